This design comes from an exercise in tuning for small area on the open sky130 flow, not from production work.
Only simulation tests tie the RTL to the original design; equivalence was not proved.
The runs stand in the order in which they began. Some may have run side by side, so a run need not build on the results above it, and the first need not be the original design.
Not every run is shown, and edits may drop behaviour that the tests do not exercise.
Power figures rest on the tool's default switching activity, not on a simulated workload.

==> flow/design.v <==
`timescale 1ns/100ps
package map_pkg;
    localparam int BRICK_SIZE = 16;
    localparam int IRON_SIZE  = 32;
    localparam int STOP_GAP   = 2;
    localparam int STOP_REACH = 32;
    localparam logic [9:0] WALL_MIN_X = 10'd32;
    localparam logic [9:0] WALL_MAX_X = 10'd607;
    localparam logic [9:0] WALL_MIN_Y = 10'd32;
    localparam logic [9:0] WALL_MAX_Y = 10'd447;
    localparam int NUM_IRON         = 9;
    localparam int NUM_EAGLE_BRICKS = 20;
    localparam logic [9:0] GRID_START_X = 10'd32;
    localparam logic [9:0] GRID_START_Y = 10'd96;
    localparam logic [9:0] GRID_LIMIT_X = 10'd527;
    localparam logic [9:0] GRID_ROW_STEP = 10'd64;
    localparam logic [9:0] GRID_WRAP_ODD = 10'd368;
    localparam logic [9:0] GRID_WRAP_EVEN = 10'd288;
    localparam logic [9:0] IRON_Y = 10'd256;
endpackage
    function automatic logic [9:0] IRON_X(int idx);
        case (idx)
            0: IRON_X = 10'd128;
            1: IRON_X = 10'd160;
            2: IRON_X = 10'd192;
            3: IRON_X = 10'd288;
            4: IRON_X = 10'd320;
            5: IRON_X = 10'd352;
            6: IRON_X = 10'd448;
            7: IRON_X = 10'd480;
            default: IRON_X = 10'd512;
        endcase
    endfunction
    function automatic logic [9:0] EAGLE_X(int idx);
        case (idx)
            0, 1, 2:         EAGLE_X = 10'd288;
            3, 4, 5, 6:      EAGLE_X = 10'd304;
            7, 8, 9:         EAGLE_X = 10'd320;
            10, 11, 12:      EAGLE_X = 10'd336;
            13, 14, 15, 16:  EAGLE_X = 10'd352;
            default:         EAGLE_X = 10'd368;
        endcase
    endfunction
    function automatic logic [9:0] EAGLE_Y(int idx);
        case (idx)
            0, 3, 13, 17:        EAGLE_Y = 10'd432;
            1, 4, 14, 18:        EAGLE_Y = 10'd416;
            2, 5, 7, 10, 15, 19: EAGLE_Y = 10'd400;
            6, 8, 11, 16:        EAGLE_Y = 10'd384;
            default:             EAGLE_Y = 10'd368;
        endcase
    endfunction
    function automatic int grid_row_len(int start);
        grid_row_len = (int'(GRID_LIMIT_X) - BRICK_SIZE - start) / BRICK_SIZE + 2;
    endfunction
    function automatic logic [9:0] brick_coord(int idx, bit want_y);
        logic [9:0] px;
        logic [9:0] py;
        int rem;
        int start;
        int row;
        if (idx < NUM_EAGLE_BRICKS) begin
            px = EAGLE_X(idx);
            py = EAGLE_Y(idx);
        end else begin
            rem = idx - NUM_EAGLE_BRICKS;
            start = int'(GRID_START_X);
            row = 0;
            while (rem >= grid_row_len(start)) begin
                rem = rem - grid_row_len(start);
                row = row + 1;
                start = row[0] ? int'(GRID_WRAP_ODD) : int'(GRID_WRAP_EVEN);
            end
            px = 10'(start + rem * BRICK_SIZE);
            py = 10'(int'(GRID_START_Y) + row * int'(GRID_ROW_STEP));
        end
        brick_coord = want_y ? py : px;
    endfunction
    function automatic logic [9:0] block_edge(int idx, int num_brick, int side);
        logic [9:0] px;
        logic [9:0] py;
        logic [9:0] ext;
        if (idx < num_brick) begin
            px = brick_coord(idx, 1'b0);
            py = brick_coord(idx, 1'b1);
            ext = 10'(BRICK_SIZE - 1);
        end else begin
            px = IRON_X(idx - num_brick);
            py = IRON_Y;
            ext = 10'(IRON_SIZE - 1);
        end
        case (side)
            0:       block_edge = px;
            1:       block_edge = px + ext;
            2:       block_edge = py;
            default: block_edge = py + ext;
        endcase
    endfunction
`timescale 1ns/100ps
module brick_state #(
    parameter int num_brick = 100
) (
    input  logic                 clk_50MHz,
    input  logic                 reset,
    input  logic [num_brick-1:0] brick_kill,
    output logic [num_brick-1:0] brick_alive
);
    always_ff @(posedge clk_50MHz or negedge reset) begin
        if (!reset) begin
            brick_alive <= '1;
        end else begin
            brick_alive <= brick_alive & ~brick_kill;
        end
    end
endmodule
`timescale 1ns/100ps
import map_pkg::*;
module bullet_collide
#(
    parameter int num_brick   = 100,
    parameter int bullet_size = 4
) (
    input  logic                 clk_50MHz,
    input  logic                 reset,
    input  logic                 refresh_tick,
    input  logic [9:0]          bullet_x,
    input  logic [9:0]          bullet_y,
    input  logic [num_brick-1:0] brick_alive,
    output logic [num_brick-1:0] brick_kill,
    output logic                 hit
);
    function automatic logic [9:0] IRON_X(int idx);
        case (idx)
            0: IRON_X = 10'd128;
            1: IRON_X = 10'd160;
            2: IRON_X = 10'd192;
            3: IRON_X = 10'd288;
            4: IRON_X = 10'd320;
            5: IRON_X = 10'd352;
            6: IRON_X = 10'd448;
            7: IRON_X = 10'd480;
            default: IRON_X = 10'd512;
        endcase
    endfunction
    function automatic logic [9:0] EAGLE_X(int idx);
        case (idx)
            0, 1, 2:         EAGLE_X = 10'd288;
            3, 4, 5, 6:      EAGLE_X = 10'd304;
            7, 8, 9:         EAGLE_X = 10'd320;
            10, 11, 12:      EAGLE_X = 10'd336;
            13, 14, 15, 16:  EAGLE_X = 10'd352;
            default:         EAGLE_X = 10'd368;
        endcase
    endfunction
    function automatic logic [9:0] EAGLE_Y(int idx);
        case (idx)
            0, 3, 13, 17:        EAGLE_Y = 10'd432;
            1, 4, 14, 18:        EAGLE_Y = 10'd416;
            2, 5, 7, 10, 15, 19: EAGLE_Y = 10'd400;
            6, 8, 11, 16:        EAGLE_Y = 10'd384;
            default:             EAGLE_Y = 10'd368;
        endcase
    endfunction
    function automatic int grid_row_len(int start);
        grid_row_len = (int'(GRID_LIMIT_X) - BRICK_SIZE - start) / BRICK_SIZE + 2;
    endfunction
    function automatic logic [9:0] brick_coord(int idx, bit want_y);
        logic [9:0] px;
        logic [9:0] py;
        int rem;
        int start;
        int row;
        if (idx < NUM_EAGLE_BRICKS) begin
            px = EAGLE_X(idx);
            py = EAGLE_Y(idx);
        end else begin
            rem = idx - NUM_EAGLE_BRICKS;
            start = int'(GRID_START_X);
            row = 0;
            while (rem >= grid_row_len(start)) begin
                rem = rem - grid_row_len(start);
                row = row + 1;
                start = row[0] ? int'(GRID_WRAP_ODD) : int'(GRID_WRAP_EVEN);
            end
            px = 10'(start + rem * BRICK_SIZE);
            py = 10'(int'(GRID_START_Y) + row * int'(GRID_ROW_STEP));
        end
        brick_coord = want_y ? py : px;
    endfunction
    function automatic logic [9:0] block_edge(int idx, int num_brick, int side);
        logic [9:0] px;
        logic [9:0] py;
        logic [9:0] ext;
        if (idx < num_brick) begin
            px = brick_coord(idx, 1'b0);
            py = brick_coord(idx, 1'b1);
            ext = 10'(BRICK_SIZE - 1);
        end else begin
            px = IRON_X(idx - num_brick);
            py = IRON_Y;
            ext = 10'(IRON_SIZE - 1);
        end
        case (side)
            0:       block_edge = px;
            1:       block_edge = px + ext;
            2:       block_edge = py;
            default: block_edge = py + ext;
        endcase
    endfunction
    localparam int NUM_BLOCK = num_brick + NUM_IRON;
    localparam logic [9:0] BULLET_EXT = 10'(bullet_size - 1);
    logic [9:0] bullet_r;
    logic [9:0] bullet_b;
    logic [NUM_BLOCK-1:0] live;
    logic [NUM_BLOCK-1:0] overlap;
    assign bullet_r = bullet_x + BULLET_EXT;
    assign bullet_b = bullet_y + BULLET_EXT;
    assign live = {{NUM_IRON{1'b1}}, brick_alive};
    for (genvar k = 0; k < NUM_BLOCK; k++) begin : g_block
        localparam logic [9:0] BLK_L = block_edge(k, num_brick, 0);
        localparam logic [9:0] BLK_R = block_edge(k, num_brick, 1);
        localparam logic [9:0] BLK_T = block_edge(k, num_brick, 2);
        localparam logic [9:0] BLK_B = block_edge(k, num_brick, 3);
        assign overlap[k] = live[k]
                         && (bullet_y < BLK_B) && (bullet_b > BLK_T)
                         && (bullet_x < BLK_R) && (bullet_r > BLK_L);
    end
    assign brick_kill = refresh_tick ? overlap[num_brick-1:0] : '0;
    always_ff @(posedge clk_50MHz or negedge reset) begin
        if (!reset) begin
            hit <= 1'b0;
        end else begin
            hit <= refresh_tick && (|overlap);
        end
    end
endmodule
`timescale 1ns/100ps
import map_pkg::*;
module block_stop
#(
    parameter int num_brick = 100
) (
    input  logic [9:0]          tank_l,
    input  logic [9:0]          tank_r,
    input  logic [9:0]          tank_t,
    input  logic [9:0]          tank_b,
    input  logic [num_brick-1:0]            brick_alive,
    output logic [num_brick+NUM_IRON-1:0]   stop_up,
    output logic [num_brick+NUM_IRON-1:0]   stop_down,
    output logic [num_brick+NUM_IRON-1:0]   stop_left,
    output logic [num_brick+NUM_IRON-1:0]   stop_right
);
    function automatic logic [9:0] IRON_X(int idx);
        case (idx)
            0: IRON_X = 10'd128;
            1: IRON_X = 10'd160;
            2: IRON_X = 10'd192;
            3: IRON_X = 10'd288;
            4: IRON_X = 10'd320;
            5: IRON_X = 10'd352;
            6: IRON_X = 10'd448;
            7: IRON_X = 10'd480;
            default: IRON_X = 10'd512;
        endcase
    endfunction
    function automatic logic [9:0] EAGLE_X(int idx);
        case (idx)
            0, 1, 2:         EAGLE_X = 10'd288;
            3, 4, 5, 6:      EAGLE_X = 10'd304;
            7, 8, 9:         EAGLE_X = 10'd320;
            10, 11, 12:      EAGLE_X = 10'd336;
            13, 14, 15, 16:  EAGLE_X = 10'd352;
            default:         EAGLE_X = 10'd368;
        endcase
    endfunction
    function automatic logic [9:0] EAGLE_Y(int idx);
        case (idx)
            0, 3, 13, 17:        EAGLE_Y = 10'd432;
            1, 4, 14, 18:        EAGLE_Y = 10'd416;
            2, 5, 7, 10, 15, 19: EAGLE_Y = 10'd400;
            6, 8, 11, 16:        EAGLE_Y = 10'd384;
            default:             EAGLE_Y = 10'd368;
        endcase
    endfunction
    function automatic int grid_row_len(int start);
        grid_row_len = (int'(GRID_LIMIT_X) - BRICK_SIZE - start) / BRICK_SIZE + 2;
    endfunction
    function automatic logic [9:0] brick_coord(int idx, bit want_y);
        logic [9:0] px;
        logic [9:0] py;
        int rem;
        int start;
        int row;
        if (idx < NUM_EAGLE_BRICKS) begin
            px = EAGLE_X(idx);
            py = EAGLE_Y(idx);
        end else begin
            rem = idx - NUM_EAGLE_BRICKS;
            start = int'(GRID_START_X);
            row = 0;
            while (rem >= grid_row_len(start)) begin
                rem = rem - grid_row_len(start);
                row = row + 1;
                start = row[0] ? int'(GRID_WRAP_ODD) : int'(GRID_WRAP_EVEN);
            end
            px = 10'(start + rem * BRICK_SIZE);
            py = 10'(int'(GRID_START_Y) + row * int'(GRID_ROW_STEP));
        end
        brick_coord = want_y ? py : px;
    endfunction
    function automatic logic [9:0] block_edge(int idx, int num_brick, int side);
        logic [9:0] px;
        logic [9:0] py;
        logic [9:0] ext;
        if (idx < num_brick) begin
            px = brick_coord(idx, 1'b0);
            py = brick_coord(idx, 1'b1);
            ext = 10'(BRICK_SIZE - 1);
        end else begin
            px = IRON_X(idx - num_brick);
            py = IRON_Y;
            ext = 10'(IRON_SIZE - 1);
        end
        case (side)
            0:       block_edge = px;
            1:       block_edge = px + ext;
            2:       block_edge = py;
            default: block_edge = py + ext;
        endcase
    endfunction
    localparam int NUM_BLOCK = num_brick + NUM_IRON;
    logic [NUM_BLOCK-1:0] live;
    assign live = {{NUM_IRON{1'b1}}, brick_alive};
    for (genvar k = 0; k < NUM_BLOCK; k++) begin : g_block
        localparam logic [9:0] BLK_L = block_edge(k, num_brick, 0);
        localparam logic [9:0] BLK_R = block_edge(k, num_brick, 1);
        localparam logic [9:0] BLK_T = block_edge(k, num_brick, 2);
        localparam logic [9:0] BLK_B = block_edge(k, num_brick, 3);
        localparam logic [9:0] EDGE_UP    = BLK_B + 10'(STOP_GAP);
        localparam logic [9:0] EDGE_DOWN  = BLK_T - 10'(STOP_GAP);
        localparam logic [9:0] EDGE_LEFT  = BLK_R + 10'(STOP_GAP);
        localparam logic [9:0] EDGE_RIGHT = BLK_L - 10'(STOP_GAP);
        localparam logic [9:0] REACH_L = BLK_L - 10'(STOP_REACH);
        localparam logic [9:0] REACH_R = BLK_R + 10'(STOP_REACH);
        localparam logic [9:0] REACH_T = BLK_T - 10'(STOP_REACH);
        localparam logic [9:0] REACH_B = BLK_B + 10'(STOP_REACH);
        logic in_x;
        logic in_y;
        assign in_x = (tank_r <= REACH_R) && (tank_l >= REACH_L);
        assign in_y = (tank_b <= REACH_B) && (tank_t >= REACH_T);
        assign stop_up[k]    = live[k] && (tank_t == EDGE_UP) && in_x;
        assign stop_down[k]  = live[k] && (tank_b == EDGE_DOWN) && in_x;
        assign stop_left[k]  = live[k] && (tank_l == EDGE_LEFT) && in_y;
        assign stop_right[k] = live[k] && (tank_r == EDGE_RIGHT) && in_y;
    end
endmodule
`timescale 1ns/100ps
import map_pkg::*;
module pixel_map
#(
    parameter int num_brick = 100
) (
    input  logic [9:0] x,
    input  logic [9:0] y,
    input  logic [num_brick-1:0]   brick_alive,
    output logic [num_brick-1:0]   brick_on,
    output logic [NUM_IRON-1:0]    iron_on,
    output logic                   wall_on
);
    function automatic logic [9:0] IRON_X(int idx);
        case (idx)
            0: IRON_X = 10'd128;
            1: IRON_X = 10'd160;
            2: IRON_X = 10'd192;
            3: IRON_X = 10'd288;
            4: IRON_X = 10'd320;
            5: IRON_X = 10'd352;
            6: IRON_X = 10'd448;
            7: IRON_X = 10'd480;
            default: IRON_X = 10'd512;
        endcase
    endfunction
    function automatic logic [9:0] EAGLE_X(int idx);
        case (idx)
            0, 1, 2:         EAGLE_X = 10'd288;
            3, 4, 5, 6:      EAGLE_X = 10'd304;
            7, 8, 9:         EAGLE_X = 10'd320;
            10, 11, 12:      EAGLE_X = 10'd336;
            13, 14, 15, 16:  EAGLE_X = 10'd352;
            default:         EAGLE_X = 10'd368;
        endcase
    endfunction
    function automatic logic [9:0] EAGLE_Y(int idx);
        case (idx)
            0, 3, 13, 17:        EAGLE_Y = 10'd432;
            1, 4, 14, 18:        EAGLE_Y = 10'd416;
            2, 5, 7, 10, 15, 19: EAGLE_Y = 10'd400;
            6, 8, 11, 16:        EAGLE_Y = 10'd384;
            default:             EAGLE_Y = 10'd368;
        endcase
    endfunction
    function automatic int grid_row_len(int start);
        grid_row_len = (int'(GRID_LIMIT_X) - BRICK_SIZE - start) / BRICK_SIZE + 2;
    endfunction
    function automatic logic [9:0] brick_coord(int idx, bit want_y);
        logic [9:0] px;
        logic [9:0] py;
        int rem;
        int start;
        int row;
        if (idx < NUM_EAGLE_BRICKS) begin
            px = EAGLE_X(idx);
            py = EAGLE_Y(idx);
        end else begin
            rem = idx - NUM_EAGLE_BRICKS;
            start = int'(GRID_START_X);
            row = 0;
            while (rem >= grid_row_len(start)) begin
                rem = rem - grid_row_len(start);
                row = row + 1;
                start = row[0] ? int'(GRID_WRAP_ODD) : int'(GRID_WRAP_EVEN);
            end
            px = 10'(start + rem * BRICK_SIZE);
            py = 10'(int'(GRID_START_Y) + row * int'(GRID_ROW_STEP));
        end
        brick_coord = want_y ? py : px;
    endfunction
    function automatic logic [9:0] block_edge(int idx, int num_brick, int side);
        logic [9:0] px;
        logic [9:0] py;
        logic [9:0] ext;
        if (idx < num_brick) begin
            px = brick_coord(idx, 1'b0);
            py = brick_coord(idx, 1'b1);
            ext = 10'(BRICK_SIZE - 1);
        end else begin
            px = IRON_X(idx - num_brick);
            py = IRON_Y;
            ext = 10'(IRON_SIZE - 1);
        end
        case (side)
            0:       block_edge = px;
            1:       block_edge = px + ext;
            2:       block_edge = py;
            default: block_edge = py + ext;
        endcase
    endfunction
    localparam int NUM_BLOCK = num_brick + NUM_IRON;
    logic [NUM_BLOCK-1:0] live;
    logic [NUM_BLOCK-1:0] block_on;
    assign live = {{NUM_IRON{1'b1}}, brick_alive};
    for (genvar k = 0; k < NUM_BLOCK; k++) begin : g_block
        localparam logic [9:0] BLK_L = block_edge(k, num_brick, 0);
        localparam logic [9:0] BLK_R = block_edge(k, num_brick, 1);
        localparam logic [9:0] BLK_T = block_edge(k, num_brick, 2);
        localparam logic [9:0] BLK_B = block_edge(k, num_brick, 3);
        assign block_on[k] = live[k]
                          && (x >= BLK_L) && (x <= BLK_R)
                          && (y >= BLK_T) && (y <= BLK_B);
    end
    assign brick_on = block_on[num_brick-1:0];
    assign iron_on  = block_on[NUM_BLOCK-1:num_brick];
    assign wall_on = !((x >= WALL_MIN_X) && (x <= WALL_MAX_X)
                    && (y >= WALL_MIN_Y) && (y <= WALL_MAX_Y));
endmodule
`timescale 1ns/100ps
import map_pkg::*;
module map_top
#(
    parameter int num_brick          = 100,
    parameter int player_bullet_size = 4
) (
    input  logic                          clk_50MHz,
    input  logic                          reset,
    input  logic [9:0]        x,
    input  logic [9:0]        y,
    input  logic                          refresh_tick,
    input  logic [9:0]        tank_l,
    input  logic [9:0]        tank_r,
    input  logic [9:0]        tank_t,
    input  logic [9:0]        tank_b,
    input  logic [9:0]        enemy_l,
    input  logic [9:0]        enemy_r,
    input  logic [9:0]        enemy_t,
    input  logic [9:0]        enemy_b,
    input  logic [9:0]        bullet_x,
    input  logic [9:0]        bullet_y,
    input  logic [9:0]        enemy_bullet_x,
    input  logic [9:0]        enemy_bullet_y,
    output logic                          hit,
    output logic                          enemy_hit,
    output logic [num_brick+NUM_IRON-1:0] stop_up,
    output logic [num_brick+NUM_IRON-1:0] stop_down,
    output logic [num_brick+NUM_IRON-1:0] stop_left,
    output logic [num_brick+NUM_IRON-1:0] stop_right,
    output logic [num_brick+NUM_IRON-1:0] enemy_stop_up,
    output logic [num_brick+NUM_IRON-1:0] enemy_stop_down,
    output logic [num_brick+NUM_IRON-1:0] enemy_stop_left,
    output logic [num_brick+NUM_IRON-1:0] enemy_stop_right,
    output logic [num_brick-1:0]          brick_on,
    output logic [NUM_IRON-1:0]           iron_on,
    output logic                          wall_on
);
    localparam int ENEMY_BULLET_SIZE = 4;
    logic [num_brick-1:0] brick_alive;
    logic [num_brick-1:0] player_kill;
    logic [num_brick-1:0] enemy_kill;
    logic [num_brick-1:0] brick_kill;
    assign brick_kill = player_kill | enemy_kill;
    brick_state #(
        .num_brick(num_brick)
    ) u_brick_state (
        .clk_50MHz  (clk_50MHz),
        .reset      (reset),
        .brick_kill (brick_kill),
        .brick_alive(brick_alive)
    );
    bullet_collide #(
        .num_brick  (num_brick),
        .bullet_size(player_bullet_size)
    ) u_player_bullet (
        .clk_50MHz   (clk_50MHz),
        .reset       (reset),
        .refresh_tick(refresh_tick),
        .bullet_x    (bullet_x),
        .bullet_y    (bullet_y),
        .brick_alive (brick_alive),
        .brick_kill  (player_kill),
        .hit         (hit)
    );
    bullet_collide #(
        .num_brick  (num_brick),
        .bullet_size(ENEMY_BULLET_SIZE)
    ) u_enemy_bullet (
        .clk_50MHz   (clk_50MHz),
        .reset       (reset),
        .refresh_tick(refresh_tick),
        .bullet_x    (enemy_bullet_x),
        .bullet_y    (enemy_bullet_y),
        .brick_alive (brick_alive),
        .brick_kill  (enemy_kill),
        .hit         (enemy_hit)
    );
    block_stop #(
        .num_brick(num_brick)
    ) u_player_stop (
        .tank_l     (tank_l),
        .tank_r     (tank_r),
        .tank_t     (tank_t),
        .tank_b     (tank_b),
        .brick_alive(brick_alive),
        .stop_up    (stop_up),
        .stop_down  (stop_down),
        .stop_left  (stop_left),
        .stop_right (stop_right)
    );
    block_stop #(
        .num_brick(num_brick)
    ) u_enemy_stop (
        .tank_l     (enemy_l),
        .tank_r     (enemy_r),
        .tank_t     (enemy_t),
        .tank_b     (enemy_b),
        .brick_alive(brick_alive),
        .stop_up    (enemy_stop_up),
        .stop_down  (enemy_stop_down),
        .stop_left  (enemy_stop_left),
        .stop_right (enemy_stop_right)
    );
    pixel_map #(
        .num_brick(num_brick)
    ) u_pixel_map (
        .x          (x),
        .y          (y),
        .brick_alive(brick_alive),
        .brick_on   (brick_on),
        .iron_on    (iron_on),
        .wall_on    (wall_on)
    );
endmodule
==> flow/run.sh <==
#!/bin/bash
# synth_recipe.tcl (not shown) runs the flow's synth.tcl, then flattens the netlist and writes it again
# the make line also repeats each setting of config.mk as NAME=value (left out here)
make -C /OpenROAD-flow-scripts/flow DESIGN_CONFIG=/design/flow/config.mk WORK_HOME=/design/flow/orfs CLKGATE_MAP_FILE= SYNTH_SCRIPT=/design/flow/synth_recipe.tcl finish
==> flow/config.mk <==
export PLATFORM = sky130hd
export DESIGN_NAME = map_top
export DESIGN_NICKNAME = map_top
export VERILOG_FILES = /design/flow/design.v
export SDC_FILE = /design/flow/constraint.sdc
export NUM_CORES = 4
export LEC_CHECK = 0
export CAP_MARGIN = 20
export CORE_AREA = 5 5 415 415
export DIE_AREA = 0 0 420 420
export SLEW_MARGIN = 20
==> flow/constraint.sdc <==
create_clock -name core_clock -period 10.0 [get_ports {clk_50MHz}]
set_input_delay 2.0000 -clock core_clock [delete_from_list [all_inputs] [get_ports {clk_50MHz}]]
set_output_delay 2.0000 -clock core_clock [all_outputs]
set_load 0.01 [all_outputs]
==> reports/summary.txt, run 1 <==
Status - finished clean
Final period utilization - 82.1%
Layout net count - 4592
Worst setup EP type - output port
Worst VDD drop - 0.000118 V
Worst path top cell family by delay - simple AND/OR/NAND/NOR gates
Syn Inst Count - 3463
Slowest stage cell, crit path - clkdlybuf4s50_1
Worst Skew - 0.0233 ns
GRT Total Usage - 32.8%
Filler-free cell count of the finished design - 6856
R2r endpoint - u_enemy_bullet.hit
Post-synth EDFFs - 0
H-tree levels - 3
Cts repair resizes - 0
Detailed Routing Iterations Pass 1 - 9
Worst reg2reg setup slack - 6.40 ns
Buf/Inv on CP - 2
CP Data Arrival Time - 6.21 ns
Overall Power - 2560 uW
Final Slew Violations - 0
First-pass GRT wire length - 382000 um
Clock sink count - 102
CP Capture Point - stop_down[55]
Mean Syn Cell Area - 6.06 um2
Area delta synth->final - 70.6%
WL/cell - 45.3 um
CTS buffer count - 9
Worst-skew pair later-pin latency - 0.37 ns
Multi-input gate area - 17000 um2
Worst rel slew slack - 11.5%
Cell variety after synth - 109
Reg area - 2680 um2
Hold Fails Final Rpt - 0
DRT iter0 DRCs - 6878
Largest net degree at the start of global routing - 77
P_leak - 0.0127 uW
Mapped cell area - 21000 um2
Hold_buf cts - 0
CTS tree - done
Routed wire length - 311000 um
Vias in the first global route - 35100
Synth area leader - and3_1
Ys Warns - 2
PortBufs - 1118
Design area - 35800 um2
Die area - 176000 um2
Post-CTS Setup Repair Bufs - 0
Max_cap viols - 0
Syn Nets - 3618
Chip width - 420 um
Crit start category - input pin
Post-synthesis sequential area ratio - 12.8%
Dominant synthesized flop cell - dfstp_2
CP max stage delay - 0.92 ns
Placed instance area - 35000 um2
Clock Path Buffers - 2
Worst Reg-to-Reg Cells - 7
Routability cong. - 1.07
Total Neg Setup Slack - 0 ns
Clk slew on worst S/H paths - 0.07 ns
Commonest cells after routing, fill and taps aside - clkdlybuf4s50_1 (1116), nor2_1 (667), and3_1 (525), nand2_1 (396), a21oi_1 (153)
Top-area cell type share of the netlist area - 15.7%
CP max FO - 17
Hold crit path type - register to register
Vias - 40200
Critical path class - input pin to output port
Total congestion overflow - 0
Post-layout min period - 8.21 ns
Root Buffer - clkbuf_16
Worst Path Required - 8.00 ns
HPWL after DPL - 241000 um
Core Area - 167000 um2
Core Rows - 150
Ys async rst share - 100%
Total placed cells including tap cells - 6630
DR vias/cell - 5.87
Critical Path Stages - 8
Leading cell type in the layout, fill and taps excluded - clkdlybuf4s50_1
DRC Markers - 0
PD cells - 71.4 nW/um2
Largest cells by area after synthesis - and3_1 (16%), dfstp_2 (13%), nor2_1 (12%)
Reg-to-Reg Start - u_brick_state.brick_alive[21]
Share of cells above drive strength 1 - 8.33%
Fillers - 19100
Flops & latches, synth - 102
RSZ-0062 raised after global routing - no
Least-Margin Pin Slew - 1.32 ns
F_max - 122 MHz
Chip Height - 420 um
Final setup violation count - 0
IO Pins - 1127
Remaining antenna violation count after routing - 0
Starting Density - 12.5%
Critical Path Source - tank_l[9]
Initial antenna violation count - 101
Critical path cell sequence - clkdlybuf4s50_1 > nand2b_1 > nor2_1 > a21oi_1 > a211oi_1 > nand2_1 > nor2_1 > clkdlybuf4s50_1
Hold slack final - 0.485 ns
cell type report:
class | count | area share, %
multi-input cells | 2977 | 47.4
diodes | 210 | 1.47
inverters | 84 | 0.881
well taps | 2204 | 7.70
repair buffers | 1263 | 34.3
clock buffers | 12 | 0.688
flip-flops and latches | 102 | 7.48
clock inverters | 4 | 0.0874
layer usage:
metal	GRT usage, %	routed length (um)
met2	48.6	133000
met3	14.2	39200
met4	20.1	20400
met1	38.7	117000
met5	1.44	671
kinds of logic (layout without fill, tap and decap cells):
family / after synthesis / count (layout) / share of synthesized area (%)
xor gates and xnor gates: 20 / 20 / 0.835
buffers and inverters: 384 / 1363 / 7.49
AOI/OAI and AO/OA: 755 / 755 / 25.3
adders and majority gates: 12 / 12 / 0.715
muxes: 4 / 4 / 0.221
and+or+nand+nor: 2186 / 2186 / 52.7
DFF: 102 / 102 / 12.8
other: 0 / 210 / 0
Yosys cell counts, drive strengths merged (20+ instances only):
| cell | n |
|---|---|
| and3 | 526 |
| a22oi | 23 |
| o22ai | 99 |
| inv | 82 |
| nor2 | 672 |
| a21o | 25 |
| a21oi | 154 |
| nor4 | 63 |
| buf | 77 |
| o211ai | 24 |
| and2 | 41 |
| o2111ai | 26 |
| or2 | 36 |
| nand4 | 41 |
| nand2b | 45 |
| nand2 | 399 |
| nor2b | 37 |
| nand3b | 20 |
| o21ai | 92 |
| clkbuf | 223 |
| nand3 | 73 |
| nor3 | 119 |
| a21boi | 46 |
| dfstp | 100 |
| a31oi | 26 |
| nand4b | 20 |
power by group:
| group | switching, uW | leakage (uW) | internal, uW |
|---|---|---|---|
| combinational | 973 | 0.0115 | 250 |
| clock | 177 | 0.000138 | 178 |
| sequential | 468 | 0.00107 | 510 |
| total | 1620 | 0.0127 | 938 |
stage by stage:
step,utilization [%],setup WS (ns)
final,21.4,1.79
after global routing,21.2,1.98
after CTS,21.1,2.10
after detailed placement,20.9,2.11
after global placement,20.9,2.05
after floorplan,-,4.06
registers in the layout (all words and copies together), names as in the netlist:
register and count:
u_player_bullet.hit 1, u_brick_state.brick_alive 100, u_enemy_bullet.hit 1
how the worst min path moves through the flow:
stage / slack, ns / cells past startpoint / from / end
after floorplan: 0.47 / 2 / u_brick_state.brick_alive[71] / u_brick_state.brick_alive[71]
after global placement: 0.47 / 1 / u_brick_state.brick_alive[67] / u_brick_state.brick_alive[67]
after detailed placement: 0.48 / 1 / u_brick_state.brick_alive[67] / u_brick_state.brick_alive[67]
after CTS: 0.49 / 1 / u_brick_state.brick_alive[67] / u_brick_state.brick_alive[67]
after global routing: 0.51 / 1 / u_brick_state.brick_alive[67] / u_brick_state.brick_alive[67]
final: 0.49 / 1 / u_brick_state.brick_alive[67] / u_brick_state.brick_alive[67]
==> run 2, diff against run 1 <==
==> flow/design.v (replaced) <==
`timescale 1ns/100ps
package map_pkg;
    localparam int NUM_IRON  = 9;
    localparam int NUM_BRICK = 100;
    localparam int NUM_BLOCK = NUM_BRICK + NUM_IRON;
endpackage
    localparam logic [653:0] BLK_LH = {6'd32, 6'd30, 6'd28, 6'd22, 6'd20, 6'd18, 6'd12, 6'd10, 6'd8, 6'd31, 6'd30, 6'd29, 6'd28, 6'd27, 6'd26, 6'd25, 6'd24, 6'd23, 6'd22, 6'd21, 6'd20, 6'd19, 6'd18, 6'd32, 6'd31, 6'd30, 6'd29, 6'd28, 6'd27, 6'd26, 6'd25, 6'd24, 6'd23, 6'd32, 6'd31, 6'd30, 6'd29, 6'd28, 6'd27, 6'd26, 6'd25, 6'd24, 6'd23, 6'd22, 6'd21, 6'd20, 6'd19, 6'd18, 6'd32, 6'd31, 6'd30, 6'd29, 6'd28, 6'd27, 6'd26, 6'd25, 6'd24, 6'd23, 6'd32, 6'd31, 6'd30, 6'd29, 6'd28, 6'd27, 6'd26, 6'd25, 6'd24, 6'd23, 6'd22, 6'd21, 6'd20, 6'd19, 6'd18, 6'd17, 6'd16, 6'd15, 6'd14, 6'd13, 6'd12, 6'd11, 6'd10, 6'd9, 6'd8, 6'd7, 6'd6, 6'd5, 6'd4, 6'd3, 6'd2, 6'd23, 6'd23, 6'd23, 6'd22, 6'd22, 6'd22, 6'd22, 6'd21, 6'd21, 6'd21, 6'd20, 6'd20, 6'd20, 6'd19, 6'd19, 6'd19, 6'd19, 6'd18, 6'd18, 6'd18};
    localparam logic [653:0] BLK_TH = {6'd16, 6'd16, 6'd16, 6'd16, 6'd16, 6'd16, 6'd16, 6'd16, 6'd16, 6'd22, 6'd22, 6'd22, 6'd22, 6'd22, 6'd22, 6'd22, 6'd22, 6'd22, 6'd22, 6'd22, 6'd22, 6'd22, 6'd22, 6'd18, 6'd18, 6'd18, 6'd18, 6'd18, 6'd18, 6'd18, 6'd18, 6'd18, 6'd18, 6'd14, 6'd14, 6'd14, 6'd14, 6'd14, 6'd14, 6'd14, 6'd14, 6'd14, 6'd14, 6'd14, 6'd14, 6'd14, 6'd14, 6'd14, 6'd10, 6'd10, 6'd10, 6'd10, 6'd10, 6'd10, 6'd10, 6'd10, 6'd10, 6'd10, 6'd6, 6'd6, 6'd6, 6'd6, 6'd6, 6'd6, 6'd6, 6'd6, 6'd6, 6'd6, 6'd6, 6'd6, 6'd6, 6'd6, 6'd6, 6'd6, 6'd6, 6'd6, 6'd6, 6'd6, 6'd6, 6'd6, 6'd6, 6'd6, 6'd6, 6'd6, 6'd6, 6'd6, 6'd6, 6'd6, 6'd6, 6'd25, 6'd26, 6'd27, 6'd24, 6'd25, 6'd26, 6'd27, 6'd23, 6'd24, 6'd25, 6'd23, 6'd24, 6'd25, 6'd24, 6'd25, 6'd26, 6'd27, 6'd25, 6'd26, 6'd27};
    localparam logic [653:0] BLK_SZ = {6'd2, 6'd2, 6'd2, 6'd2, 6'd2, 6'd2, 6'd2, 6'd2, 6'd2, 6'd1, 6'd1, 6'd1, 6'd1, 6'd1, 6'd1, 6'd1, 6'd1, 6'd1, 6'd1, 6'd1, 6'd1, 6'd1, 6'd1, 6'd1, 6'd1, 6'd1, 6'd1, 6'd1, 6'd1, 6'd1, 6'd1, 6'd1, 6'd1, 6'd1, 6'd1, 6'd1, 6'd1, 6'd1, 6'd1, 6'd1, 6'd1, 6'd1, 6'd1, 6'd1, 6'd1, 6'd1, 6'd1, 6'd1, 6'd1, 6'd1, 6'd1, 6'd1, 6'd1, 6'd1, 6'd1, 6'd1, 6'd1, 6'd1, 6'd1, 6'd1, 6'd1, 6'd1, 6'd1, 6'd1, 6'd1, 6'd1, 6'd1, 6'd1, 6'd1, 6'd1, 6'd1, 6'd1, 6'd1, 6'd1, 6'd1, 6'd1, 6'd1, 6'd1, 6'd1, 6'd1, 6'd1, 6'd1, 6'd1, 6'd1, 6'd1, 6'd1, 6'd1, 6'd1, 6'd1, 6'd1, 6'd1, 6'd1, 6'd1, 6'd1, 6'd1, 6'd1, 6'd1, 6'd1, 6'd1, 6'd1, 6'd1, 6'd1, 6'd1, 6'd1, 6'd1, 6'd1, 6'd1, 6'd1, 6'd1};
`timescale 1ns/100ps
module brick_state #(
    parameter int num_brick = 100
) (
    input  logic                 clk_50MHz,
    input  logic                 reset,
    input  logic [num_brick-1:0] brick_kill,
    output logic [num_brick-1:0] brick_dead
);
    always_ff @(posedge clk_50MHz or negedge reset) begin
        if (!reset) begin
            brick_dead <= '0;
        end else begin
            brick_dead <= brick_dead | brick_kill;
        end
    end
endmodule
`timescale 1ns/100ps
import map_pkg::*;
module bullet_collide (
    input  logic [9:0]           bullet_x,
    input  logic [9:0]           bullet_y,
    input  logic [NUM_BRICK-1:0] brick_dead,
    output logic [NUM_BLOCK-1:0] overlap,
    output logic                 any_live
);
    localparam logic [653:0] BLK_LH = {6'd32, 6'd30, 6'd28, 6'd22, 6'd20, 6'd18, 6'd12, 6'd10, 6'd8, 6'd31, 6'd30, 6'd29, 6'd28, 6'd27, 6'd26, 6'd25, 6'd24, 6'd23, 6'd22, 6'd21, 6'd20, 6'd19, 6'd18, 6'd32, 6'd31, 6'd30, 6'd29, 6'd28, 6'd27, 6'd26, 6'd25, 6'd24, 6'd23, 6'd32, 6'd31, 6'd30, 6'd29, 6'd28, 6'd27, 6'd26, 6'd25, 6'd24, 6'd23, 6'd22, 6'd21, 6'd20, 6'd19, 6'd18, 6'd32, 6'd31, 6'd30, 6'd29, 6'd28, 6'd27, 6'd26, 6'd25, 6'd24, 6'd23, 6'd32, 6'd31, 6'd30, 6'd29, 6'd28, 6'd27, 6'd26, 6'd25, 6'd24, 6'd23, 6'd22, 6'd21, 6'd20, 6'd19, 6'd18, 6'd17, 6'd16, 6'd15, 6'd14, 6'd13, 6'd12, 6'd11, 6'd10, 6'd9, 6'd8, 6'd7, 6'd6, 6'd5, 6'd4, 6'd3, 6'd2, 6'd23, 6'd23, 6'd23, 6'd22, 6'd22, 6'd22, 6'd22, 6'd21, 6'd21, 6'd21, 6'd20, 6'd20, 6'd20, 6'd19, 6'd19, 6'd19, 6'd19, 6'd18, 6'd18, 6'd18};
    localparam logic [653:0] BLK_TH = {6'd16, 6'd16, 6'd16, 6'd16, 6'd16, 6'd16, 6'd16, 6'd16, 6'd16, 6'd22, 6'd22, 6'd22, 6'd22, 6'd22, 6'd22, 6'd22, 6'd22, 6'd22, 6'd22, 6'd22, 6'd22, 6'd22, 6'd22, 6'd18, 6'd18, 6'd18, 6'd18, 6'd18, 6'd18, 6'd18, 6'd18, 6'd18, 6'd18, 6'd14, 6'd14, 6'd14, 6'd14, 6'd14, 6'd14, 6'd14, 6'd14, 6'd14, 6'd14, 6'd14, 6'd14, 6'd14, 6'd14, 6'd14, 6'd10, 6'd10, 6'd10, 6'd10, 6'd10, 6'd10, 6'd10, 6'd10, 6'd10, 6'd10, 6'd6, 6'd6, 6'd6, 6'd6, 6'd6, 6'd6, 6'd6, 6'd6, 6'd6, 6'd6, 6'd6, 6'd6, 6'd6, 6'd6, 6'd6, 6'd6, 6'd6, 6'd6, 6'd6, 6'd6, 6'd6, 6'd6, 6'd6, 6'd6, 6'd6, 6'd6, 6'd6, 6'd6, 6'd6, 6'd6, 6'd6, 6'd25, 6'd26, 6'd27, 6'd24, 6'd25, 6'd26, 6'd27, 6'd23, 6'd24, 6'd25, 6'd23, 6'd24, 6'd25, 6'd24, 6'd25, 6'd26, 6'd27, 6'd25, 6'd26, 6'd27};
    localparam logic [653:0] BLK_SZ = {6'd2, 6'd2, 6'd2, 6'd2, 6'd2, 6'd2, 6'd2, 6'd2, 6'd2, 6'd1, 6'd1, 6'd1, 6'd1, 6'd1, 6'd1, 6'd1, 6'd1, 6'd1, 6'd1, 6'd1, 6'd1, 6'd1, 6'd1, 6'd1, 6'd1, 6'd1, 6'd1, 6'd1, 6'd1, 6'd1, 6'd1, 6'd1, 6'd1, 6'd1, 6'd1, 6'd1, 6'd1, 6'd1, 6'd1, 6'd1, 6'd1, 6'd1, 6'd1, 6'd1, 6'd1, 6'd1, 6'd1, 6'd1, 6'd1, 6'd1, 6'd1, 6'd1, 6'd1, 6'd1, 6'd1, 6'd1, 6'd1, 6'd1, 6'd1, 6'd1, 6'd1, 6'd1, 6'd1, 6'd1, 6'd1, 6'd1, 6'd1, 6'd1, 6'd1, 6'd1, 6'd1, 6'd1, 6'd1, 6'd1, 6'd1, 6'd1, 6'd1, 6'd1, 6'd1, 6'd1, 6'd1, 6'd1, 6'd1, 6'd1, 6'd1, 6'd1, 6'd1, 6'd1, 6'd1, 6'd1, 6'd1, 6'd1, 6'd1, 6'd1, 6'd1, 6'd1, 6'd1, 6'd1, 6'd1, 6'd1, 6'd1, 6'd1, 6'd1, 6'd1, 6'd1, 6'd1, 6'd1, 6'd1, 6'd1};
    logic [NUM_BLOCK-1:0] live_ov;
    for (genvar k = 0; k < NUM_BLOCK; k++) begin : g_block
        localparam logic [9:0] X_LO = {BLK_LH[6*k +: 6], 4'd0} - 10'd2;
        localparam logic [9:0] X_HI = {BLK_LH[6*k +: 6] + BLK_SZ[6*k +: 6], 4'd0} - 10'd2;
        localparam logic [9:0] Y_LO = {BLK_TH[6*k +: 6], 4'd0} - 10'd2;
        localparam logic [9:0] Y_HI = {BLK_TH[6*k +: 6] + BLK_SZ[6*k +: 6], 4'd0} - 10'd2;
        assign overlap[k] = (bullet_x >= X_LO) && (bullet_x <= X_HI)
                         && (bullet_y >= Y_LO) && (bullet_y <= Y_HI);
        if (k < NUM_BRICK) begin : g_brick
            assign live_ov[k] = overlap[k] && !brick_dead[k];
        end else begin : g_iron
            assign live_ov[k] = overlap[k];
        end
    end
    assign any_live = |live_ov;
endmodule
`timescale 1ns/100ps
import map_pkg::*;
module block_stop (
    input  logic [9:0]           tank_l,
    input  logic [9:0]           tank_r,
    input  logic [9:0]           tank_t,
    input  logic [9:0]           tank_b,
    input  logic [NUM_BRICK-1:0] brick_dead,
    output logic [NUM_BLOCK-1:0] stop_up,
    output logic [NUM_BLOCK-1:0] stop_down,
    output logic [NUM_BLOCK-1:0] stop_left,
    output logic [NUM_BLOCK-1:0] stop_right
);
    localparam logic [653:0] BLK_LH = {6'd32, 6'd30, 6'd28, 6'd22, 6'd20, 6'd18, 6'd12, 6'd10, 6'd8, 6'd31, 6'd30, 6'd29, 6'd28, 6'd27, 6'd26, 6'd25, 6'd24, 6'd23, 6'd22, 6'd21, 6'd20, 6'd19, 6'd18, 6'd32, 6'd31, 6'd30, 6'd29, 6'd28, 6'd27, 6'd26, 6'd25, 6'd24, 6'd23, 6'd32, 6'd31, 6'd30, 6'd29, 6'd28, 6'd27, 6'd26, 6'd25, 6'd24, 6'd23, 6'd22, 6'd21, 6'd20, 6'd19, 6'd18, 6'd32, 6'd31, 6'd30, 6'd29, 6'd28, 6'd27, 6'd26, 6'd25, 6'd24, 6'd23, 6'd32, 6'd31, 6'd30, 6'd29, 6'd28, 6'd27, 6'd26, 6'd25, 6'd24, 6'd23, 6'd22, 6'd21, 6'd20, 6'd19, 6'd18, 6'd17, 6'd16, 6'd15, 6'd14, 6'd13, 6'd12, 6'd11, 6'd10, 6'd9, 6'd8, 6'd7, 6'd6, 6'd5, 6'd4, 6'd3, 6'd2, 6'd23, 6'd23, 6'd23, 6'd22, 6'd22, 6'd22, 6'd22, 6'd21, 6'd21, 6'd21, 6'd20, 6'd20, 6'd20, 6'd19, 6'd19, 6'd19, 6'd19, 6'd18, 6'd18, 6'd18};
    localparam logic [653:0] BLK_TH = {6'd16, 6'd16, 6'd16, 6'd16, 6'd16, 6'd16, 6'd16, 6'd16, 6'd16, 6'd22, 6'd22, 6'd22, 6'd22, 6'd22, 6'd22, 6'd22, 6'd22, 6'd22, 6'd22, 6'd22, 6'd22, 6'd22, 6'd22, 6'd18, 6'd18, 6'd18, 6'd18, 6'd18, 6'd18, 6'd18, 6'd18, 6'd18, 6'd18, 6'd14, 6'd14, 6'd14, 6'd14, 6'd14, 6'd14, 6'd14, 6'd14, 6'd14, 6'd14, 6'd14, 6'd14, 6'd14, 6'd14, 6'd14, 6'd10, 6'd10, 6'd10, 6'd10, 6'd10, 6'd10, 6'd10, 6'd10, 6'd10, 6'd10, 6'd6, 6'd6, 6'd6, 6'd6, 6'd6, 6'd6, 6'd6, 6'd6, 6'd6, 6'd6, 6'd6, 6'd6, 6'd6, 6'd6, 6'd6, 6'd6, 6'd6, 6'd6, 6'd6, 6'd6, 6'd6, 6'd6, 6'd6, 6'd6, 6'd6, 6'd6, 6'd6, 6'd6, 6'd6, 6'd6, 6'd6, 6'd25, 6'd26, 6'd27, 6'd24, 6'd25, 6'd26, 6'd27, 6'd23, 6'd24, 6'd25, 6'd23, 6'd24, 6'd25, 6'd24, 6'd25, 6'd26, 6'd27, 6'd25, 6'd26, 6'd27};
    localparam logic [653:0] BLK_SZ = {6'd2, 6'd2, 6'd2, 6'd2, 6'd2, 6'd2, 6'd2, 6'd2, 6'd2, 6'd1, 6'd1, 6'd1, 6'd1, 6'd1, 6'd1, 6'd1, 6'd1, 6'd1, 6'd1, 6'd1, 6'd1, 6'd1, 6'd1, 6'd1, 6'd1, 6'd1, 6'd1, 6'd1, 6'd1, 6'd1, 6'd1, 6'd1, 6'd1, 6'd1, 6'd1, 6'd1, 6'd1, 6'd1, 6'd1, 6'd1, 6'd1, 6'd1, 6'd1, 6'd1, 6'd1, 6'd1, 6'd1, 6'd1, 6'd1, 6'd1, 6'd1, 6'd1, 6'd1, 6'd1, 6'd1, 6'd1, 6'd1, 6'd1, 6'd1, 6'd1, 6'd1, 6'd1, 6'd1, 6'd1, 6'd1, 6'd1, 6'd1, 6'd1, 6'd1, 6'd1, 6'd1, 6'd1, 6'd1, 6'd1, 6'd1, 6'd1, 6'd1, 6'd1, 6'd1, 6'd1, 6'd1, 6'd1, 6'd1, 6'd1, 6'd1, 6'd1, 6'd1, 6'd1, 6'd1, 6'd1, 6'd1, 6'd1, 6'd1, 6'd1, 6'd1, 6'd1, 6'd1, 6'd1, 6'd1, 6'd1, 6'd1, 6'd1, 6'd1, 6'd1, 6'd1, 6'd1, 6'd1, 6'd1, 6'd1};
    logic [5:0] lh, rh, th, bh;
    logic l1, r14, t1, b14;
    assign lh = tank_l[9:4];
    assign rh = tank_r[9:4];
    assign th = tank_t[9:4];
    assign bh = tank_b[9:4];
    assign l1  = tank_l[3:0] == 4'd1;
    assign r14 = tank_r[3:0] == 4'd14;
    assign t1  = tank_t[3:0] == 4'd1;
    assign b14 = tank_b[3:0] == 4'd14;
    for (genvar k = 0; k < NUM_BLOCK; k++) begin : g_block
        localparam logic [5:0] LH = BLK_LH[6*k +: 6];
        localparam logic [5:0] TH = BLK_TH[6*k +: 6];
        localparam logic [5:0] SZ = BLK_SZ[6*k +: 6];
        logic live, in_x, in_y;
        if (k < NUM_BRICK) begin : g_brick
            assign live = !brick_dead[k];
        end else begin : g_iron
            assign live = 1'b1;
        end
        assign in_x = (rh <= LH + SZ + 6'd1) && (lh >= LH - 6'd2);
        assign in_y = (bh <= TH + SZ + 6'd1) && (th >= TH - 6'd2);
        assign stop_up[k]    = live && in_x && t1  && (th == TH + SZ);
        assign stop_down[k]  = live && in_x && b14 && (bh == TH - 6'd1);
        assign stop_left[k]  = live && in_y && l1  && (lh == LH + SZ);
        assign stop_right[k] = live && in_y && r14 && (rh == LH - 6'd1);
    end
endmodule
`timescale 1ns/100ps
import map_pkg::*;
module pixel_map (
    input  logic [9:0]           x,
    input  logic [9:0]           y,
    input  logic [NUM_BRICK-1:0] brick_dead,
    output logic [NUM_BRICK-1:0] brick_on,
    output logic [NUM_IRON-1:0]  iron_on,
    output logic                 wall_on
);
    localparam logic [653:0] BLK_LH = {6'd32, 6'd30, 6'd28, 6'd22, 6'd20, 6'd18, 6'd12, 6'd10, 6'd8, 6'd31, 6'd30, 6'd29, 6'd28, 6'd27, 6'd26, 6'd25, 6'd24, 6'd23, 6'd22, 6'd21, 6'd20, 6'd19, 6'd18, 6'd32, 6'd31, 6'd30, 6'd29, 6'd28, 6'd27, 6'd26, 6'd25, 6'd24, 6'd23, 6'd32, 6'd31, 6'd30, 6'd29, 6'd28, 6'd27, 6'd26, 6'd25, 6'd24, 6'd23, 6'd22, 6'd21, 6'd20, 6'd19, 6'd18, 6'd32, 6'd31, 6'd30, 6'd29, 6'd28, 6'd27, 6'd26, 6'd25, 6'd24, 6'd23, 6'd32, 6'd31, 6'd30, 6'd29, 6'd28, 6'd27, 6'd26, 6'd25, 6'd24, 6'd23, 6'd22, 6'd21, 6'd20, 6'd19, 6'd18, 6'd17, 6'd16, 6'd15, 6'd14, 6'd13, 6'd12, 6'd11, 6'd10, 6'd9, 6'd8, 6'd7, 6'd6, 6'd5, 6'd4, 6'd3, 6'd2, 6'd23, 6'd23, 6'd23, 6'd22, 6'd22, 6'd22, 6'd22, 6'd21, 6'd21, 6'd21, 6'd20, 6'd20, 6'd20, 6'd19, 6'd19, 6'd19, 6'd19, 6'd18, 6'd18, 6'd18};
    localparam logic [653:0] BLK_TH = {6'd16, 6'd16, 6'd16, 6'd16, 6'd16, 6'd16, 6'd16, 6'd16, 6'd16, 6'd22, 6'd22, 6'd22, 6'd22, 6'd22, 6'd22, 6'd22, 6'd22, 6'd22, 6'd22, 6'd22, 6'd22, 6'd22, 6'd22, 6'd18, 6'd18, 6'd18, 6'd18, 6'd18, 6'd18, 6'd18, 6'd18, 6'd18, 6'd18, 6'd14, 6'd14, 6'd14, 6'd14, 6'd14, 6'd14, 6'd14, 6'd14, 6'd14, 6'd14, 6'd14, 6'd14, 6'd14, 6'd14, 6'd14, 6'd10, 6'd10, 6'd10, 6'd10, 6'd10, 6'd10, 6'd10, 6'd10, 6'd10, 6'd10, 6'd6, 6'd6, 6'd6, 6'd6, 6'd6, 6'd6, 6'd6, 6'd6, 6'd6, 6'd6, 6'd6, 6'd6, 6'd6, 6'd6, 6'd6, 6'd6, 6'd6, 6'd6, 6'd6, 6'd6, 6'd6, 6'd6, 6'd6, 6'd6, 6'd6, 6'd6, 6'd6, 6'd6, 6'd6, 6'd6, 6'd6, 6'd25, 6'd26, 6'd27, 6'd24, 6'd25, 6'd26, 6'd27, 6'd23, 6'd24, 6'd25, 6'd23, 6'd24, 6'd25, 6'd24, 6'd25, 6'd26, 6'd27, 6'd25, 6'd26, 6'd27};
    localparam logic [653:0] BLK_SZ = {6'd2, 6'd2, 6'd2, 6'd2, 6'd2, 6'd2, 6'd2, 6'd2, 6'd2, 6'd1, 6'd1, 6'd1, 6'd1, 6'd1, 6'd1, 6'd1, 6'd1, 6'd1, 6'd1, 6'd1, 6'd1, 6'd1, 6'd1, 6'd1, 6'd1, 6'd1, 6'd1, 6'd1, 6'd1, 6'd1, 6'd1, 6'd1, 6'd1, 6'd1, 6'd1, 6'd1, 6'd1, 6'd1, 6'd1, 6'd1, 6'd1, 6'd1, 6'd1, 6'd1, 6'd1, 6'd1, 6'd1, 6'd1, 6'd1, 6'd1, 6'd1, 6'd1, 6'd1, 6'd1, 6'd1, 6'd1, 6'd1, 6'd1, 6'd1, 6'd1, 6'd1, 6'd1, 6'd1, 6'd1, 6'd1, 6'd1, 6'd1, 6'd1, 6'd1, 6'd1, 6'd1, 6'd1, 6'd1, 6'd1, 6'd1, 6'd1, 6'd1, 6'd1, 6'd1, 6'd1, 6'd1, 6'd1, 6'd1, 6'd1, 6'd1, 6'd1, 6'd1, 6'd1, 6'd1, 6'd1, 6'd1, 6'd1, 6'd1, 6'd1, 6'd1, 6'd1, 6'd1, 6'd1, 6'd1, 6'd1, 6'd1, 6'd1, 6'd1, 6'd1, 6'd1, 6'd1, 6'd1, 6'd1, 6'd1};
    for (genvar k = 0; k < NUM_BRICK; k++) begin : g_brick
        assign brick_on[k] = !brick_dead[k]
                          && (x[9:4] == BLK_LH[6*k +: 6]) && (y[9:4] == BLK_TH[6*k +: 6]);
    end
    for (genvar i = 0; i < NUM_IRON; i++) begin : g_iron
        localparam int K = NUM_BRICK + i;
        assign iron_on[i] = (x[9:5] == BLK_LH[6*K+1 +: 5]) && (y[9:5] == BLK_TH[6*K+1 +: 5]);
    end
    assign wall_on = !((x >= 10'd32) && (x <= 10'd607) && (y >= 10'd32) && (y <= 10'd447));
endmodule
`timescale 1ns/100ps
import map_pkg::*;
module map_top
#(
    parameter int num_brick          = 100,
    parameter int player_bullet_size = 4
) (
    input  logic                          clk_50MHz,
    input  logic                          reset,
    input  logic [9:0]        x,
    input  logic [9:0]        y,
    input  logic                          refresh_tick,
    input  logic [9:0]        tank_l,
    input  logic [9:0]        tank_r,
    input  logic [9:0]        tank_t,
    input  logic [9:0]        tank_b,
    input  logic [9:0]        enemy_l,
    input  logic [9:0]        enemy_r,
    input  logic [9:0]        enemy_t,
    input  logic [9:0]        enemy_b,
    input  logic [9:0]        bullet_x,
    input  logic [9:0]        bullet_y,
    input  logic [9:0]        enemy_bullet_x,
    input  logic [9:0]        enemy_bullet_y,
    output logic                          hit,
    output logic                          enemy_hit,
    output logic [num_brick+NUM_IRON-1:0] stop_up,
    output logic [num_brick+NUM_IRON-1:0] stop_down,
    output logic [num_brick+NUM_IRON-1:0] stop_left,
    output logic [num_brick+NUM_IRON-1:0] stop_right,
    output logic [num_brick+NUM_IRON-1:0] enemy_stop_up,
    output logic [num_brick+NUM_IRON-1:0] enemy_stop_down,
    output logic [num_brick+NUM_IRON-1:0] enemy_stop_left,
    output logic [num_brick+NUM_IRON-1:0] enemy_stop_right,
    output logic [num_brick-1:0]          brick_on,
    output logic [NUM_IRON-1:0]           iron_on,
    output logic                          wall_on
);
    logic [NUM_BRICK-1:0] brick_dead;
    logic [NUM_BLOCK-1:0] player_ov, enemy_ov;
    logic                 player_any, enemy_any;
    logic [NUM_BRICK-1:0] brick_kill;
    assign brick_kill = refresh_tick ? (player_ov[NUM_BRICK-1:0] | enemy_ov[NUM_BRICK-1:0]) : '0;
    brick_state #(
        .num_brick(NUM_BRICK)
    ) u_brick_state (
        .clk_50MHz  (clk_50MHz),
        .reset      (reset),
        .brick_kill (brick_kill),
        .brick_dead (brick_dead)
    );
    bullet_collide u_player_bullet (
        .bullet_x  (bullet_x),
        .bullet_y  (bullet_y),
        .brick_dead(brick_dead),
        .overlap   (player_ov),
        .any_live  (player_any)
    );
    bullet_collide u_enemy_bullet (
        .bullet_x  (enemy_bullet_x),
        .bullet_y  (enemy_bullet_y),
        .brick_dead(brick_dead),
        .overlap   (enemy_ov),
        .any_live  (enemy_any)
    );
    always_ff @(posedge clk_50MHz or negedge reset) begin
        if (!reset) begin
            hit       <= 1'b0;
            enemy_hit <= 1'b0;
        end else begin
            hit       <= refresh_tick && player_any;
            enemy_hit <= refresh_tick && enemy_any;
        end
    end
    block_stop u_player_stop (
        .tank_l    (tank_l),
        .tank_r    (tank_r),
        .tank_t    (tank_t),
        .tank_b    (tank_b),
        .brick_dead(brick_dead),
        .stop_up   (stop_up),
        .stop_down (stop_down),
        .stop_left (stop_left),
        .stop_right(stop_right)
    );
    block_stop u_enemy_stop (
        .tank_l    (enemy_l),
        .tank_r    (enemy_r),
        .tank_t    (enemy_t),
        .tank_b    (enemy_b),
        .brick_dead(brick_dead),
        .stop_up   (enemy_stop_up),
        .stop_down (enemy_stop_down),
        .stop_left (enemy_stop_left),
        .stop_right(enemy_stop_right)
    );
    pixel_map u_pixel_map (
        .x         (x),
        .y         (y),
        .brick_dead(brick_dead),
        .brick_on  (brick_on),
        .iron_on   (iron_on),
        .wall_on   (wall_on)
    );
endmodule
==> flow/flow/run.sh (new file) <==
#!/bin/bash
# The standard layout, with the ports buffered by the smallest buffer instead of the
# default choice. Every tool's output is kept in the ORFS logs and in standard.log.
set -euo pipefail
export BUFFER_PORTS_ARGS="-buffer_cell sky130_fd_sc_hd__buf_1"
bash standard.sh > standard.log 2>&1
==> flow/standard.sh (new file) <==
#!/bin/bash
# synth_recipe.tcl (not shown) runs the flow's synth.tcl, then flattens the netlist and writes it again
# the make line also repeats each setting of config.mk as NAME=value (left out here)
make -C /OpenROAD-flow-scripts/flow DESIGN_CONFIG=/design/flow/config.mk WORK_HOME=/design/flow/orfs CLKGATE_MAP_FILE= SYNTH_SCRIPT=/design/flow/synth_recipe.tcl "${@:-finish}"
--- a/flow/config.mk
+++ b/flow/config.mk
@@ -7,5 +7,5 @@
 export LEC_CHECK = 0
 export CAP_MARGIN = 20
-export CORE_AREA = 5 5 415 415
-export DIE_AREA = 0 0 420 420
+export CORE_AREA = 5 5 205 205
+export DIE_AREA = 0 0 210 210
 export SLEW_MARGIN = 20
removed: flow/run.sh
==> run 2 against run 1 <==
Synthesized area is 19% lower; the flow now stops in 3_2_place_iop; synthesized cell count is 18% lower.
==> reports/summary.txt, run 2 <==
Mean Syn Cell Area - 5.99 um2
Status - stopped before the end
Starting Density - 42.9%
Synth top cells by count - nor3_1 (822), nor2_1 (333), clkbuf_1 (271), nand2_1 (215), o22ai_1 (137)
Ys async rst share - 100%
Syn Inst Count - 2837
Stop Error - [ERROR PPL-0024] Number of IO pins (1127) exceeds maximum number of available positions (754). Increase the die perimeter from 840.00um to 1532.72um.
Chip width - 210 um
Top-area cell type share of the netlist area - 24.2%
Cell variety after synth - 85
Compound-gate portion of the synthesized area - 23.7%
Failed at - 3_2_place_iop
Mux cell area share after synthesis - 0.0589%
Xor and xnor area share after synthesis - 0.0515%
Ys Warns - 2
Flops & latches, synth - 102
Main combinational cell family by area after synthesis - simple AND/OR/NAND/NOR gates
Dominant synthesized flop cell - dfrtp_1
Synth area leader - nor3_1
Post-synthesis adder-cell area fraction - 0%
Syn Nets - 2980
Simple-Gate Fraction of Synth Area - 53.2%
Core Rows - 73
Mapped cell area - 17000 um2
Most numerous cell in the Yosys netlist - nor3_1
Largest cells by area after synthesis - nor3_1 (24%), dfrtp_1 (15%), nor2_1 (7.4%)
Chip Height - 210 um
Post-synth EDFFs - 0
Post-synthesis sequential area ratio - 15.0%
run 2: changes by cell type after synthesis, moves of 33 or more:
| cell | change |
|---|---|
| nor3_1 | +706 |
| and3_1 | -512 |
| nor2_1 | -339 |
| nand2_1 | -182 |
| dfrtp_1 | +100 |
| dfstp_2 | -100 |
| a21oi_1 | -98 |
| a21o_1 | +80 |
| inv_1 | -53 |
| clkbuf_1 | +51 |
| a21boi_0 | -40 |
| o22ai_1 | +38 |
| and2_1 | -33 |
run 2: kinds of logic after synthesis:
| family | after synthesis |
|---|---|
| AOI/OAI and AO/OA | 575 |
| buffers and inverters | 351 |
| DFF | 102 |
| xor gates and xnor gates | 1 |
| muxes | 1 |
| and+or+nand+nor | 1807 |
## Run 3: large edit since run 2, in outline
flow/design.v: 226 -> 1420 lines; modules unchanged: 1
  bullet_collide: edited, 26 -> 284 lines, not shown
  block_stop: edited, 42 -> 785 lines, shown in part
  pixel_map: edited, 21 -> 217 lines
  map_top: edited, 103 -> 103 lines
  code outside the modules changed too, not shown
==> module block_stop as of run 3, first 44 of 785 lines <==
module block_stop (
    input  logic [9:0]           tank_l,
    input  logic [9:0]           tank_r,
    input  logic [9:0]           tank_t,
    input  logic [9:0]           tank_b,
    input  logic [NUM_BRICK-1:0] brick_dead,
    output logic [NUM_BLOCK-1:0] stop_up,
    output logic [NUM_BLOCK-1:0] stop_down,
    output logic [NUM_BLOCK-1:0] stop_left,
    output logic [NUM_BLOCK-1:0] stop_right
);
    logic l1, r14, t1, b14;
    assign l1  = tank_l[3:0] == 4'd1;
    assign r14 = tank_r[3:0] == 4'd14;
    assign t1  = tank_t[3:0] == 4'd1;
    assign b14 = tank_b[3:0] == 4'd14;
    logic [7:0] l_h, l_l, l_gth, l_lth, l_gel, l_lel;
    assign l_h[0] = tank_l[9:7] == 3'd0;
    assign l_l[0] = tank_l[6:4] == 3'd0;
    assign l_gth[0] = tank_l[9:7] > 3'd0;
    assign l_lth[0] = tank_l[9:7] < 3'd0;
    assign l_gel[0] = tank_l[6:4] >= 3'd0;
    assign l_lel[0] = tank_l[6:4] <= 3'd0;
    assign l_h[1] = tank_l[9:7] == 3'd1;
    assign l_l[1] = tank_l[6:4] == 3'd1;
    assign l_gth[1] = tank_l[9:7] > 3'd1;
    assign l_lth[1] = tank_l[9:7] < 3'd1;
    assign l_gel[1] = tank_l[6:4] >= 3'd1;
    assign l_lel[1] = tank_l[6:4] <= 3'd1;
    assign l_h[2] = tank_l[9:7] == 3'd2;
    assign l_l[2] = tank_l[6:4] == 3'd2;
    assign l_gth[2] = tank_l[9:7] > 3'd2;
    assign l_lth[2] = tank_l[9:7] < 3'd2;
    assign l_gel[2] = tank_l[6:4] >= 3'd2;
    assign l_lel[2] = tank_l[6:4] <= 3'd2;
    assign l_h[3] = tank_l[9:7] == 3'd3;
    assign l_l[3] = tank_l[6:4] == 3'd3;
    assign l_gth[3] = tank_l[9:7] > 3'd3;
    assign l_lth[3] = tank_l[9:7] < 3'd3;
    assign l_gel[3] = tank_l[6:4] >= 3'd3;
    assign l_lel[3] = tank_l[6:4] <= 3'd3;
    assign l_h[4] = tank_l[9:7] == 3'd4;
    assign l_l[4] = tank_l[6:4] == 3'd4;
    assign l_gth[4] = tank_l[9:7] > 3'd4;
==> module pixel_map as of run 3 <==
module pixel_map (
    input  logic [9:0]           x,
    input  logic [9:0]           y,
    input  logic [NUM_BRICK-1:0] brick_dead,
    output logic [NUM_BRICK-1:0] brick_on,
    output logic [NUM_IRON-1:0]  iron_on,
    output logic                 wall_on
);
    logic [7:0] x_h, x_l, x_gth, x_lth, x_gel, x_lel;
    assign x_h[0] = x[9:7] == 3'd0;
    assign x_l[0] = x[6:4] == 3'd0;
    assign x_gth[0] = x[9:7] > 3'd0;
    assign x_lth[0] = x[9:7] < 3'd0;
    assign x_gel[0] = x[6:4] >= 3'd0;
    assign x_lel[0] = x[6:4] <= 3'd0;
    assign x_h[1] = x[9:7] == 3'd1;
    assign x_l[1] = x[6:4] == 3'd1;
    assign x_gth[1] = x[9:7] > 3'd1;
    assign x_lth[1] = x[9:7] < 3'd1;
    assign x_gel[1] = x[6:4] >= 3'd1;
    assign x_lel[1] = x[6:4] <= 3'd1;
    assign x_h[2] = x[9:7] == 3'd2;
    assign x_l[2] = x[6:4] == 3'd2;
    assign x_gth[2] = x[9:7] > 3'd2;
    assign x_lth[2] = x[9:7] < 3'd2;
    assign x_gel[2] = x[6:4] >= 3'd2;
    assign x_lel[2] = x[6:4] <= 3'd2;
    assign x_h[3] = x[9:7] == 3'd3;
    assign x_l[3] = x[6:4] == 3'd3;
    assign x_gth[3] = x[9:7] > 3'd3;
    assign x_lth[3] = x[9:7] < 3'd3;
    assign x_gel[3] = x[6:4] >= 3'd3;
    assign x_lel[3] = x[6:4] <= 3'd3;
    assign x_h[4] = x[9:7] == 3'd4;
    assign x_l[4] = x[6:4] == 3'd4;
    assign x_gth[4] = x[9:7] > 3'd4;
    assign x_lth[4] = x[9:7] < 3'd4;
    assign x_gel[4] = x[6:4] >= 3'd4;
    assign x_lel[4] = x[6:4] <= 3'd4;
    assign x_h[5] = x[9:7] == 3'd5;
    assign x_l[5] = x[6:4] == 3'd5;
    assign x_gth[5] = x[9:7] > 3'd5;
    assign x_lth[5] = x[9:7] < 3'd5;
    assign x_gel[5] = x[6:4] >= 3'd5;
    assign x_lel[5] = x[6:4] <= 3'd5;
    assign x_h[6] = x[9:7] == 3'd6;
    assign x_l[6] = x[6:4] == 3'd6;
    assign x_gth[6] = x[9:7] > 3'd6;
    assign x_lth[6] = x[9:7] < 3'd6;
    assign x_gel[6] = x[6:4] >= 3'd6;
    assign x_lel[6] = x[6:4] <= 3'd6;
    assign x_h[7] = x[9:7] == 3'd7;
    assign x_l[7] = x[6:4] == 3'd7;
    assign x_gth[7] = x[9:7] > 3'd7;
    assign x_lth[7] = x[9:7] < 3'd7;
    assign x_gel[7] = x[6:4] >= 3'd7;
    assign x_lel[7] = x[6:4] <= 3'd7;
    logic [7:0] y_h, y_l, y_gth, y_lth, y_gel, y_lel;
    assign y_h[0] = y[9:7] == 3'd0;
    assign y_l[0] = y[6:4] == 3'd0;
    assign y_gth[0] = y[9:7] > 3'd0;
    assign y_lth[0] = y[9:7] < 3'd0;
    assign y_gel[0] = y[6:4] >= 3'd0;
    assign y_lel[0] = y[6:4] <= 3'd0;
    assign y_h[1] = y[9:7] == 3'd1;
    assign y_l[1] = y[6:4] == 3'd1;
    assign y_gth[1] = y[9:7] > 3'd1;
    assign y_lth[1] = y[9:7] < 3'd1;
    assign y_gel[1] = y[6:4] >= 3'd1;
    assign y_lel[1] = y[6:4] <= 3'd1;
    assign y_h[2] = y[9:7] == 3'd2;
    assign y_l[2] = y[6:4] == 3'd2;
    assign y_gth[2] = y[9:7] > 3'd2;
    assign y_lth[2] = y[9:7] < 3'd2;
    assign y_gel[2] = y[6:4] >= 3'd2;
    assign y_lel[2] = y[6:4] <= 3'd2;
    assign y_h[3] = y[9:7] == 3'd3;
    assign y_l[3] = y[6:4] == 3'd3;
    assign y_gth[3] = y[9:7] > 3'd3;
    assign y_lth[3] = y[9:7] < 3'd3;
    assign y_gel[3] = y[6:4] >= 3'd3;
    assign y_lel[3] = y[6:4] <= 3'd3;
    assign y_h[4] = y[9:7] == 3'd4;
    assign y_l[4] = y[6:4] == 3'd4;
    assign y_gth[4] = y[9:7] > 3'd4;
    assign y_lth[4] = y[9:7] < 3'd4;
    assign y_gel[4] = y[6:4] >= 3'd4;
    assign y_lel[4] = y[6:4] <= 3'd4;
    assign y_h[5] = y[9:7] == 3'd5;
    assign y_l[5] = y[6:4] == 3'd5;
    assign y_gth[5] = y[9:7] > 3'd5;
    assign y_lth[5] = y[9:7] < 3'd5;
    assign y_gel[5] = y[6:4] >= 3'd5;
    assign y_lel[5] = y[6:4] <= 3'd5;
    assign y_h[6] = y[9:7] == 3'd6;
    assign y_l[6] = y[6:4] == 3'd6;
    assign y_gth[6] = y[9:7] > 3'd6;
    assign y_lth[6] = y[9:7] < 3'd6;
    assign y_gel[6] = y[6:4] >= 3'd6;
    assign y_lel[6] = y[6:4] <= 3'd6;
    assign y_h[7] = y[9:7] == 3'd7;
    assign y_l[7] = y[6:4] == 3'd7;
    assign y_gth[7] = y[9:7] > 3'd7;
    assign y_lth[7] = y[9:7] < 3'd7;
    assign y_gel[7] = y[6:4] >= 3'd7;
    assign y_lel[7] = y[6:4] <= 3'd7;
    assign brick_on[0] = !brick_dead[0] & (x_h[2] & x_l[2]) & (y_h[3] & y_l[3]);
    assign brick_on[1] = !brick_dead[1] & (x_h[2] & x_l[2]) & (y_h[3] & y_l[2]);
    assign brick_on[2] = !brick_dead[2] & (x_h[2] & x_l[2]) & (y_h[3] & y_l[1]);
    assign brick_on[3] = !brick_dead[3] & (x_h[2] & x_l[3]) & (y_h[3] & y_l[3]);
    assign brick_on[4] = !brick_dead[4] & (x_h[2] & x_l[3]) & (y_h[3] & y_l[2]);
    assign brick_on[5] = !brick_dead[5] & (x_h[2] & x_l[3]) & (y_h[3] & y_l[1]);
    assign brick_on[6] = !brick_dead[6] & (x_h[2] & x_l[3]) & (y_h[3] & y_l[0]);
    assign brick_on[7] = !brick_dead[7] & (x_h[2] & x_l[4]) & (y_h[3] & y_l[1]);
    assign brick_on[8] = !brick_dead[8] & (x_h[2] & x_l[4]) & (y_h[3] & y_l[0]);
    assign brick_on[9] = !brick_dead[9] & (x_h[2] & x_l[4]) & (y_h[2] & y_l[7]);
    assign brick_on[10] = !brick_dead[10] & (x_h[2] & x_l[5]) & (y_h[3] & y_l[1]);
    assign brick_on[11] = !brick_dead[11] & (x_h[2] & x_l[5]) & (y_h[3] & y_l[0]);
    assign brick_on[12] = !brick_dead[12] & (x_h[2] & x_l[5]) & (y_h[2] & y_l[7]);
    assign brick_on[13] = !brick_dead[13] & (x_h[2] & x_l[6]) & (y_h[3] & y_l[3]);
    assign brick_on[14] = !brick_dead[14] & (x_h[2] & x_l[6]) & (y_h[3] & y_l[2]);
    assign brick_on[15] = !brick_dead[15] & (x_h[2] & x_l[6]) & (y_h[3] & y_l[1]);
    assign brick_on[16] = !brick_dead[16] & (x_h[2] & x_l[6]) & (y_h[3] & y_l[0]);
    assign brick_on[17] = !brick_dead[17] & (x_h[2] & x_l[7]) & (y_h[3] & y_l[3]);
    assign brick_on[18] = !brick_dead[18] & (x_h[2] & x_l[7]) & (y_h[3] & y_l[2]);
    assign brick_on[19] = !brick_dead[19] & (x_h[2] & x_l[7]) & (y_h[3] & y_l[1]);
    assign brick_on[20] = !brick_dead[20] & (x_h[0] & x_l[2]) & (y_h[0] & y_l[6]);
    assign brick_on[21] = !brick_dead[21] & (x_h[0] & x_l[3]) & (y_h[0] & y_l[6]);
    assign brick_on[22] = !brick_dead[22] & (x_h[0] & x_l[4]) & (y_h[0] & y_l[6]);
    assign brick_on[23] = !brick_dead[23] & (x_h[0] & x_l[5]) & (y_h[0] & y_l[6]);
    assign brick_on[24] = !brick_dead[24] & (x_h[0] & x_l[6]) & (y_h[0] & y_l[6]);
    assign brick_on[25] = !brick_dead[25] & (x_h[0] & x_l[7]) & (y_h[0] & y_l[6]);
    assign brick_on[26] = !brick_dead[26] & (x_h[1] & x_l[0]) & (y_h[0] & y_l[6]);
    assign brick_on[27] = !brick_dead[27] & (x_h[1] & x_l[1]) & (y_h[0] & y_l[6]);
    assign brick_on[28] = !brick_dead[28] & (x_h[1] & x_l[2]) & (y_h[0] & y_l[6]);
    assign brick_on[29] = !brick_dead[29] & (x_h[1] & x_l[3]) & (y_h[0] & y_l[6]);
    assign brick_on[30] = !brick_dead[30] & (x_h[1] & x_l[4]) & (y_h[0] & y_l[6]);
    assign brick_on[31] = !brick_dead[31] & (x_h[1] & x_l[5]) & (y_h[0] & y_l[6]);
    assign brick_on[32] = !brick_dead[32] & (x_h[1] & x_l[6]) & (y_h[0] & y_l[6]);
    assign brick_on[33] = !brick_dead[33] & (x_h[1] & x_l[7]) & (y_h[0] & y_l[6]);
    assign brick_on[34] = !brick_dead[34] & (x_h[2] & x_l[0]) & (y_h[0] & y_l[6]);
    assign brick_on[35] = !brick_dead[35] & (x_h[2] & x_l[1]) & (y_h[0] & y_l[6]);
    assign brick_on[36] = !brick_dead[36] & (x_h[2] & x_l[2]) & (y_h[0] & y_l[6]);
    assign brick_on[37] = !brick_dead[37] & (x_h[2] & x_l[3]) & (y_h[0] & y_l[6]);
    assign brick_on[38] = !brick_dead[38] & (x_h[2] & x_l[4]) & (y_h[0] & y_l[6]);
    assign brick_on[39] = !brick_dead[39] & (x_h[2] & x_l[5]) & (y_h[0] & y_l[6]);
    assign brick_on[40] = !brick_dead[40] & (x_h[2] & x_l[6]) & (y_h[0] & y_l[6]);
    assign brick_on[41] = !brick_dead[41] & (x_h[2] & x_l[7]) & (y_h[0] & y_l[6]);
    assign brick_on[42] = !brick_dead[42] & (x_h[3] & x_l[0]) & (y_h[0] & y_l[6]);
    assign brick_on[43] = !brick_dead[43] & (x_h[3] & x_l[1]) & (y_h[0] & y_l[6]);
    assign brick_on[44] = !brick_dead[44] & (x_h[3] & x_l[2]) & (y_h[0] & y_l[6]);
    assign brick_on[45] = !brick_dead[45] & (x_h[3] & x_l[3]) & (y_h[0] & y_l[6]);
    assign brick_on[46] = !brick_dead[46] & (x_h[3] & x_l[4]) & (y_h[0] & y_l[6]);
    assign brick_on[47] = !brick_dead[47] & (x_h[3] & x_l[5]) & (y_h[0] & y_l[6]);
    assign brick_on[48] = !brick_dead[48] & (x_h[3] & x_l[6]) & (y_h[0] & y_l[6]);
    assign brick_on[49] = !brick_dead[49] & (x_h[3] & x_l[7]) & (y_h[0] & y_l[6]);
    assign brick_on[50] = !brick_dead[50] & (x_h[4] & x_l[0]) & (y_h[0] & y_l[6]);
    assign brick_on[51] = !brick_dead[51] & (x_h[2] & x_l[7]) & (y_h[1] & y_l[2]);
    assign brick_on[52] = !brick_dead[52] & (x_h[3] & x_l[0]) & (y_h[1] & y_l[2]);
    assign brick_on[53] = !brick_dead[53] & (x_h[3] & x_l[1]) & (y_h[1] & y_l[2]);
    assign brick_on[54] = !brick_dead[54] & (x_h[3] & x_l[2]) & (y_h[1] & y_l[2]);
    assign brick_on[55] = !brick_dead[55] & (x_h[3] & x_l[3]) & (y_h[1] & y_l[2]);
    assign brick_on[56] = !brick_dead[56] & (x_h[3] & x_l[4]) & (y_h[1] & y_l[2]);
    assign brick_on[57] = !brick_dead[57] & (x_h[3] & x_l[5]) & (y_h[1] & y_l[2]);
    assign brick_on[58] = !brick_dead[58] & (x_h[3] & x_l[6]) & (y_h[1] & y_l[2]);
    assign brick_on[59] = !brick_dead[59] & (x_h[3] & x_l[7]) & (y_h[1] & y_l[2]);
    assign brick_on[60] = !brick_dead[60] & (x_h[4] & x_l[0]) & (y_h[1] & y_l[2]);
    assign brick_on[61] = !brick_dead[61] & (x_h[2] & x_l[2]) & (y_h[1] & y_l[6]);
    assign brick_on[62] = !brick_dead[62] & (x_h[2] & x_l[3]) & (y_h[1] & y_l[6]);
    assign brick_on[63] = !brick_dead[63] & (x_h[2] & x_l[4]) & (y_h[1] & y_l[6]);
    assign brick_on[64] = !brick_dead[64] & (x_h[2] & x_l[5]) & (y_h[1] & y_l[6]);
    assign brick_on[65] = !brick_dead[65] & (x_h[2] & x_l[6]) & (y_h[1] & y_l[6]);
    assign brick_on[66] = !brick_dead[66] & (x_h[2] & x_l[7]) & (y_h[1] & y_l[6]);
    assign brick_on[67] = !brick_dead[67] & (x_h[3] & x_l[0]) & (y_h[1] & y_l[6]);
    assign brick_on[68] = !brick_dead[68] & (x_h[3] & x_l[1]) & (y_h[1] & y_l[6]);
    assign brick_on[69] = !brick_dead[69] & (x_h[3] & x_l[2]) & (y_h[1] & y_l[6]);
    assign brick_on[70] = !brick_dead[70] & (x_h[3] & x_l[3]) & (y_h[1] & y_l[6]);
    assign brick_on[71] = !brick_dead[71] & (x_h[3] & x_l[4]) & (y_h[1] & y_l[6]);
    assign brick_on[72] = !brick_dead[72] & (x_h[3] & x_l[5]) & (y_h[1] & y_l[6]);
    assign brick_on[73] = !brick_dead[73] & (x_h[3] & x_l[6]) & (y_h[1] & y_l[6]);
    assign brick_on[74] = !brick_dead[74] & (x_h[3] & x_l[7]) & (y_h[1] & y_l[6]);
    assign brick_on[75] = !brick_dead[75] & (x_h[4] & x_l[0]) & (y_h[1] & y_l[6]);
    assign brick_on[76] = !brick_dead[76] & (x_h[2] & x_l[7]) & (y_h[2] & y_l[2]);
    assign brick_on[77] = !brick_dead[77] & (x_h[3] & x_l[0]) & (y_h[2] & y_l[2]);
    assign brick_on[78] = !brick_dead[78] & (x_h[3] & x_l[1]) & (y_h[2] & y_l[2]);
    assign brick_on[79] = !brick_dead[79] & (x_h[3] & x_l[2]) & (y_h[2] & y_l[2]);
    assign brick_on[80] = !brick_dead[80] & (x_h[3] & x_l[3]) & (y_h[2] & y_l[2]);
    assign brick_on[81] = !brick_dead[81] & (x_h[3] & x_l[4]) & (y_h[2] & y_l[2]);
    assign brick_on[82] = !brick_dead[82] & (x_h[3] & x_l[5]) & (y_h[2] & y_l[2]);
    assign brick_on[83] = !brick_dead[83] & (x_h[3] & x_l[6]) & (y_h[2] & y_l[2]);
    assign brick_on[84] = !brick_dead[84] & (x_h[3] & x_l[7]) & (y_h[2] & y_l[2]);
    assign brick_on[85] = !brick_dead[85] & (x_h[4] & x_l[0]) & (y_h[2] & y_l[2]);
    assign brick_on[86] = !brick_dead[86] & (x_h[2] & x_l[2]) & (y_h[2] & y_l[6]);
    assign brick_on[87] = !brick_dead[87] & (x_h[2] & x_l[3]) & (y_h[2] & y_l[6]);
    assign brick_on[88] = !brick_dead[88] & (x_h[2] & x_l[4]) & (y_h[2] & y_l[6]);
    assign brick_on[89] = !brick_dead[89] & (x_h[2] & x_l[5]) & (y_h[2] & y_l[6]);
    assign brick_on[90] = !brick_dead[90] & (x_h[2] & x_l[6]) & (y_h[2] & y_l[6]);
    assign brick_on[91] = !brick_dead[91] & (x_h[2] & x_l[7]) & (y_h[2] & y_l[6]);
    assign brick_on[92] = !brick_dead[92] & (x_h[3] & x_l[0]) & (y_h[2] & y_l[6]);
    assign brick_on[93] = !brick_dead[93] & (x_h[3] & x_l[1]) & (y_h[2] & y_l[6]);
    assign brick_on[94] = !brick_dead[94] & (x_h[3] & x_l[2]) & (y_h[2] & y_l[6]);
    assign brick_on[95] = !brick_dead[95] & (x_h[3] & x_l[3]) & (y_h[2] & y_l[6]);
    assign brick_on[96] = !brick_dead[96] & (x_h[3] & x_l[4]) & (y_h[2] & y_l[6]);
    assign brick_on[97] = !brick_dead[97] & (x_h[3] & x_l[5]) & (y_h[2] & y_l[6]);
    assign brick_on[98] = !brick_dead[98] & (x_h[3] & x_l[6]) & (y_h[2] & y_l[6]);
    assign brick_on[99] = !brick_dead[99] & (x_h[3] & x_l[7]) & (y_h[2] & y_l[6]);
    assign iron_on[0] = (x[9:5] == 5'd4) & (y[9:5] == 5'd8);
    assign iron_on[1] = (x[9:5] == 5'd5) & (y[9:5] == 5'd8);
    assign iron_on[2] = (x[9:5] == 5'd6) & (y[9:5] == 5'd8);
    assign iron_on[3] = (x[9:5] == 5'd9) & (y[9:5] == 5'd8);
    assign iron_on[4] = (x[9:5] == 5'd10) & (y[9:5] == 5'd8);
    assign iron_on[5] = (x[9:5] == 5'd11) & (y[9:5] == 5'd8);
    assign iron_on[6] = (x[9:5] == 5'd14) & (y[9:5] == 5'd8);
    assign iron_on[7] = (x[9:5] == 5'd15) & (y[9:5] == 5'd8);
    assign iron_on[8] = (x[9:5] == 5'd16) & (y[9:5] == 5'd8);
    assign wall_on = !((x >= 10'd32) && (x <= 10'd607) && (y >= 10'd32) && (y <= 10'd447));
endmodule
==> module map_top, changes in run 3 <==
@@ -36,8 +36,8 @@
 );
     logic [NUM_BRICK-1:0] brick_dead;
-    logic [NUM_BLOCK-1:0] player_ov, enemy_ov;
+    logic [NUM_BRICK-1:0] player_ov, enemy_ov;
     logic                 player_any, enemy_any;
     logic [NUM_BRICK-1:0] brick_kill;
-    assign brick_kill = refresh_tick ? (player_ov[NUM_BRICK-1:0] | enemy_ov[NUM_BRICK-1:0]) : '0;
+    assign brick_kill = refresh_tick ? (player_ov | enemy_ov) : '0;
     brick_state #(
         .num_brick(NUM_BRICK)
==> flow/flow/run.sh (replaced) <==
#!/bin/bash
# The standard layout, with the ports buffered by the smallest buffer instead of the
# default choice, and IO pins allowed on neighbouring tracks so that the die can be small.
# Every tool's output is kept in the ORFS logs and in standard.log.
set -euo pipefail
export BUFFER_PORTS_ARGS="-buffer_cell sky130_fd_sc_hd__buf_1"
export PLACE_PINS_ARGS="-min_distance 1 -min_distance_in_tracks"
bash standard.sh > standard.log 2>&1
--- a/flow/config.mk
+++ b/flow/config.mk
@@ -7,5 +7,5 @@
 export LEC_CHECK = 0
 export CAP_MARGIN = 20
-export CORE_AREA = 5 5 205 205
-export DIE_AREA = 0 0 210 210
+export CORE_AREA = 3 3 197 197
+export DIE_AREA = 0 0 200 200
 export SLEW_MARGIN = 20
==> run 3 against run 2 <==
The run fails in 5_1_grt; synthesized area decreased by 4.2%; synthesized cell count decreased by 5.6%.
==> reports/summary.txt, run 3 <==
Routability cong. - 1.32
GRT Total Usage - 81.1%
Syn Inst Count - 2679
Clock Path Buffers - 2
Status - stopped before the end
Root Buffer - clkbuf_16
Mean Syn Cell Area - 6.08 um2
Most numerous cell in the Yosys netlist - nor3_1
Failed at - 5_1_grt
Clock sink count - 102
Largest cells by area after synthesis - nor3_1 (26%), dfrtp_1 (16%), nor2_1 (6.0%)
IO Pins - 1127
Total congestion overflow - 42
Core Rows - 70
Dominant synthesized flop cell - dfrtp_1
H-tree levels - 3
Stop Error - [ERROR GRT-0116] Global routing finished with congestion. Check the congestion regions in the DRC Viewer.
Post-CTS Setup Repair Bufs - 0
Top-area cell type share of the netlist area - 26.1%
Post-synthesis sequential area ratio - 15.7%
Cts repair resizes - 0
Ys Warns - 2
Vias in the first global route - 31000
HPWL after DPL - 120000 um
Ys async rst share - 100%
First-pass GRT wire length - 233000 um
PortBufs - 1118
Synth area leader - nor3_1
CTS buffer count - 9
Hold_buf cts - 0
Cell variety after synth - 82
Chip Height - 200 um
Synth top cells by count - nor3_1 (850), nor2_1 (262), clkbuf_1 (260), nand2_1 (238), o22ai_1 (127)
Flops & latches, synth - 102
Largest net degree at the start of global routing - 97
Syn Nets - 2822
Chip width - 200 um
Starting Density - 44.1%
Post-synth EDFFs - 0
Mapped cell area - 16300 um2
[run 3: power groups by stage]
stage | Clock (uW) | Combinational (uW) | Sequential, uW
after detailed placement | 0 | 413 | 479
after global placement | 0 | 408 | 479
after floorplan | 0 | 249 | 432
after CTS | 363 | 414 | 471
[run 3: metrics by stage]
step | instance area [um2] | setup WS [ns] | utilization, % | instances | power (uW)
after detailed placement | 20600 | 3.32 | 55.8 | 4077 | 892
after floorplan | 16300 | 4.19 | - | 2679 | 680
after CTS | 20900 | 3.31 | 56.7 | 4093 | 1250
after global placement | 20600 | 3.37 | 55.8 | 4077 | 887
[run 3: worst max-delay path by stage]
stage / slack, ns / cells after the start / end
after detailed placement: 3.32 / 9 / enemy_stop_up[57]
after CTS: 3.31 / 9 / enemy_stop_up[57]
after floorplan: 4.19 / 5 / enemy_stop_up[31]
after global placement: 3.37 / 9 / enemy_stop_up[57]
[run 3: logic make-up after synthesis]
logic type             count (synthesis)  share of synthesized area (%)
and+or+nand+nor                     1726                           52.4
AOI/OAI and AO/OA                    494                           21.7
buffers and inverters                319                           7.63
DFF                                  102                           15.7
muxes                                 38                           2.56
[run 3: per-layer routing]
metal / overflow / GRT usage, %
met5: 0 / 45.5
met4: 11 / 76.7
met3: 2 / 73.8
met2: 27 / 90.8
met1: 2 / 82.5
==> run 4, diff against run 3 <==
--- a/flow/config.mk
+++ b/flow/config.mk
@@ -7,5 +7,5 @@
 export LEC_CHECK = 0
 export CAP_MARGIN = 20
-export CORE_AREA = 3 3 197 197
-export DIE_AREA = 0 0 200 200
+export CORE_AREA = 3 3 247 247
+export DIE_AREA = 0 0 250 250
 export SLEW_MARGIN = 20
==> run 4 against run 3 <==
The run again fails in 5_1_grt; synthesized cell count unchanged; synthesized area unchanged.
==> reports/summary.txt, run 4 <==
CTS buffer count - 9
Top-area cell type share of the netlist area - 26.1%
First-pass GRT wire length - 249000 um
Dominant synthesized flop cell - dfrtp_1
Starting Density - 27.9%
HPWL after DPL - 138000 um
Largest net degree at the start of global routing - 57
Cell variety after synth - 82
Stop Error - [ERROR GRT-0116] Global routing finished with congestion. Check the congestion regions in the DRC Viewer.
Cts repair resizes - 0
H-tree levels - 3
Syn Inst Count - 2679
Post-synth EDFFs - 0
Root Buffer - clkbuf_16
Most numerous cell in the Yosys netlist - nor3_1
Status - stopped before the end
Failed at - 5_1_grt
IO Pins - 1127
Ys Warns - 2
Flops & latches, synth - 102
Hold_buf cts - 0
Clock sink count - 102
Synth area leader - nor3_1
Mapped cell area - 16300 um2
Clock Path Buffers - 2
Ys async rst share - 100%
Mean Syn Cell Area - 6.08 um2
Routability cong. - 1.16
Chip width - 250 um
PortBufs - 1118
Synth top cells by count - nor3_1 (850), nor2_1 (262), clkbuf_1 (260), nand2_1 (238), o22ai_1 (127)
Post-synthesis sequential area ratio - 15.7%
Vias in the first global route - 30200
Largest cells by area after synthesis - nor3_1 (26%), dfrtp_1 (16%), nor2_1 (6.0%)
GRT Total Usage - 56.9%
Chip Height - 250 um
Core Rows - 88
Total congestion overflow - 5
Post-CTS Setup Repair Bufs - 0
Placed instance area - 21000 um2
Syn Nets - 2822
## run 4: kinds of logic after synthesis
kind of cell / after synthesis / synth area share [%]
AND/OR/NAND/NOR: 1726 / 52.4
AO/OA/AOI/OAI: 494 / 21.7
buffers and inverters: 319 / 7.63
multiplexers: 38 / 2.56
flip-flops: 102 / 15.7
## run 4: metrics by stage
| stage | std cells | utilization (%) | hold WS [ns] | power, uW | worst slack (ns) |
|---|---|---|---|---|---|
| floorplan | 2679 | - | 0.475 | 680 | 4.19 |
| global placement | 4347 | 36.1 | 0.680 | 912 | 3.02 |
| detailed placement | 4348 | 36.1 | 0.695 | 910 | 3.09 |
| CTS | 4364 | 36.6 | 0.713 | 1290 | 3.07 |
## run 4: worst max-delay path by stage
stage,from,to,slack [ns]
2_1_floorplan,enemy_t[1],enemy_stop_up[31],4.19
3_3_place_gp,tank_r[9],stop_up[62],3.02
3_5_place_dp,tank_r[9],stop_up[62],3.09
4_1_cts,tank_r[9],stop_up[62],3.07
## run 4: layer usage
metal	global-route usage, %	GRT overflow
met3	32.0	0
met4	54.1	1
met2	77.1	3
met5	5.87	0
met1	60.9	1
## run 4: power groups by stage
stage / clock (uW) / sequential (uW) / combinational [uW]
floorplan: 0 / 432 / 249
global placement: 0 / 474 / 438
detailed placement: 0 / 474 / 436
CTS: 383 / 466 / 438

-- separate check: timing with driven ports --
Ports are ideal in the flow. The routed layout listed here was re-timed in OpenROAD. Step 1 assumes that a clkbuf_16 drives the clock port and a buf_2 every other input. Step 2, shift: input delay + t, output delay - t, t = (earliest + latest rising clock arrival at the registers) / 2. This alone moves slack from input paths to output paths. Slacks: ideal ports / drivers / drivers and shift; pairs: ideal ports / drivers.
run: run 1
t, ns: 0.409
slack for setup (ns): 1.791 / 1.752 / 1.752
worst hold slack (ns): 0.485 / 0.485 / 0.485
worst setup path at the end: input to output
clock arrival spread, ns: 0.024 / 0.023
After both steps setup and hold are still met in run 1. For run 1, drivers alone change the setup slack by -0.039 ns; drivers and shift together by -0.039 ns.
